Context: an optimization exercise on an open-source flow, tuned for small area and a short achievable clock period. The choices shown serve that exercise and are no tape-out recipe.
At most, simulation tests tie the RTL to the original design; equivalence was not proved.
Runs are listed by start time; runs that overlapped did not see each other's results, and the first one shown may already differ from the original design.
Not every run is shown, and edits may drop behaviour that the tests do not exercise.
No functional check of the RTL was part of runs 2, 3, 7, 9 and 11.

### design/flow/design.v
module muldiv_hilo #(
  parameter int MULT_CYCLES = 5,
  parameter int DIV_CYCLES  = 10
) (
  input  logic        clk,
  input  logic        reset,
  input  logic        start,
  input  logic [1:0]  op,
  input  logic        we,
  input  logic        hilo_wsel,
  input  logic        rd_sel,
  input  logic [31:0] A,
  input  logic [31:0] B,
  output logic        busy,
  output logic [31:0] result
);
  localparam int MAX_CYCLES = (MULT_CYCLES > DIV_CYCLES) ? MULT_CYCLES : DIV_CYCLES;
  localparam int CNT_W      = $clog2(MAX_CYCLES + 1);
  logic [CNT_W-1:0] cnt_q, cnt_d;
  logic [31:0]      hi_q, hi_d;
  logic [31:0]      lo_q, lo_d;
  logic [31:0]      a_q, a_d;
  logic [31:0]      b_q, b_d;
  logic [1:0]       op_q, op_d;
  logic        is_signed;
  logic [63:0] prod;
  logic        a_neg, b_neg;
  logic [31:0] a_mag, b_mag;
  logic [31:0] q_mag, r_mag;
  logic [31:0] quot, rem;
  logic        finish;
  assign busy   = (cnt_q != '0);
  assign finish = (cnt_q == CNT_W'(1));
  assign result = rd_sel ? lo_q : hi_q;
  assign is_signed = op_q[0];
  assign prod = {{32{is_signed & a_q[31]}}, a_q} * {{32{is_signed & b_q[31]}}, b_q};
  assign a_neg = is_signed & a_q[31];
  assign b_neg = is_signed & b_q[31];
  assign a_mag = a_neg ? (32'd0 - a_q) : a_q;
  assign b_mag = b_neg ? (32'd0 - b_q) : b_q;
  assign q_mag = (b_mag == 32'd0) ? 32'd0 : (a_mag / b_mag);
  assign r_mag = (b_mag == 32'd0) ? 32'd0 : (a_mag % b_mag);
  assign quot  = (a_neg ^ b_neg) ? (32'd0 - q_mag) : q_mag;
  assign rem   = a_neg ? (32'd0 - r_mag) : r_mag;
  always_comb begin
    cnt_d = cnt_q;
    hi_d  = hi_q;
    lo_d  = lo_q;
    a_d   = a_q;
    b_d   = b_q;
    op_d  = op_q;
    if (busy) begin
      cnt_d = cnt_q - CNT_W'(1);
      if (finish) begin
        if (!op_q[1]) begin
          hi_d = prod[63:32];
          lo_d = prod[31:0];
        end else if (b_q == 32'd0) begin
          hi_d = a_q;
          lo_d = 32'hFFFF_FFFF;
        end else begin
          hi_d = rem;
          lo_d = quot;
        end
      end
    end else if (start) begin
      a_d   = A;
      b_d   = B;
      op_d  = op;
      cnt_d = op[1] ? CNT_W'(DIV_CYCLES) : CNT_W'(MULT_CYCLES);
    end else if (we) begin
      if (hilo_wsel) hi_d = A;
      else           lo_d = A;
    end
  end
  always_ff @(posedge clk or posedge reset) begin
    if (reset) begin
      cnt_q <= '0;
      hi_q  <= '0;
      lo_q  <= '0;
      a_q   <= '0;
      b_q   <= '0;
      op_q  <= '0;
    end else begin
      cnt_q <= cnt_d;
      hi_q  <= hi_d;
      lo_q  <= lo_d;
      a_q   <= a_d;
      b_q   <= b_d;
      op_q  <= op_d;
    end
  end
endmodule
### design/flow/run.sh
#!/bin/bash
# synth_recipe.tcl (not shown) runs the flow's synth.tcl, then flattens the netlist and writes it again
# the make line also repeats each setting of config.mk as NAME=value (left out here)
make -C /OpenROAD-flow-scripts/flow DESIGN_CONFIG=/design/flow/config.mk WORK_HOME=/design/flow/orfs CLKGATE_MAP_FILE= SYNTH_SCRIPT=/design/flow/synth_recipe.tcl finish
### design/flow/config.mk
export PLATFORM = sky130hd
export DESIGN_NAME = muldiv_hilo
export DESIGN_NICKNAME = muldiv_hilo
export VERILOG_FILES = /design/flow/design.v
export SDC_FILE = /design/flow/constraint.sdc
export NUM_CORES = 4
export LEC_CHECK = 0
export CAP_MARGIN = 40
export CORE_MARGIN = 2
export CORE_UTILIZATION = 40
export SLEW_MARGIN = 40
### design/flow/constraint.sdc
create_clock -name core_clock -period 110.0 [get_ports {clk}]
set_input_delay 22.0000 -clock core_clock [delete_from_list [all_inputs] [get_ports {clk}]]
set_output_delay 22.0000 -clock core_clock [all_outputs]
set_load 0.01 [all_outputs]
==> results of run 1 <==
logic make-up after synthesis:
| kind of cell | after synthesis |
|---|---|
| AND/OR/NAND/NOR | 3388 |
| AO/OA/AOI/OAI | 2280 |
| adder cells (fa/ha/maj) | 1877 |
| buffers and inverters | 1797 |
| XOR/XNOR | 543 |
| multiplexers | 176 |
| flip-flops | 134 |
layout make-up:
class                           count  area [um2]  area share, %
Clock buffer                       19         433          0.508
Multi-Input combinational cell   8264       70100           82.4
Tap cell                         2640        3300           3.88
Antenna cell                       11        27.5         0.0323
Timing Repair Buffer              344        2840           3.34
Clock inverter                     13         146          0.172
Inverter                         1294        4860           5.71
Sequential cell                   134        3390           3.98
path summary, 6_finish.rpt:
check | slack (ns) | from | endpoint | cells after the start
setup / recovery | 11.43 | b_q[1] | lo_q[28] | 317
hold / removal | 0.48 | hi_q[22] | hi_q[22] | 2
setup reg to reg | 11.43 | b_q[1] | lo_q[28] | 317
hold reg to reg | 0.48 | hi_q[22] | hi_q[22] | 2
max in group asynchronous | 86.96 | reset | a_q[22] | 3
min in group asynchronous | 21.91 | reset | cnt_q[3] | 2
registers in the layout (all words and copies together), names as in the netlist:
name	flops
a_q	32
b_q	32
cnt_q	4
hi_q	32
lo_q	32
op_q	2
synth_stat cells, types with 61 or more instances:
cell	count
o21bai_1	61
ha_1	751
dfrtp_1	134
nor2_1	681
and3_1	75
mux2_2	133
a21oi_1	621
nor3_1	193
nand2b_1	96
a211oi_1	89
a31oi_1	118
o21ai_0	415
clkbuf_1	390
and2_1	284
nand3_1	168
buf_1	97
nand2_1	1435
o211ai_1	109
xor2_1	206
nand4_1	77
or3_1	76
o21a_1	150
xnor2_1	335
fa_1	1126
inv_1	1291
a21o_1	185
o31ai_1	69
stage by stage:
stage	util (%)	cells	worst slack [ns]	hold slack (ns)	instance area, um2
finish	43.1	12700	11.43	0.477	85100
CTS	43.1	12700	15.31	0.481	85100
floorplan	-	10200	29.03	0.443	79600
detailed placement	42.8	12700	15.66	0.468	84500
global route	43.1	12700	8.01	0.507	85100
global placement	42.6	12700	12.54	0.455	84200
critical path: cells and delay by family, from the launching register on:
kind / cells / cell delay, ns
compound gates: 159 / 48.46
simple gates: 95 / 30.55
fa+ha+maj: 33 / 11.54
buf+inv: 28 / 6.68
flops: 1 / 0.36
mux: 1 / 0.31
xor+xnor: 1 / 0.16
layer usage:
layer	up-vias	global-route usage [%]
li1	34100	-
met1	39400	48.0
met2	4478	52.8
met3	1000	7.66
met4	26	23.4
met5	-	0
==> impl_metrics.py, run 1 <==
metrics = {
    "place": {
        "io_buffers": 104,
        "hpwl_um": 295000,
        "gp_congestion": 1.09,
    },
    "route": {
        "drc": 0,
        "ant_nets": 0,
        "post_drt_wl_per_cell_um": 29.2,
        "routed_via_density": 6.21,
        "top_layer_used": "met5",
        "first_iter_violations": 9234,
        "wl_met2_um": 154000,
        "wl_met3_um": 38300,
        "finalWirelength_um": 371000,
        "wl_met1_um": 149000,
        "first_pass_iters": 9,
        "vias": 79000,
    },
    "final_layout": {
        "drive_gt1_share_pct": 6.48,
        "layout_commonest_cell": "nand2_1",
        "fill_cells": 20200,
        "nNetsFinal": 12000,
        "final_cell_mix": "nand2_1 (1,434), inv_1 (1,286), fa_1 (1,126)",
        "syn2layout_area_growth_pct": 7.00,
    },
    "setup_path": {
        "critPathRequiredTime_ns": 110.39,
        "critPathArrivalTime_ns": 98.96,
        "path_max_fanout": 43,
        "cp_common_cell": "ha_1",
        "slowest_delay_ns": 0.95,
        "worstSetupEndpointType": "flop",
        "timing_worst_setup_path_type": "reg2reg",
        "start_kind": "flop",
        "cp_slowest_cell": "nor4_1",
    },
    "cts": {
        "cts-htree-levels": 4,
        "cts_resized": 0,
        "cts_tree": "built",
        "numCtsBuffers": 17,
        "post_cts.repair.setup_buffers": 0,
        "clk_pin_slew_worst_paths_ns": 0.07,
        "cts-root-buf": "clkbuf_16",
        "cts_buffer_depth": 2,
        "insertion_delay_ns": 0.48,
        "postCtsHoldBufs": 0,
        "clock-sinks": 134,
    },
    "timing": {
        "rsz0062_at_grt": "false",
        "slew_viol_final": 0,
        "period_minus_slack_ns": 98.57,
        "fin_setup_tns_ns": 0,
        "finalCritPeriodShare_pct": 89.6,
        "setup_violations": 0,
        "relSlewSlack_pct": 34.8,
        "final-hold-violation-count": 0,
        "worst-slew-pin-transition_ns": 0.967,
        "clock_skew_ns": 0.0158,
        "timing.fmax_mhz": 10.1,
    },
    "logic_synthesis": {
        "yosysSeqAreaShare_pct": 4.21,
        "syn-cell-area_um2": 79600,
        "synth_area_per_cell_um2": 7.81,
        "syn_inst": 10200,
        "yosys.area.top_type_share_pct": 28.3,
        "synth-simple-area-share_pct": 19.9,
        "yosysWarnings": 1,
        "synth_edf_count": 0,
        "syn-num-nets": 12100,
        "synthArstFlopShare_pct": 100,
        "ys_seq_elements": 134,
        "synthAdderAreaFrac_pct": 40.1,
        "synth_cell_types": 99,
        "synth_comb_area_leader": "adder cells",
        "synth_area_leader_cell": "fa_1",
        "synth_xor_area_share_pct": 6.01,
        "synth_area_leaders": "fa_1 (28%), ha_1 (12%), nand2_1 (6.8%)",
        "synth_ff_type": "dfrtp_1",
        "synth_mux_area_share_pct": 2.44,
        "synth-compound-area-share_pct": 18.8,
    },
    "die": {
        "core_area_um2": 197000,
        "die_h_um": 450,
        "dieArea_um2": 203000,
        "start_util_pct": 40.3,
        "ios": 105,
        "die_width_um": 450,
        "rows": 163,
    },
    "grt": {
        "grt_pass1_wl_um": 540000,
        "grt_overflow_total": 0,
        "first_global_vias": 78300,
        "grt_start_max_net_pins": 68,
        "antenna_found_initial": 31,
        "track_usage_pct": 36.1,
    },
    "hold_path": {
        "min_path_type": "reg2reg",
    },
    "run_status": {
        "status": "complete, no violations",
    },
    "job": {
        "drv_cap": 0,
    },
}
Power of run 1 is left out: the tool's default activity adds up to more than one toggle a clock period on the data nets, which glitch-free logic cannot reach.
==> run 2: changes to the inputs <==
==> design/flow/design.v (replaced) <==
module muldiv_hilo (
  input  logic        clk,
  input  logic        reset,
  input  logic        start,
  input  logic [1:0]  op,
  input  logic        we,
  input  logic        hilo_wsel,
  input  logic        rd_sel,
  input  logic [31:0] A,
  input  logic [31:0] B,
  output logic        busy,
  output logic [31:0] result
);
  localparam int W = 35;
  localparam logic [7:0] STYLE = 8'h0A;
  localparam int CSL = 18;
  logic [3:0]  cnt_q;
  logic        hv_q, lv_q;   
  logic [31:0] hi_q, lo_q, m_q;
  logic        hx_q;         
  logic        bp_q;         
  logic        div_q, sgn_q, sa_q;
  assign busy = (cnt_q != 4'd0);
  wire sel_lo = rd_sel & lv_q;
  wire sel_hi = ~rd_sel & hv_q;
  assign result = ({32{sel_lo}} & lo_q) | ({32{sel_hi}} & hi_q);
  wire accept = start & ~busy;
  wire wr     = we & ~start & ~busy;
  wire last   = (cnt_q == 4'd1);
  wire first  = (cnt_q == (div_q ? 4'd9 : 4'd5));   
  wire dabs   = div_q & (cnt_q == 4'd10);
  wire dstep  = div_q & ~last & ~dabs;
  wire mstep  = ~div_q & ~last;
  wire         sb    = sgn_q & m_q[31];
  wire [W-1:0] acc_x = {{(W-33){hx_q}}, hx_q, hi_q};
  wire [W-1:0] m_x   = {{(W-32){sb}}, m_q};
  wire [W-1:0] m_x2  = {m_x[W-2:0], 1'b0};
  wire [W-1:0] lo_x  = {{(W-32){1'b0}}, lo_q};
  logic [W-1:0] X [1:4];
  logic [W-1:0] Y [1:4];
  logic         N [1:4];
  logic [W-1:0] S [1:4];
  logic         x_d [1:4];    
  logic         x_m [1:4];    
  logic         y_1 [1:4];    
  logic         y_2 [1:4];    
  logic         y_a [1:4];    
  logic [W-1:0] alt [1:4];
  logic [W-1:0] prv [1:4];
  always_comb begin
    logic b2, b1, b0;
    for (int k = 1; k <= 4; k++) begin
      b2 = lo_q[2*k-1];
      b1 = lo_q[2*k-2];
      b0 = (k == 1) ? bp_q : lo_q[2*k-3];
      x_d[k] = dstep & ~(k == 1 & first);
      x_m[k] = (k == 1) ? (~dstep & ~first) : mstep;
      y_a[k] = 1'b0;
      alt[k] = lo_x;
      if (mstep) begin
        y_1[k] = b1 ^ b0;
        y_2[k] = (b2 & ~b1 & ~b0) | (~b2 & b1 & b0);
        N[k]   = b2 & ~(b1 & b0);
      end else if (dstep) begin
        y_1[k] = 1'b1;
        y_2[k] = 1'b0;
        N[k]   = 1'b0;   
      end else if (dabs) begin
        y_1[k] = 1'b0;
        y_2[k] = 1'b0;
        y_a[k] = (k == 3);
        N[k]   = (k == 3) & sa_q;
      end else begin
        y_1[k] = (k == 1) & (div_q ? hx_q : (~sgn_q & bp_q));
        y_2[k] = 1'b0;
        y_a[k] = (k == 2) | (k == 3 & div_q);
        N[k]   = (k == 1) ? (div_q & sb) :
                 (k == 2) ? (div_q & sa_q) :
                 (k == 3) ? (div_q & (sa_q ^ sb) & ~(lo_q[31] & lo_q[30])) : 1'b0;
      end
    end
    alt[2] = S[1];
    for (int k = 1; k <= 4; k++) begin
      prv[k] = (k == 1) ? (acc_x & {W{~first}}) : S[k-1];
      if (k == 1)
        X[k] = ({W{x_d[k]}} & {acc_x[W-2:0], lo_q[31]})
             | ({W{x_m[k]}} & acc_x)
             | {{(W-1){1'b0}}, dstep & first & lo_q[31]};
      else
        X[k] = ({W{x_d[k]}} & {S[k-1][W-2:0], lo_q[32-k]})
             | ({W{x_m[k]}} & {{2{S[k-1][W-1]}}, S[k-1][W-1:2]});
      if (dstep) N[k] = ~prv[k][W-1] ^ sb;
      Y[k] = ({W{y_1[k]}} & m_x) | ({W{y_2[k]}} & m_x2) | ({W{y_a[k]}} & alt[k]);
      if (STYLE[2*(k-1) +: 2] == 2'd1) begin
        S[k] = X[k] + (Y[k] ^ {W{N[k]}}) + {{(W-1){1'b0}}, N[k]};
      end else if (STYLE[2*(k-1) +: 2] == 2'd2) begin
        logic c, yy, p;
        c = N[k];
        for (int j = 0; j < W; j++) begin
          yy      = Y[k][j] ^ N[k];
          p       = X[k][j] ^ yy;
          S[k][j] = p ^ c;
          c       = p ? c : yy;
        end
      end else if (STYLE[2*(k-1) +: 2] == 2'd3) begin
        logic c, c0, c1, yy;
        logic [W-1:0] s0, s1;
        c = N[k];
        for (int j = 0; j < CSL; j++) begin
          yy      = Y[k][j] ^ N[k];
          S[k][j] = X[k][j] ^ yy ^ c;
          c       = (X[k][j] & yy) | (c & (X[k][j] ^ yy));
        end
        c0 = 1'b0;
        c1 = 1'b1;
        s0 = '0;
        s1 = '0;
        for (int j = CSL; j < W; j++) begin
          yy      = Y[k][j] ^ N[k];
          s0[j]   = X[k][j] ^ yy ^ c0;
          c0      = (X[k][j] & yy) | (c0 & (X[k][j] ^ yy));
          s1[j]   = X[k][j] ^ yy ^ c1;
          c1      = (X[k][j] & yy) | (c1 & (X[k][j] ^ yy));
        end
        for (int j = CSL; j < W; j++) S[k][j] = c ? s1[j] : s0[j];
      end else begin
        logic c, yy;
        c = N[k];
        for (int j = 0; j < W; j++) begin
          yy      = Y[k][j] ^ N[k];
          S[k][j] = X[k][j] ^ yy ^ c;
          c       = (X[k][j] & yy) | (c & (X[k][j] ^ yy));
        end
      end
    end
  end
  always_ff @(posedge clk or posedge reset) begin
    if (reset) begin
      cnt_q <= '0;
      hv_q  <= 1'b0;
      lv_q  <= 1'b0;
    end else begin
      if (busy) begin
        cnt_q <= cnt_q - 4'd1;
        if (last) begin
          hv_q <= 1'b1;
          lv_q <= 1'b1;
        end
      end else if (accept) begin
        cnt_q <= op[1] ? 4'd10 : 4'd5;
      end else if (wr) begin
        if (hilo_wsel) hv_q <= 1'b1;
        else           lv_q <= 1'b1;
      end
    end
  end
  always_ff @(posedge clk) begin
    if (busy) begin
      if (last) begin
        hi_q <= S[2][31:0];
        if (div_q) lo_q <= S[3][31:0];
      end else if (mstep) begin
        hi_q <= S[4][33:2];
        hx_q <= S[4][34];
        lo_q <= {S[4][1:0], S[3][1:0], S[2][1:0], S[1][1:0], lo_q[31:8]};
        bp_q <= lo_q[7];
      end else if (dstep) begin
        hi_q <= S[4][31:0];
        hx_q <= S[4][32];
        lo_q <= {lo_q[27:0], ~S[1][W-1], ~S[2][W-1], ~S[3][W-1], ~S[4][W-1]};
      end else begin
        lo_q <= S[3][31:0];
      end
    end else if (accept) begin
      lo_q  <= A;
      m_q   <= B;
      bp_q  <= 1'b0;
      div_q <= op[1];
      sgn_q <= op[0];
      sa_q  <= op[0] & A[31];
    end else if (wr) begin
      if (hilo_wsel) hi_q <= A;
      else           lo_q <= A;
    end
  end
endmodule
--- a/design/flow/config.mk
+++ b/design/flow/config.mk
@@ -5,7 +5,8 @@
 export SDC_FILE = /design/flow/constraint.sdc
 export NUM_CORES = 4
 export LEC_CHECK = 0
+export ABC_AREA = 1
 export CAP_MARGIN = 40
 export CORE_MARGIN = 2
-export CORE_UTILIZATION = 40
+export CORE_UTILIZATION = 60
 export SLEW_MARGIN = 40
==> run 2 against run 1 <==
  * Still clean
  * Flip-flop and latch count shrank 27
  * Critical path depth is 80 lower
  * First-iteration DRC count shrank 80%
==> impl_metrics.py, run 2 <==
metrics = {
    "die": {
        "rows": 56,
        "die_h_um": 158,
        "start_util_pct": 60.8,
        "die_width_um": 158,
        "ios": 105,
        "dieArea_um2": 25000,
        "core_area_um2": 23400,
    },
    "setup_path": {
        "critPathRequiredTime_ns": 110.13,
        "slowest_delay_ns": 0.77,
        "path_max_fanout": 41,
        "timing_worst_setup_path_type": "reg2reg",
        "start_kind": "flop",
        "cp_slowest_cell": "nand2_2",
        "critPathArrivalTime_ns": 47.60,
        "cp_common_cell": "nand2_2",
        "crit_buf_inv": 7,
        "worstSetupEndpointType": "flop",
        "crit_family": "adder cells",
    },
    "timing": {
        "worst-slew-pin-transition_ns": 0.852,
        "timing.hold.ws_ns": 0.457,
        "setup_violations": 0,
        "period_minus_slack_ns": 47.48,
        "fin_setup_tns_ns": 0,
        "finalCritPeriodShare_pct": 43.2,
        "final-hold-violation-count": 0,
        "rsz0062_at_grt": "false",
        "slew_viol_final": 0,
        "clock_skew_ns": 0.0119,
        "timing.fmax_mhz": 21.1,
        "relSlewSlack_pct": 43.0,
    },
    "route": {
        "finalWirelength_um": 50100,
        "first_pass_iters": 6,
        "first_iter_violations": 1877,
        "drc": 0,
        "post_drt_wl_per_cell_um": 22.2,
        "vias": 14500,
        "ant_nets": 0,
        "routed_via_density": 6.44,
    },
    "logic_synthesis": {
        "yosysSeqAreaShare_pct": 22.4,
        "synth_ff_type": "edfxtp_1",
        "synth.most_common_cell": "nand2_1",
        "synthArstFlopShare_pct": 5.61,
        "yosys.area.top_type_share_pct": 21.3,
        "netlist_top_cells_count": "nand2_1 (460), inv_1 (233), o22ai_1 (200), xor2_1 (121), nand2_2 (108)",
        "synth_area_per_cell_um2": 7.49,
        "syn-cell-area_um2": 14200,
        "yosysWarnings": 12,
        "synth_area_leaders": "edfxtp_1 (21%), nand2_1 (12%), fa_1 (9.3%)",
        "synth_edf_count": 101,
        "synth_cell_types": 54,
        "syn_inst": 1900,
        "syn-num-nets": 2045,
        "synth_area_leader_cell": "edfxtp_1",
        "ys_seq_elements": 107,
    },
    "cts": {
        "cts-root-buf": "clkbuf_16",
        "cts_resized": 0,
        "cts-htree-levels": 3,
        "clk_pin_slew_worst_paths_ns": 0.08,
        "numCtsBuffers": 9,
        "insertion_delay_ns": 0.37,
        "post_cts.repair.setup_buffers": 0,
        "clock-sinks": 107,
        "cts_buffer_depth": 2,
        "postCtsHoldBufs": 0,
        "cts_tree": "built",
    },
    "grt": {
        "antenna_found_initial": 0,
        "grt_pass1_wl_um": 76700,
        "grt_start_max_net_pins": 69,
        "first_global_vias": 13700,
        "track_usage_pct": 40.4,
        "grt_overflow_total": 0,
    },
    "final_layout": {
        "fill_cells": 2139,
        "top_regs": "hi_q: 32 flops, lo_q: 32 flops, m_q: 32 flops",
        "diodes": 0,
        "drive_gt1_share_pct": 12.0,
        "nNetsFinal": 2075,
        "fin_util_pct": 66.7,
        "layout_commonest_cell": "nand2_1",
        "final_cells": 2254,
        "final_cell_mix": "nand2_1 (457), inv_1 (233), o22ai_1 (200)",
        "syn2layout_area_growth_pct": 9.75,
    },
    "place": {
        "hpwl_um": 35500,
        "io_buffers": 104,
        "place_inst": 2238,
        "gp_congestion": 1.03,
    },
    "hold_path": {
        "min_path_type": "reg2reg",
    },
    "job": {
        "drv_cap": 0,
    },
    "run_status": {
        "status": "complete, no violations",
    },
}
run 2: metal layers:
layer	vias up	global-route usage [%]	wire length, um
met1	6803	53.7	19600
met4	0	18.3	2410
met2	988	63.5	22500
met3	191	8.51	5540
met5	-	0	0
li1	6539	-	-
run 2: path summary, 6_finish.rpt:
path	slack (ns)	to	startpoint	depth (start not counted)
max in group asynchronous	87.93	hv_q	reset	2
min in group asynchronous	21.85	cnt_q[3]	reset	2
worst min-delay path	0.46	hv_q	hv_q	2
worst min register to register	0.46	hv_q	hv_q	2
worst max-delay path	62.52	lo_q[0]	cnt_q[1]	237
worst max register to register	62.52	lo_q[0]	cnt_q[1]	237
run 2: area by class of cell:
| type | count | area [um2] | area share [%] |
|---|---|---|---|
| repair buffers | 128 | 1220 | 7.82 |
| inverters | 243 | 917 | 5.87 |
| clock inverters | 7 | 76.3 | 0.489 |
| well taps | 319 | 399 | 2.56 |
| multi-input cells | 1441 | 9590 | 61.4 |
| clock buffers | 9 | 225 | 1.44 |
| flip-flops and latches | 107 | 3180 | 20.4 |
run 2: cells by family (layout without fill, tap and decap cells):
logic type      count (synthesis)  count (layout)  share of synthesized area, %
compound gates                419             419                          20.0
fa+ha+maj                      73              73                          9.90
flops                         107             107                          22.4
xor+xnor                      199             199                          12.3
simple gates                  748             748                          24.6
buf+inv                       352             387                          10.6
mux                             2               2                         0.141
run 2: tightest hold or removal path, cell delays in order, from the launching register on:
cell and delay (ns):
dfrtp_1 0.32, inv_1 0.05, o31ai_1 0.05
run 2: stage by stage:
step	cell area [um2]	setup WS, ns
3_5_place_dp	15300	62.98
4_1_cts	15600	62.79
2_1_floorplan	14200	64.94
3_3_place_gp	15300	63.50
5_1_grt	15600	59.99
6_report	15600	62.52
Power of run 2 is left out for the same reason.
==> run 3: changes to the inputs <==
--- a/design/flow/design.v
+++ b/design/flow/design.v
@@ -12,7 +12,7 @@
   output logic [31:0] result
 );
   localparam int W = 35;
-  localparam logic [7:0] STYLE = 8'h0A;
+  localparam logic [7:0] STYLE = 8'h8A;
   localparam int CSL = 18;
   logic [3:0]  cnt_q;
   logic        hv_q, lv_q;   
==> run 3 against run 2 <==
  * Critical path type is now in2out
  * Global-route usage fell by 1.2 points
  * Worst setup slack better by 1.8 ns
  * Core utilization rose by 1.1 points
  * Via count is 8.4% higher
  * Area after synthesis grew 5.2%
==> impl_metrics.py, run 3 <==
metrics = {
    "timing": {
        "finalCritPeriodShare_pct": 41.6,
        "setup_violations": 0,
        "slew_viol_final": 0,
        "period_minus_slack_ns": 45.71,
        "relSlewSlack_pct": 48.2,
        "final-hold-violation-count": 0,
        "worst-slew-pin-transition_ns": 0.774,
        "clock_skew_ns": 0.0176,
        "timing.hold.ws_ns": 0.465,
        "timing.fmax_mhz": 21.9,
        "rsz0062_at_grt": "false",
        "fin_setup_tns_ns": 0,
    },
    "logic_synthesis": {
        "synth-compound-area-share_pct": 20.5,
        "synthArstFlopShare_pct": 5.61,
        "yosysSeqAreaShare_pct": 21.3,
        "synth_edf_count": 101,
        "syn-num-nets": 2242,
        "syn_inst": 2130,
        "ys_seq_elements": 107,
        "yosysWarnings": 12,
        "synthAdderAreaFrac_pct": 5.00,
        "synth_area_per_cell_um2": 7.02,
        "synth_area_leaders": "edfxtp_1 (20%), nand2_1 (11%), o22ai_1 (9.9%)",
        "synth_comb_area_leader": "simple AND/OR/NAND/NOR gates",
        "syn-cell-area_um2": 15000,
        "synth_area_leader_cell": "edfxtp_1",
        "synth_cell_types": 53,
        "synth_ff_type": "edfxtp_1",
        "synth_xor_area_share_pct": 13.7,
        "yosys.area.top_type_share_pct": 20.3,
        "synth.most_common_cell": "nand2_1",
        "netlist_top_cells_count": "nand2_1 (436), inv_1 (319), o22ai_1 (236), xor2_1 (135), nand2_2 (132)",
        "synth-simple-area-share_pct": 27.8,
        "synth_mux_area_share_pct": 0.151,
    },
    "setup_path": {
        "cp_common_cell": "clkdlybuf4s50_1",
        "worstSetupEndpointType": "primary output",
        "path_max_fanout": 32,
        "crit_chain": "clkdlybuf4s50_1 -> or2_4 -> o22ai_1 -> clkdlybuf4s50_1",
        "slowest_delay_ns": 0.59,
        "cp_slowest_cell": "clkdlybuf4s50_1",
        "reg2reg_to": "lo_q[0]",
        "critPathRequiredTime_ns": 88.00,
        "timing_worst_setup_path_type": "in2out",
        "rr_startpoint": "div_q",
        "r2r_slack_ns": 74.40,
        "start_kind": "input port",
        "critPathArrivalTime_ns": 23.71,
        "rr_worst_depth": 264,
    },
    "cts": {
        "cts_tree": "built",
        "cts-root-buf": "clkbuf_16",
        "cts-htree-levels": 3,
        "postCtsHoldBufs": 0,
        "numCtsBuffers": 9,
        "insertion_delay_ns": 0.38,
        "post_cts.repair.setup_buffers": 0,
        "clock-sinks": 107,
        "cts_buffer_depth": 2,
        "clk_pin_slew_worst_paths_ns": 0.08,
        "cts_resized": 0,
    },
    "die": {
        "core_area_um2": 24400,
        "rows": 57,
        "start_util_pct": 61.3,
        "ios": 105,
        "die_h_um": 162,
        "dieArea_um2": 26200,
        "die_width_um": 162,
    },
    "route": {
        "drc": 0,
        "routed_via_density": 6.32,
        "post_drt_wl_per_cell_um": 20.8,
        "ant_nets": 0,
        "finalWirelength_um": 51700,
        "first_pass_iters": 6,
        "first_iter_violations": 2039,
        "vias": 15700,
    },
    "place": {
        "gp_congestion": 0.954,
        "io_buffers": 104,
        "hpwl_um": 37000,
    },
    "final_layout": {
        "layout_commonest_cell": "nand2_1",
        "multiInputGateArea_um2": 10100,
        "top_regs": "hi_q: 32 flops, lo_q: 32 flops, m_q: 32 flops",
        "diodes": 0,
        "syn2layout_area_growth_pct": 10.6,
        "fill_cells": 2205,
        "final_cell_mix": "nand2_1 (434), inv_1 (319), o22ai_1 (236)",
        "nNetsFinal": 2273,
        "drive_gt1_share_pct": 13.2,
        "regArea_um2": 3180,
    },
    "grt": {
        "first_global_vias": 14900,
        "grt_overflow_total": 0,
        "antenna_found_initial": 0,
        "grt_start_max_net_pins": 65,
        "grt_pass1_wl_um": 80400,
        "track_usage_pct": 39.2,
    },
    "job": {
        "drv_cap": 0,
    },
    "hold_path": {
        "holdPathStages": 2,
        "min_path_type": "reg2reg",
        "hold_path_startpoint": "hv_q",
        "min_to": "hv_q",
    },
    "run_status": {
        "status": "complete, no violations",
    },
}
-- run 3: cell types whose count changed after synthesis, sizes merged, moves of 20 or more --
| cell | change |
|---|---|
| a22oi | -27 |
| fa | -33 |
| inv | +94 |
| nand2 | +24 |
| nand3 | +45 |
| nor2 | +27 |
| o2111ai | -20 |
| o21ai | +25 |
| o221ai | +21 |
| o22ai | +35 |
-- run 3: logic make-up (layout without fill, tap and decap cells) --
logic type / after synthesis / in the layout
simple gates: 842 / 842
flops: 107 / 107
mux: 1 / 1
fa+ha+maj: 40 / 40
buf+inv: 447 / 483
compound gates: 462 / 462
xor+xnor: 231 / 231
-- run 3: metrics by stage --
stage,worst slack (ns),utilization [%],area [um2],instances
final,64.29,67.8,16500,2490
after global routing,64.27,67.8,16500,2490
after CTS,64.05,67.8,16500,2490
after detailed placement,64.07,66.5,16200,2474
after global placement,64.16,66.3,16200,2471
after floorplan,65.19,-,15000,2130
-- run 3: layer usage --
layer	global-route usage, %	vias to the layer above	wire length, um
met5	0	-	0
met4	16.3	0	1880
met3	8.12	171	6020
met2	61.8	990	23300
met1	52.5	7302	20600
li1	-	7274	-
-- run 3: cell type report --
class                           count  share of cell area [%]
Sequential cell                   107                    19.2
Multi-Input combinational cell   1576                    61.2
Timing Repair Buffer              130                    7.58
Clock inverter                      7                   0.499
Clock buffer                        9                    1.36
Inverter                          337                    7.68
Tap cell                          324                    2.45
-- run 3: worst max-delay path by stage --
stage / startpoint / endpoint / slack, ns
3_3_place_gp: rd_sel / result[14] / 64.16
5_1_grt: rd_sel / result[22] / 64.27
2_1_floorplan: rd_sel / result[10] / 65.19
6_report: rd_sel / result[21] / 64.29
4_1_cts: rd_sel / result[22] / 64.05
3_5_place_dp: rd_sel / result[22] / 64.07
-- run 3: worst max-delay path, delay by kind of cell --
family                 cells  cell delay [ns]
and+or+nand+nor            1             0.46
AOI/OAI and AO/OA          1             0.22
buffers and inverters      2             1.02
Power of run 3 is left out for the same reason.
==> run 4: changes to the inputs <==
--- a/design/flow/design.v
+++ b/design/flow/design.v
@@ -11,9 +11,9 @@
   output logic        busy,
   output logic [31:0] result
 );
-  localparam int W = 35;
-  localparam logic [7:0] STYLE = 8'h8A;
-  localparam int CSL = 18;
+  localparam int W = 34;
+  localparam logic [7:0] STYLE = 8'h3A;
+  localparam int HYB = 12;
   logic [3:0]  cnt_q;
   logic        hv_q, lv_q;   
   logic [31:0] hi_q, lo_q, m_q;
@@ -26,11 +26,25 @@
   assign result = ({32{sel_lo}} & lo_q) | ({32{sel_hi}} & hi_q);
   wire accept = start & ~busy;
   wire wr     = we & ~start & ~busy;
-  wire last   = (cnt_q == 4'd1);
-  wire first  = (cnt_q == (div_q ? 4'd9 : 4'd5));   
-  wire dabs   = div_q & (cnt_q == 4'd10);
-  wire dstep  = div_q & ~last & ~dabs;
-  wire mstep  = ~div_q & ~last;
+  logic [3:0] cnt_d;
+  logic       div_d;
+  logic       last, first, dabs, dstep, mstep;
+  always_comb begin
+    cnt_d = cnt_q;
+    div_d = div_q;
+    if (busy) cnt_d = cnt_q - 4'd1;
+    else if (accept) begin
+      cnt_d = op[1] ? 4'd10 : 4'd5;
+      div_d = op[1];
+    end
+  end
+  always_ff @(posedge clk) begin
+    last  <= (cnt_d == 4'd1);
+    first <= (cnt_d == (div_d ? 4'd9 : 4'd5));
+    dabs  <= div_d & (cnt_d == 4'd10);
+    dstep <= div_d & (cnt_d != 4'd1) & (cnt_d != 4'd10);
+    mstep <= ~div_d & (cnt_d != 4'd1);
+  end
   wire         sb    = sgn_q & m_q[31];
   wire [W-1:0] acc_x = {{(W-33){hx_q}}, hx_q, hi_q};
   wire [W-1:0] m_x   = {{(W-32){sb}}, m_q};
@@ -89,7 +103,7 @@
       else
         X[k] = ({W{x_d[k]}} & {S[k-1][W-2:0], lo_q[32-k]})
              | ({W{x_m[k]}} & {{2{S[k-1][W-1]}}, S[k-1][W-1:2]});
-      if (dstep) N[k] = ~prv[k][W-1] ^ sb;
+      if (dstep) N[k] = ~prv[k][33] ^ sb;
       Y[k] = ({W{y_1[k]}} & m_x) | ({W{y_2[k]}} & m_x2) | ({W{y_a[k]}} & alt[k]);
       if (STYLE[2*(k-1) +: 2] == 2'd1) begin
         S[k] = X[k] + (Y[k] ^ {W{N[k]}}) + {{(W-1){1'b0}}, N[k]};
@@ -103,26 +117,19 @@
           c       = p ? c : yy;
         end
       end else if (STYLE[2*(k-1) +: 2] == 2'd3) begin
-        logic c, c0, c1, yy;
-        logic [W-1:0] s0, s1;
+        logic c, yy, p;
         c = N[k];
-        for (int j = 0; j < CSL; j++) begin
-          yy      = Y[k][j] ^ N[k];
-          S[k][j] = X[k][j] ^ yy ^ c;
-          c       = (X[k][j] & yy) | (c & (X[k][j] ^ yy));
+        for (int j = 0; j < W; j++) begin
+          yy = Y[k][j] ^ N[k];
+          if (j < HYB) begin
+            p       = X[k][j] ^ yy;
+            S[k][j] = p ^ c;
+            c       = p ? c : yy;
+          end else begin
+            S[k][j] = X[k][j] ^ yy ^ c;
+            c       = (X[k][j] & yy) | (c & (X[k][j] ^ yy));
+          end
         end
-        c0 = 1'b0;
-        c1 = 1'b1;
-        s0 = '0;
-        s1 = '0;
-        for (int j = CSL; j < W; j++) begin
-          yy      = Y[k][j] ^ N[k];
-          s0[j]   = X[k][j] ^ yy ^ c0;
-          c0      = (X[k][j] & yy) | (c0 & (X[k][j] ^ yy));
-          s1[j]   = X[k][j] ^ yy ^ c1;
-          c1      = (X[k][j] & yy) | (c1 & (X[k][j] ^ yy));
-        end
-        for (int j = CSL; j < W; j++) S[k][j] = c ? s1[j] : s0[j];
       end else begin
         logic c, yy;
         c = N[k];
@@ -140,47 +147,50 @@
       hv_q  <= 1'b0;
       lv_q  <= 1'b0;
     end else begin
+      cnt_q <= cnt_d;
       if (busy) begin
-        cnt_q <= cnt_q - 4'd1;
         if (last) begin
           hv_q <= 1'b1;
           lv_q <= 1'b1;
         end
-      end else if (accept) begin
-        cnt_q <= op[1] ? 4'd10 : 4'd5;
       end else if (wr) begin
         if (hilo_wsel) hv_q <= 1'b1;
         else           lv_q <= 1'b1;
       end
     end
   end
+  wire h_a  = wr & hilo_wsel;
+  wire h_s  = busy & last;
+  wire h_m  = busy & mstep;
+  wire h_d  = busy & dstep;
+  wire h_h  = ~(h_a | h_s | h_m | h_d);
+  wire l_a  = accept | (wr & ~hilo_wsel);
+  wire l_s  = busy & ((last & div_q) | dabs);
+  wire l_m  = h_m;
+  wire l_d  = h_d;
+  wire l_h  = ~(l_a | l_s | l_m | l_d);
+  wire [31:0] hi_d = ({32{h_a}} & A) | ({32{h_s}} & S[2][31:0]) | ({32{h_m}} & S[4][33:2])
+                   | ({32{h_d}} & S[4][31:0]) | ({32{h_h}} & hi_q);
+  wire [31:0] lo_d = ({32{l_a}} & A) | ({32{l_s}} & S[3][31:0])
+                   | ({32{l_m}} & {S[4][1:0], S[3][1:0], S[2][1:0], S[1][1:0], lo_q[31:8]})
+                   | ({32{l_d}} & {lo_q[27:0], ~S[1][33], ~S[2][33], ~S[3][33], ~S[4][33]})
+                   | ({32{l_h}} & lo_q);
   always_ff @(posedge clk) begin
+    hi_q <= hi_d;
+    lo_q <= lo_d;
     if (busy) begin
-      if (last) begin
-        hi_q <= S[2][31:0];
-        if (div_q) lo_q <= S[3][31:0];
-      end else if (mstep) begin
-        hi_q <= S[4][33:2];
-        hx_q <= S[4][34];
-        lo_q <= {S[4][1:0], S[3][1:0], S[2][1:0], S[1][1:0], lo_q[31:8]};
+      if (mstep) begin
+        hx_q <= S[4][33];
         bp_q <= lo_q[7];
       end else if (dstep) begin
-        hi_q <= S[4][31:0];
         hx_q <= S[4][32];
-        lo_q <= {lo_q[27:0], ~S[1][W-1], ~S[2][W-1], ~S[3][W-1], ~S[4][W-1]};
-      end else begin
-        lo_q <= S[3][31:0];
       end
     end else if (accept) begin
-      lo_q  <= A;
       m_q   <= B;
       bp_q  <= 1'b0;
       div_q <= op[1];
       sgn_q <= op[0];
       sa_q  <= op[0] & A[31];
-    end else if (wr) begin
-      if (hilo_wsel) hi_q <= A;
-      else           lo_q <= A;
     end
   end
 endmodule
==> design/flow/flow/run.sh (new file) <==
#!/bin/bash
# Own layout flow: the standard layout (standard synthesis unchanged), with
# the port buffers made as the smallest buffer cell instead of the default
# choice. Every tool's output goes to a log file in this folder; ORFS also
# keeps its per-step logs under orfs/logs.
set -euo pipefail
export BUFFER_PORTS_ARGS="-buffer_cell sky130_fd_sc_hd__buf_1"
bash standard.sh finish > flow_make.log 2>&1
test -s out/final.def
==> design/flow/standard.sh (new file) <==
#!/bin/bash
# synth_recipe.tcl (not shown) runs the flow's synth.tcl, then flattens the netlist and writes it again
# the make line also repeats each setting of config.mk as NAME=value (left out here)
make -C /OpenROAD-flow-scripts/flow DESIGN_CONFIG=/design/flow/config.mk WORK_HOME=/design/flow/orfs CLKGATE_MAP_FILE= SYNTH_SCRIPT=/design/flow/synth_recipe.tcl "${@:-finish}"
removed: design/flow/run.sh
==> run 4 against run 3 <==
  * Flip-flop and latch count up 5
  * Highest routed layer unchanged
  * Synthesized cell count down 8.6%
  * Largest cell class unchanged
  * Via count down 6.8%
  * Critical endpoint is now result[30]
  * Area after synthesis down 7.0%
  * Critical path depth up 1
  * Sequential share of layout area down 1.3 points
  * Still clean on timing, DRC and antenna
  * Fmax up 1.2%
  * Hold slack worse by 0.011 ns
  * Global-route usage up 0.61 points
==> impl_metrics.py, run 4 <==
metrics = {
    "setup_path": {
        "cp_slowest_cell": "or2_2",
        "cp_common_cell": "buf_1",
        "critPathRequiredTime_ns": 88.00,
        "worstSetupEndpointType": "primary output",
        "cp-startpoint": "rd_sel",
        "crit_chain": "buf_1 -> or2_2 -> buf_16 -> o22ai_1 -> buf_1",
        "rr_startpoint": "mstep",
        "path_max_fanout": 18,
        "critPathArrivalTime_ns": 23.17,
        "slowest_delay_ns": 0.51,
        "timing_worst_setup_path_type": "in2out",
        "start_kind": "input port",
    },
    "final_layout": {
        "diodes": 0,
        "layout_commonest_cell": "nand2_1",
        "final_cell_mix": "nand2_1 (340), inv_1 (301), o22ai_1 (242)",
        "design_area_um2": 14700,
        "syn2layout_area_growth_pct": 5.44,
        "drive_gt1_share_pct": 11.7,
        "top_regs": "hi_q: 32 flops, lo_q: 32 flops, m_q: 32 flops",
        "nNetsFinal": 2110,
    },
    "timing": {
        "fin_setup_tns_ns": 0,
        "worst-slew-pin-transition_ns": 0.848,
        "timing.hold.ws_ns": 0.454,
        "timing.fmax_mhz": 22.1,
        "finalCritPeriodShare_pct": 41.1,
        "relSlewSlack_pct": 43.4,
        "setup_slack_ns": 64.83,
        "clock_skew_ns": 0.0180,
        "rsz0062_at_grt": "false",
        "final-hold-violation-count": 0,
        "slew_viol_final": 0,
        "period_minus_slack_ns": 45.17,
        "setup_violations": 0,
    },
    "logic_synthesis": {
        "syn-cell-area_um2": 13900,
        "syn-num-nets": 2076,
        "synthArstFlopShare_pct": 5.36,
        "ys_seq_elements": 112,
        "synth.most_common_cell": "nand2_1",
        "yosys.area.top_type_share_pct": 14.0,
        "yosysSeqAreaShare_pct": 18.9,
        "synth_area_per_cell_um2": 7.15,
        "syn_inst": 1946,
        "synth_edf_count": 36,
        "synth_area_leader_cell": "xor2_1",
        "synth_area_leaders": "xor2_1 (14%), o22ai_1 (11%), dfxtp_1 (10%)",
        "synth_cell_types": 60,
        "synth_ff_type": "dfxtp_1",
        "netlist_top_cells_count": "nand2_1 (341), inv_1 (303), o22ai_1 (242), xor2_1 (223), nand2_2 (116)",
        "yosysWarnings": 12,
    },
    "cts": {
        "postCtsHoldBufs": 0,
        "post_cts.repair.setup_buffers": 0,
        "cts_resized": 0,
        "insertion_delay_ns": 0.38,
        "cts-root-buf": "clkbuf_16",
        "numCtsBuffers": 9,
        "clk_pin_slew_worst_paths_ns": 0.08,
        "clock-sinks": 112,
        "cts_tree": "built",
        "cts-htree-levels": 3,
        "cts_buffer_depth": 2,
    },
    "route": {
        "drc": 0,
        "vias": 14700,
        "first_iter_violations": 1652,
        "routed_via_density": 6.46,
        "first_pass_iters": 7,
        "ant_nets": 0,
        "post_drt_wl_per_cell_um": 21.6,
        "finalWirelength_um": 49000,
    },
    "grt": {
        "met2_usage_pct": 63.1,
        "grt_start_max_net_pins": 56,
        "met3_usage_pct": 5.65,
        "grt_use_met1_pct": 54.6,
        "grt_busiest_layer": "met2",
        "grt_pass1_wl_um": 75600,
        "first_global_vias": 13700,
        "track_usage_pct": 39.8,
        "antenna_found_initial": 0,
        "grt_overflow_total": 0,
    },
    "die": {
        "die_width_um": 156,
        "start_util_pct": 61.3,
        "rows": 55,
        "core_area_um2": 22700,
        "ios": 105,
        "die_h_um": 156,
        "dieArea_um2": 24400,
    },
    "hold_path": {
        "min_path_type": "reg2reg",
        "hold_path_startpoint": "hv_q",
    },
    "place": {
        "pre_cts_ws_ns": 64.86,
        "hpwl_um": 34400,
        "gp_congestion": 0.935,
        "io_buffers": 104,
        "placed_area_um2": 14300,
    },
    "job": {
        "drv_cap": 0,
    },
    "run_status": {
        "status": "complete, no violations",
    },
}
## run 4: final timing paths
| path | to | slack (ns) | cells after the start |
|---|---|---|---|
| min | hv_q | 0.45 | 2 |
| max | result[30] | 64.83 | 5 |
| max reg2reg | hx_q | 68.70 | 235 |
| min reg2reg | hv_q | 0.45 | 2 |
| max in group asynchronous | cnt_q[3] | 88.29 | 2 |
| min in group asynchronous | hv_q | 21.51 | 2 |
## run 4: critical path: cells and delay by family
| kind | cells | cell delay [ns] |
|---|---|---|
| and+or+nand+nor | 1 | 0.51 |
| AOI/OAI and AO/OA | 1 | 0.13 |
| buffers and inverters | 3 | 0.52 |
## run 4: kinds of logic after synthesis
group | Yosys count | synth area share, %
buffers and inverters | 426 | 12.8
flip-flops | 112 | 18.9
multiplexers | 2 | 0.171
adder cells (fa/ha/maj) | 58 | 8.07
XOR/XNOR | 249 | 15.8
AND/OR/NAND/NOR | 617 | 20.8
AO/OA/AOI/OAI | 482 | 23.4
## run 4: layout make-up
cell class	count	area (um2)
flip-flops and latches	112	2630
inverters	318	1210
repair buffers	131	613
fillers	2101	8040
well taps	285	357
clock inverters	5	56.3
multi-input cells	1408	9560
clock buffers	11	243
## run 4: layer usage
layer | wire length [um] | vias to the layer above
met4 | 1690 | 0
li1 | - | 6662
met5 | 0 | -
met3 | 4950 | 139
met1 | 20200 | 6944
met2 | 22200 | 920
## run 4: stage by stage
| stage | utilization (%) | std cells |
|---|---|---|
| 2_1_floorplan | - | 1946 |
| 3_3_place_gp | 63.1 | 2253 |
| 3_5_place_dp | 63.2 | 2253 |
| 4_1_cts | 64.5 | 2269 |
| 5_1_grt | 64.6 | 2270 |
| 6_report | 64.6 | 2270 |
Power of run 4 is left out for the same reason.
==> run 5: changes to the inputs <==
==> design/flow/flow/run.sh (replaced) <==
#!/bin/bash
# Own layout flow: the standard layout (standard synthesis unchanged), with
# the port buffers made as the smallest buffer cell instead of the default
# choice, and the timing repair steps asked to keep a setup margin, so that
# they also work on paths that meet the clock by a wide margin but set the
# period the design achieves. Every tool's output goes to a log file in this
# folder; ORFS also keeps its per-step logs under orfs/logs.
set -euo pipefail
export BUFFER_PORTS_ARGS="-buffer_cell sky130_fd_sc_hd__buf_1"
export SETUP_SLACK_MARGIN=65
bash standard.sh finish > flow_make.log 2>&1
test -s out/final.def
==> run 5 against run 4 <==
  * Critical path depth fell by 1
  * Cell area fell by 0.17%
  * Die area did not move
  * Cell count barely moved
  * Still clean on timing, DRC and antenna
  * Wire length fell by 0.31%
  * Clock skew fell by 0.0010 ns
  * Fmax rose by 0.50%
  * Flip-flop and latch count did not move
  * Core utilization fell by 0.11 points
  * Hold slack improved by 0.021 ns
  * Largest cell class unchanged
  * Register-to-register slack barely moved
==> impl_metrics.py, run 5 <==
metrics = {
    "setup_path": {
        "critPathRequiredTime_ns": 88.00,
        "critPathArrivalTime_ns": 22.95,
        "timing_worst_setup_path_type": "in2out",
        "cp-startpoint": "rd_sel",
        "start_kind": "input port",
        "worstSetupEndpointType": "primary output",
        "rr_startpoint": "mstep",
        "path_max_fanout": 32,
    },
    "logic_synthesis": {
        "synth_comb_area_leader": "compound AO/OA/AOI/OAI gates",
        "syn-num-nets": 2076,
        "synth_edf_count": 36,
        "synth-simple-area-share_pct": 20.8,
        "synth_cell_types": 60,
        "ys_seq_elements": 112,
        "synth_area_leader_cell": "xor2_1",
        "synth_ff_type": "dfxtp_1",
        "synth.most_common_cell": "nand2_1",
        "yosysWarnings": 12,
        "synth-compound-area-share_pct": 23.4,
        "synth_mux_area_share_pct": 0.171,
        "synth_xor_area_share_pct": 15.8,
        "netlist_top_cells_count": "nand2_1 (341), inv_1 (303), o22ai_1 (242), xor2_1 (223), nand2_2 (116)",
        "syn-cell-area_um2": 13900,
        "synthAdderAreaFrac_pct": 8.07,
        "yosys.area.top_type_share_pct": 14.0,
        "synthArstFlopShare_pct": 5.36,
        "synth_area_per_cell_um2": 7.15,
        "yosysSeqAreaShare_pct": 18.9,
        "synth_area_leaders": "xor2_1 (14%), o22ai_1 (11%), dfxtp_1 (10%)",
        "syn_inst": 1946,
    },
    "grt": {
        "first_global_vias": 13700,
        "grt_pass1_wl_um": 75600,
        "met2_usage_pct": 63.2,
        "grt_start_max_net_pins": 56,
        "grt_busiest_layer": "met2",
        "met3_usage_pct": 5.65,
        "antenna_found_initial": 0,
        "grt_overflow_total": 0,
        "grt_use_met1_pct": 54.6,
        "track_usage_pct": 39.8,
    },
    "timing": {
        "final-hold-violation-count": 0,
        "setup_violations": 0,
        "worst-slew-pin-transition_ns": 0.856,
        "timing.fmax_mhz": 22.2,
        "setup_slack_ns": 65.05,
        "period_minus_slack_ns": 44.95,
        "finalCritPeriodShare_pct": 40.9,
        "clock_skew_ns": 0.0169,
        "slew_viol_final": 0,
        "fin_setup_tns_ns": 0,
        "relSlewSlack_pct": 42.9,
        "rsz0062_at_grt": "false",
    },
    "route": {
        "routed_via_density": 6.41,
        "post_drt_wl_per_cell_um": 21.5,
        "first_iter_violations": 1740,
        "finalWirelength_um": 48900,
        "ant_nets": 0,
        "vias": 14500,
        "drc": 0,
        "first_pass_iters": 6,
    },
    "final_layout": {
        "nNetsFinal": 2109,
        "top_regs": "hi_q: 32 flops, lo_q: 32 flops, m_q: 32 flops",
        "design_area_um2": 14600,
        "syn2layout_area_growth_pct": 5.26,
        "diodes": 0,
        "drive_gt1_share_pct": 11.7,
        "layout_commonest_cell": "nand2_1",
        "final_cell_mix": "nand2_1 (340), inv_1 (301), o22ai_1 (242)",
    },
    "cts": {
        "clk_pin_slew_worst_paths_ns": 0.08,
        "cts_buffer_depth": 2,
        "cts-root-buf": "clkbuf_16",
        "numCtsBuffers": 9,
        "clock-sinks": 112,
        "post_cts.repair.setup_buffers": 0,
        "insertion_delay_ns": 0.38,
        "cts-htree-levels": 3,
        "cts_tree": "built",
    },
    "place": {
        "hpwl_um": 34400,
        "gp_congestion": 0.935,
        "pre_cts_ws_ns": 64.86,
        "io_buffers": 104,
        "placed_area_um2": 14300,
    },
    "hold_path": {
        "min_path_type": "reg2reg",
        "hold_path_startpoint": "hv_q",
    },
    "die": {
        "dieArea_um2": 24400,
        "die_width_um": 156,
        "die_h_um": 156,
        "core_area_um2": 22700,
        "rows": 55,
        "start_util_pct": 61.3,
        "ios": 105,
    },
    "run_status": {
        "status": "complete, no violations",
    },
    "job": {
        "drv_cap": 0,
    },
}
[run 5: cell counts after synthesis]
No cell type changed its count.
[run 5: logic make-up (layout without fill, tap and decap cells)]
logic type | after synthesis | count (layout)
AO/OA/AOI/OAI | 482 | 482
XOR/XNOR | 249 | 249
adder cells (fa/ha/maj) | 58 | 58
buffers and inverters | 426 | 464
flip-flops | 112 | 112
multiplexers | 2 | 2
AND/OR/NAND/NOR | 617 | 617
[run 5: per-stage QoR]
step	utilization, %	hold WS (ns)	instances
after floorplan	-	0.417	1946
after global placement	63.1	0.438	2253
after CTS	64.5	0.463	2269
after detailed placement	63.2	0.437	2253
final	64.5	0.474	2269
after global routing	64.5	0.478	2269
[run 5: critical path, stage by stage]
cell     delay, ns
buf_1         0.10
or2_4         0.44
o22ai_1       0.20
buf_1         0.18
[run 5: path summary, 6_finish.rpt]
kind                              end  slack, ns  cells past startpoint
max                        result[19]      65.05                      4
min                              hv_q       0.47                      2
max reg2reg                      hx_q      68.70                    230
min reg2reg                      hv_q       0.47                      2
max in group asynchronous    cnt_q[3]      88.29                      2
min in group asynchronous        hv_q      21.51                      2
[run 5: layout make-up]
cell class / instances / area (um2)
multi-input combinational: 1408 / 9570
fill: 2107 / 8060
sequential: 112 / 2630
inverter: 318 / 1210
timing repair buffer: 130 / 586
tap: 285 / 357
clock buffer: 11 / 243
clock inverter: 5 / 56.3
[run 5: repair_timing]
item,4_1_cts,5_1_grt
hold buffers,0,0
setup endpoints to repair,32,0
resized for setup,1,0
[run 5: per-layer routing]
layer / routed length (um) / part of all wire (%) / up-vias
met3: 5130 / 10 / 158
met1: 19900 / 41 / 6818
met2: 21900 / 45 / 916
li1: - / - / 6644
met4: 1920 / 3.9 / 0
met5: 0 / 0 / -
Power of run 5 is left out for the same reason.
==> run 6: changes to the inputs <==
--- a/design/flow/config.mk
+++ b/design/flow/config.mk
@@ -6,7 +6,7 @@
 export NUM_CORES = 4
 export LEC_CHECK = 0
 export ABC_AREA = 1
-export CAP_MARGIN = 40
+export CAP_MARGIN = 20
 export CORE_MARGIN = 2
-export CORE_UTILIZATION = 60
-export SLEW_MARGIN = 40
+export CORE_UTILIZATION = 70
+export SLEW_MARGIN = 20
==> run 6 against run 5 <==
  * Worst setup slack gained 0.037 ns
  * Flip-flop and latch count is the same
  * Wire length shrank 3.1%
  * Area after synthesis is the same
  * Largest cell class unchanged
==> impl_metrics.py, run 6 <==
metrics = {
    "final_layout": {
        "layout_commonest_cell": "nand2_1",
        "final_cell_mix": "nand2_1 (340), inv_1 (303), o22ai_1 (242)",
        "syn2layout_area_growth_pct": 5.00,
        "diodes": 0,
        "top_regs": "hi_q: 32 flops, lo_q: 32 flops, m_q: 32 flops",
        "drive_gt1_share_pct": 11.5,
        "nNetsFinal": 2108,
    },
    "setup_path": {
        "r2r_slack_ns": 68.56,
        "crit_family": "simple AND/OR/NAND/NOR gates",
        "start_kind": "input port",
        "worstSetupEndpointType": "primary output",
        "critPathRequiredTime_ns": 88.00,
        "cp_common_cell": "buf_1",
        "critPathArrivalTime_ns": 22.91,
        "crit_chain": "buf_1 -> or2_4 -> o22ai_1 -> buf_1",
        "crit_buf_inv": 2,
        "rr_worst_depth": 230,
        "cp_slowest_cell": "or2_4",
        "timing_worst_setup_path_type": "in2out",
        "rr_startpoint": "mstep",
        "slowest_delay_ns": 0.44,
        "path_max_fanout": 32,
        "reg2reg_to": "hx_q",
    },
    "logic_synthesis": {
        "synth_area_leaders": "xor2_1 (14%), o22ai_1 (11%), dfxtp_1 (10%)",
        "syn_inst": 1946,
        "synth_area_leader_cell": "xor2_1",
        "synth.most_common_cell": "nand2_1",
        "syn-num-nets": 2076,
        "syn-cell-area_um2": 13900,
        "synthArstFlopShare_pct": 5.36,
        "synth_cell_types": 60,
        "ys_seq_elements": 112,
        "synth_edf_count": 36,
        "yosysWarnings": 12,
        "netlist_top_cells_count": "nand2_1 (341), inv_1 (303), o22ai_1 (242), xor2_1 (223), nand2_2 (116)",
        "yosys.area.top_type_share_pct": 14.0,
        "yosysSeqAreaShare_pct": 18.9,
        "synth_ff_type": "dfxtp_1",
        "synth_area_per_cell_um2": 7.15,
    },
    "route": {
        "post_drt_wl_per_cell_um": 21.1,
        "drc": 0,
        "routed_via_density": 6.65,
        "ant_nets": 0,
        "vias": 14900,
        "finalWirelength_um": 47400,
        "first_iter_violations": 2080,
        "first_pass_iters": 6,
    },
    "hold_path": {
        "hold_path_startpoint": "hv_q",
        "holdPathStages": 2,
        "min_path_type": "reg2reg",
        "min_to": "hv_q",
    },
    "cts": {
        "cts_tree": "built",
        "cts-root-buf": "clkbuf_16",
        "numCtsBuffers": 9,
        "postCtsHoldBufs": 0,
        "cts-htree-levels": 3,
        "clock-sinks": 112,
        "cts_buffer_depth": 2,
        "clk_pin_slew_worst_paths_ns": 0.08,
        "post_cts.repair.setup_buffers": 0,
        "insertion_delay_ns": 0.38,
    },
    "grt": {
        "track_usage_pct": 43.9,
        "first_global_vias": 14300,
        "antenna_found_initial": 0,
        "grt_overflow_total": 0,
        "grt_pass1_wl_um": 74800,
        "grt_start_max_net_pins": 57,
    },
    "timing": {
        "setup_violations": 0,
        "period_minus_slack_ns": 44.91,
        "relSlewSlack_pct": 29.2,
        "rsz0062_at_grt": "false",
        "clock_skew_ns": 0.0219,
        "timing.fmax_mhz": 22.3,
        "slew_viol_final": 0,
        "finalCritPeriodShare_pct": 40.8,
        "worst-slew-pin-transition_ns": 1.06,
        "final-hold-violation-count": 0,
        "fin_setup_tns_ns": 0,
    },
    "place": {
        "gp_congestion": 0.978,
        "hpwl_um": 33300,
        "io_buffers": 104,
    },
    "die": {
        "start_util_pct": 71.5,
        "die_h_um": 145,
        "rows": 51,
        "ios": 105,
        "dieArea_um2": 21000,
        "core_area_um2": 19500,
        "die_width_um": 145,
    },
    "job": {
        "drv_cap": 0,
    },
    "run_status": {
        "status": "complete, no violations",
    },
}
## run 6: cell count changes in the layout (fill, tap and decap cells not counted), moves of 2 or more
| cell | previous run | this run |
|---|---|---|
| clkinv_2 | 3 | 0 |
| o21ai_4 | 3 | 1 |
| inv_6 | 1 | 3 |
| inv_1 | 301 | 303 |
| o21ai_2 | 3 | 5 |
## run 6: worst max-delay path by stage
stage                 from         end  slack, ns  cells after the start
CTS                 rd_sel  result[21]      65.11                      4
floorplan           rd_sel  result[10]      65.19                      4
global placement    rd_sel  result[12]      64.92                      4
global route        rd_sel  result[21]      65.03                      4
detailed placement  rd_sel  result[21]      64.86                      4
finish              rd_sel  result[21]      65.09                      4
## run 6: kinds of logic (layout without fill, tap and decap cells)
group                    count (synthesis)  after routing  synth area share [%]
buffers and inverters                  426            463                  12.8
flip-flops                             112            112                  18.9
AND/OR/NAND/NOR                        617            617                  20.8
XOR/XNOR                               249            249                  15.8
adder cells (fa/ha/maj)                 58             58                  8.07
AO/OA/AOI/OAI                          482            482                  23.4
multiplexers                             2              2                 0.171
## run 6: routing by layer
metal | up-vias | wire length, um | GRT usage [%]
met5 | - | 0 | 0
met4 | 0 | 2190 | 20.6
met3 | 214 | 5790 | 6.76
met2 | 1145 | 21300 | 70.3
met1 | 6929 | 18100 | 58.6
li1 | 6650 | - | -
## run 6: layout make-up
type,count,area [um2]
Clock buffer,11,243
Clock inverter,5,62.6
Fill cell,1665,4850
Inverter,318,1210
Multi-Input combinational cell,1408,9560
Sequential cell,112,2630
Tap cell,265,332
Timing Repair Buffer,129,578
## run 6: through the flow
stage               area, um2  hold slack, ns  setup slack (ns)  util [%]  std cells
finish                  14600           0.460             65.09      75.1       2248
global route            14600           0.495             65.03      75.1       2248
CTS                     14600           0.465             65.11      75.1       2248
detailed placement      14300           0.440             64.86      73.5       2232
global placement        14300           0.431             64.92      73.5       2232
floorplan               13900           0.417             65.19         -       1946
## run 6: timing repair
item / in CTS / in global routing
endpoints found under the setup margin: 32 / 0
endpoints found under the hold margin: 0 / 0
gates resized for setup: 1 / 0
## run 6: worst min-delay path, delay by kind of cell (launching register included)
kind | cells | cell delay, ns
flip-flops | 1 | 0.33
buffers and inverters | 1 | 0.05
AND/OR/NAND/NOR | 1 | 0.05
Power of run 6 is left out for the same reason.
==> run 7: changes to the inputs <==
--- a/design/flow/design.v
+++ b/design/flow/design.v
@@ -13,7 +13,7 @@
 );
   localparam int W = 34;
   localparam logic [7:0] STYLE = 8'h3A;
-  localparam int HYB = 12;
+  localparam int HYB = 6;
   logic [3:0]  cnt_q;
   logic        hv_q, lv_q;   
   logic [31:0] hi_q, lo_q, m_q;
@@ -59,7 +59,6 @@
   logic         y_1 [1:4];    
   logic         y_2 [1:4];    
   logic         y_a [1:4];    
-  logic [W-1:0] alt [1:4];
   logic [W-1:0] prv [1:4];
   always_comb begin
     logic b2, b1, b0;
@@ -70,7 +69,6 @@
       x_d[k] = dstep & ~(k == 1 & first);
       x_m[k] = (k == 1) ? (~dstep & ~first) : mstep;
       y_a[k] = 1'b0;
-      alt[k] = lo_x;
       if (mstep) begin
         y_1[k] = b1 ^ b0;
         y_2[k] = (b2 & ~b1 & ~b0) | (~b2 & b1 & b0);
@@ -93,7 +91,6 @@
                  (k == 3) ? (div_q & (sa_q ^ sb) & ~(lo_q[31] & lo_q[30])) : 1'b0;
       end
     end
-    alt[2] = S[1];
     for (int k = 1; k <= 4; k++) begin
       prv[k] = (k == 1) ? (acc_x & {W{~first}}) : S[k-1];
       if (k == 1)
@@ -104,7 +101,8 @@
         X[k] = ({W{x_d[k]}} & {S[k-1][W-2:0], lo_q[32-k]})
              | ({W{x_m[k]}} & {{2{S[k-1][W-1]}}, S[k-1][W-1:2]});
       if (dstep) N[k] = ~prv[k][33] ^ sb;
-      Y[k] = ({W{y_1[k]}} & m_x) | ({W{y_2[k]}} & m_x2) | ({W{y_a[k]}} & alt[k]);
+      Y[k] = ({W{y_1[k]}} & m_x) | ({W{y_2[k]}} & m_x2)
+           | ({W{y_a[k]}} & ((k == 2) ? S[1] : lo_x));
       if (STYLE[2*(k-1) +: 2] == 2'd1) begin
         S[k] = X[k] + (Y[k] ^ {W{N[k]}}) + {{(W-1){1'b0}}, N[k]};
       end else if (STYLE[2*(k-1) +: 2] == 2'd2) begin
--- a/design/flow/flow/run.sh
+++ b/design/flow/flow/run.sh
@@ -7,6 +7,6 @@
 # folder; ORFS also keeps its per-step logs under orfs/logs.
 set -euo pipefail
 export BUFFER_PORTS_ARGS="-buffer_cell sky130_fd_sc_hd__buf_1"
-export SETUP_SLACK_MARGIN=65
+export SETUP_SLACK_MARGIN=65.5
 bash standard.sh finish > flow_make.log 2>&1
 test -s out/final.def
==> run 7 against run 6 <==
  * Still clean
  * Count of clock-buffer cells in the layout increased by 2
  * Area after synthesis is essentially flat
  * Core utilization grew 4.8 points
  * Die area about the same
  * Critical endpoint is now result[26]
  * Largest cell class unchanged
  * Highest routed layer unchanged
==> impl_metrics.py, run 7 <==
metrics = {
    "cts": {
        "clk_pin_slew_worst_paths_ns": 0.08,
        "insertion_delay_ns": 0.38,
        "cts_tree": "built",
        "clock-sinks": 112,
        "cts-root-buf": "clkbuf_16",
        "postCtsHoldBufs": 0,
        "cts_buffer_depth": 2,
        "numCtsBuffers": 9,
        "cts-htree-levels": 3,
    },
    "logic_synthesis": {
        "syn-cell-area_um2": 13900,
        "yosys.area.top_type_share_pct": 13.8,
        "yosysWarnings": 11,
        "synth-simple-area-share_pct": 19.8,
        "synth-compound-area-share_pct": 23.5,
        "synth_mux_area_share_pct": 0.0719,
        "synth_ff_type": "dfxtp_1",
        "synthAdderAreaFrac_pct": 8.93,
        "netlist_top_cells_count": "nand2_1 (352), inv_1 (304), o22ai_1 (246), xor2_1 (219), nand2_2 (99)",
        "synth_area_per_cell_um2": 7.20,
        "synthArstFlopShare_pct": 5.36,
        "synth_area_leader_cell": "xor2_1",
        "synth_cell_types": 52,
        "synth_comb_area_leader": "compound AO/OA/AOI/OAI gates",
        "synth_edf_count": 36,
        "synth.most_common_cell": "nand2_1",
        "synth_xor_area_share_pct": 15.5,
        "syn_inst": 1934,
        "synth_area_leaders": "xor2_1 (14%), o22ai_1 (11%), dfxtp_1 (10%)",
        "yosysSeqAreaShare_pct": 18.9,
        "ys_seq_elements": 112,
        "syn-num-nets": 2070,
    },
    "grt": {
        "antenna_found_initial": 0,
        "track_usage_pct": 45.8,
        "met3_usage_pct": 10.9,
        "first_global_vias": 14700,
        "grt_use_met1_pct": 58.6,
        "grt_pass1_wl_um": 77500,
        "met2_usage_pct": 71.4,
        "grt_start_max_net_pins": 56,
        "grt_busiest_layer": "met2",
        "grt_overflow_total": 0,
    },
    "die": {
        "core_area_um2": 19500,
        "dieArea_um2": 21000,
        "die_h_um": 145,
        "start_util_pct": 71.5,
        "rows": 51,
        "die_width_um": 145,
        "ios": 105,
    },
    "timing": {
        "clock_skew_ns": 0.0102,
        "rsz0062_at_grt": "true",
        "period_minus_slack_ns": 44.84,
        "worst-slew-pin-transition_ns": 0.839,
        "relSlewSlack_pct": 43.9,
        "finalCritPeriodShare_pct": 40.8,
        "slew_viol_final": 0,
        "final-hold-violation-count": 0,
        "fin_setup_tns_ns": 0,
        "setup_violations": 0,
        "timing.fmax_mhz": 22.3,
    },
    "run_status": {
        "status": "complete, no violations",
    },
    "route": {
        "ant_nets": 0,
        "first_iter_violations": 2475,
        "post_drt_wl_per_cell_um": 22.5,
        "first_pass_iters": 8,
        "routed_via_density": 6.82,
        "vias": 15400,
        "finalWirelength_um": 50800,
        "drc": 0,
    },
    "setup_path": {
        "rr_worst_depth": 226,
        "start_kind": "input port",
        "timing_worst_setup_path_type": "in2out",
        "worstSetupEndpointType": "primary output",
        "critPathRequiredTime_ns": 88.00,
        "critPathArrivalTime_ns": 22.84,
        "r2r_slack_ns": 67.56,
        "rr_startpoint": "dstep",
        "reg2reg_to": "hx_q",
        "path_max_fanout": 5,
    },
    "final_layout": {
        "top_regs": "hi_q: 32 flops, lo_q: 32 flops, m_q: 32 flops",
        "drive_gt1_share_pct": 14.5,
        "fill_cells": 1418,
        "nNetsFinal": 2125,
        "layout_commonest_cell": "nand2_1",
        "diodes": 0,
        "final_cell_mix": "nand2_1 (347), inv_1 (300), xor2_1 (219)",
        "syn2layout_area_growth_pct": 11.7,
    },
    "hold_path": {
        "holdPathStages": 2,
        "min_path_type": "reg2reg",
        "hold_path_startpoint": "hi_q[4]",
        "min_to": "hi_q[4]",
    },
    "place": {
        "hpwl_um": 33400,
        "gp_congestion": 0.962,
        "io_buffers": 104,
    },
    "job": {
        "drv_cap": 0,
    },
}
## run 7: cell count changes in the layout (fill, tap and decap cells not counted), sizes merged, moves of 6 or more
| cell | before | now |
|---|---|---|
| nand2 | 466 | 456 |
| o2111ai | 11 | 17 |
| buf | 129 | 148 |
| fa | 53 | 59 |
| xnor2 | 24 | 17 |
| inv | 319 | 311 |
## run 7: worst max path at each step
stage	startpoint	to	slack (ns)	cells after the start
6_report	rd_sel	result[26]	65.16	5
5_1_grt	rd_sel	result[10]	65.16	5
4_1_cts	rd_sel	result[10]	65.17	5
3_5_place_dp	rd_sel	result[0]	64.49	5
3_3_place_gp	rd_sel	result[0]	64.51	5
2_1_floorplan	rd_sel	result[10]	65.32	4
## run 7: cell families (layout without fill, tap and decap cells)
group | count (synthesis) | count (layout)
AO/OA/AOI/OAI | 485 | 485
XOR/XNOR | 240 | 240
adder cells (fa/ha/maj) | 64 | 64
buffers and inverters | 424 | 480
flip-flops | 112 | 112
multiplexers | 1 | 1
AND/OR/NAND/NOR | 608 | 612
## run 7: area by class of cell
type                       instances  area [um2]  share of cell area [%]
clock buffer                      13         293                    1.88
tap                              265         332                    2.13
sequential                       112        2630                    16.9
inverter                         314        1180                    7.61
clock inverter                     3        26.3                   0.169
timing repair buffer             150        1080                    6.94
multi-input combinational       1402       10000                    64.3
## run 7: repair_timing
item	in CTS	in global routing
setup endpoints to repair	32	40
setup buffers	7	7
gates resized for setup	44	56
pin swaps	3	6
cloned	1	5
## run 7: per-stage QoR
step | worst slack, ns | utilization (%) | std cells | cell area (um2) | hold WS (ns)
global route | 65.16 | 79.9 | 2259 | 15600 | 0.512
detailed placement | 64.49 | 75.0 | 2222 | 14600 | 0.460
floorplan | 65.32 | - | 1934 | 14300 | 0.422
CTS | 65.17 | 77.8 | 2246 | 15100 | 0.499
finish | 65.16 | 79.9 | 2259 | 15600 | 0.504
global placement | 64.51 | 74.9 | 2222 | 14600 | 0.434
## run 7: critical path, cell delays in order
cell     delay (ns)
buf_12         0.12
or2_4          0.27
buf_12         0.15
o22ai_2        0.11
buf_2          0.17
## run 7: per-layer routing
metal	share of wire, %	wire (um)	up-vias
met5	0	0	-
li1	-	-	6679
met4	6.1	3110	0
met2	44	22300	1326
met3	15	7470	307
met1	35	18000	7102
Power of run 7 is left out for the same reason.
==> run 8: changes to the inputs <==
--- a/design/flow/design.v
+++ b/design/flow/design.v
@@ -13,7 +13,7 @@
 );
   localparam int W = 34;
   localparam logic [7:0] STYLE = 8'h3A;
-  localparam int HYB = 6;
+  localparam int HYB = 12;
   logic [3:0]  cnt_q;
   logic        hv_q, lv_q;   
   logic [31:0] hi_q, lo_q, m_q;
@@ -59,6 +59,7 @@
   logic         y_1 [1:4];    
   logic         y_2 [1:4];    
   logic         y_a [1:4];    
+  logic [W-1:0] alt [1:4];
   logic [W-1:0] prv [1:4];
   always_comb begin
     logic b2, b1, b0;
@@ -69,6 +70,7 @@
       x_d[k] = dstep & ~(k == 1 & first);
       x_m[k] = (k == 1) ? (~dstep & ~first) : mstep;
       y_a[k] = 1'b0;
+      alt[k] = lo_x;
       if (mstep) begin
         y_1[k] = b1 ^ b0;
         y_2[k] = (b2 & ~b1 & ~b0) | (~b2 & b1 & b0);
@@ -91,6 +93,7 @@
                  (k == 3) ? (div_q & (sa_q ^ sb) & ~(lo_q[31] & lo_q[30])) : 1'b0;
       end
     end
+    alt[2] = S[1];
     for (int k = 1; k <= 4; k++) begin
       prv[k] = (k == 1) ? (acc_x & {W{~first}}) : S[k-1];
       if (k == 1)
@@ -101,8 +104,7 @@
         X[k] = ({W{x_d[k]}} & {S[k-1][W-2:0], lo_q[32-k]})
              | ({W{x_m[k]}} & {{2{S[k-1][W-1]}}, S[k-1][W-1:2]});
       if (dstep) N[k] = ~prv[k][33] ^ sb;
-      Y[k] = ({W{y_1[k]}} & m_x) | ({W{y_2[k]}} & m_x2)
-           | ({W{y_a[k]}} & ((k == 2) ? S[1] : lo_x));
+      Y[k] = ({W{y_1[k]}} & m_x) | ({W{y_2[k]}} & m_x2) | ({W{y_a[k]}} & alt[k]);
       if (STYLE[2*(k-1) +: 2] == 2'd1) begin
         S[k] = X[k] + (Y[k] ^ {W{N[k]}}) + {{(W-1){1'b0}}, N[k]};
       end else if (STYLE[2*(k-1) +: 2] == 2'd2) begin
==> design/flow/flow/run.sh (replaced) <==
#!/bin/bash
# Own layout flow: the standard layout (standard synthesis unchanged), with
#  - the port buffers made as the smallest buffer cell instead of the default
#    choice,
#  - the timing repair steps asked to keep a setup margin, so that they also
#    work on the paths that set the period the design achieves, although
#    those meet the clock by a wide margin,
#  - after placement, the cells that synthesis upsized downsized wherever the
#    setup slack stays within that margin (flow/post_resize.tcl).
# Every tool's output goes to a log file in this folder; ORFS also keeps its
# per-step logs under orfs/logs.
set -euo pipefail
here=$(pwd)
export BUFFER_PORTS_ARGS="-buffer_cell sky130_fd_sc_hd__buf_1"
export SETUP_SLACK_MARGIN=65
export DS_MARGIN=65
export POST_RESIZE_TCL="$here/flow/post_resize.tcl"
bash standard.sh finish > flow_make.log 2>&1
test -s out/final.def
==> design/flow/flow/downsize.tcl (new file) <==
# Downsize cells that synthesis upsized where the timing allows it: every
# combinational cell with a drive strength above 1 is tried at strength 1
# (or 0), kept there only if the worst setup slack stays at least the repair
# margin and the cell's output slew/capacitance stays legal.
proc ds_worst {} {
  return [expr {[sta::worst_slack_cmd max] * 1e9}]
}
proc ds_viol {} {
  return [expr {[sta::max_slew_violation_count] + [sta::max_capacitance_violation_count]}]
}
proc ds_run { margin } {
  set block [ord::get_db_block]
  set db [ord::get_db]
  set tried 0
  set kept 0
  set saved 0.0
  set w0 [ds_worst]
  if { $w0 < $margin } { set margin $w0 }
  set v0 [ds_viol]
  foreach inst [$block getInsts] {
    set m [$inst getMaster]
    set mn [$m getName]
    if { ![regexp {^(sky130_fd_sc_hd__[a-z0-9]+)_([0-9]+)$} $mn -> base drive] } { continue }
    if { $drive <= 1 } { continue }
    if { [regexp {df|dl|clkbuf|clkinv|clkdly|buf_|bufinv|fill|tap|conb|decap|sdf|edf} $base] } { continue }
    if { [$m isSequential] } { continue }
    set new ""
    foreach d {1 0} {
      set cand [$db findMaster "${base}_$d"]
      if { $cand != "NULL" } { set new $cand; break }
    }
    if { $new == "" } { continue }
    incr tried
    set iname [$inst getName]
    set old_area [expr {[$m getWidth] * [$m getHeight] / 1e6}]
    replace_cell [get_cells $iname] [get_lib_cells [$new getName]]
    if { [ds_worst] < $margin || [ds_viol] > $v0 } {
      replace_cell [get_cells $iname] [get_lib_cells $mn]
    } else {
      incr kept
      set saved [expr {$saved + $old_area - [$new getWidth] * [$new getHeight] / 1e6}]
    }
  }
  puts "downsize: tried $tried, kept $kept, area saved [format %.1f $saved] um2, worst slack [ds_worst]"
}
==> design/flow/flow/post_resize.tcl (new file) <==
# Sourced by ORFS at the end of its resize step (POST_RESIZE_TCL): downsize
# the cells that synthesis upsized where the setup slack allows it, then let
# repair_design restore the slew and capacitance margins.
source [file join [file dirname [info script]] downsize.tcl]
ds_run $::env(DS_MARGIN)
estimate_parasitics -placement
repair_design_helper
puts "after downsizing and repair: worst slack [ds_worst]"
report_design_area
==> run 8 against run 7 <==
  * Core utilization shrank 6.3 points
  * Count of clock-buffer cells in the layout shrank 3
  * Die area is essentially flat
  * Worst setup slack lost 0.073 ns
  * Cell count is essentially flat
  * Register-to-register slack gained 0.33 ns
  * Synthesized cell count grew 0.62%
  * Critical endpoint is now result[2]
  * Largest cell class unchanged
==> impl_metrics.py, run 8 <==
metrics = {
    "grt": {
        "track_usage_pct": 43.7,
        "grt_pass1_wl_um": 74000,
        "antenna_found_initial": 0,
        "first_global_vias": 14100,
        "grt_start_max_net_pins": 46,
        "grt_overflow_total": 0,
    },
    "die": {
        "dieArea_um2": 21000,
        "ios": 105,
        "die_h_um": 145,
        "die_width_um": 145,
        "rows": 51,
        "core_area_um2": 19500,
        "start_util_pct": 71.5,
    },
    "cts": {
        "insertion_delay_ns": 0.38,
        "cts-htree-levels": 3,
        "cts-root-buf": "clkbuf_16",
        "cts_tree": "built",
        "clk_pin_slew_worst_paths_ns": 0.08,
        "numCtsBuffers": 9,
        "clock-sinks": 112,
        "cts_buffer_depth": 2,
        "postCtsHoldBufs": 0,
    },
    "route": {
        "finalWirelength_um": 47800,
        "vias": 15000,
        "routed_via_density": 6.63,
        "post_drt_wl_per_cell_um": 21.2,
        "drc": 0,
        "first_iter_violations": 1936,
        "ant_nets": 0,
        "first_pass_iters": 9,
    },
    "hold_path": {
        "min_to": "hv_q",
        "min_path_type": "reg2reg",
        "hold_path_startpoint": "hv_q",
        "holdPathStages": 2,
    },
    "final_layout": {
        "final_cell_mix": "nand2_1 (459), inv_1 (311), o22ai_1 (242)",
        "syn2layout_area_growth_pct": 2.98,
        "diodes": 0,
        "drive_gt1_share_pct": 3.21,
        "layout_commonest_cell": "nand2_1",
        "top_regs": "hi_q: 32 flops, lo_q: 32 flops, m_q: 32 flops",
        "nNetsFinal": 2117,
    },
    "setup_path": {
        "critPathArrivalTime_ns": 22.91,
        "slowest_delay_ns": 0.43,
        "worstSetupPathDepth": 4,
        "start_kind": "input port",
        "cp_common_cell": "buf_1",
        "worstSetupEndpointType": "primary output",
        "timing_worst_setup_path_type": "in2out",
        "reg2reg_to": "hx_q",
        "rr_worst_depth": 230,
        "crit_buf_inv": 2,
        "rr_startpoint": "m_q[31]",
        "crit_chain": "buf_1 -> or2_4 -> o22ai_1 -> buf_1",
        "critPathRequiredTime_ns": 88.00,
        "path_max_fanout": 32,
        "r2r_slack_ns": 67.89,
        "crit_family": "simple AND/OR/NAND/NOR gates",
        "cp_slowest_cell": "or2_4",
    },
    "logic_synthesis": {
        "synth.most_common_cell": "nand2_1",
        "synth_area_per_cell_um2": 7.15,
        "yosysWarnings": 12,
        "syn_inst": 1946,
        "syn-num-nets": 2076,
        "synth_cell_types": 60,
        "synthAdderAreaFrac_pct": 8.07,
        "yosys.area.top_type_share_pct": 14.0,
        "ys_seq_elements": 112,
        "synth_comb_area_leader": "compound AO/OA/AOI/OAI gates",
        "synth_edf_count": 36,
        "synth_area_leaders": "xor2_1 (14%), o22ai_1 (11%), dfxtp_1 (10%)",
        "synth_ff_type": "dfxtp_1",
        "synth_mux_area_share_pct": 0.171,
        "synth-compound-area-share_pct": 23.4,
        "netlist_top_cells_count": "nand2_1 (341), inv_1 (303), o22ai_1 (242), xor2_1 (223), nand2_2 (116)",
        "synthArstFlopShare_pct": 5.36,
        "yosysSeqAreaShare_pct": 18.9,
        "synth_area_leader_cell": "xor2_1",
        "synth_xor_area_share_pct": 15.8,
        "synth-simple-area-share_pct": 20.8,
        "syn-cell-area_um2": 13900,
    },
    "job": {
        "drv_cap": 0,
    },
    "timing": {
        "relSlewSlack_pct": 17.8,
        "rsz0062_at_grt": "false",
        "setup_violations": 0,
        "worst-slew-pin-transition_ns": 1.22,
        "timing.fmax_mhz": 22.3,
        "period_minus_slack_ns": 44.91,
        "final-hold-violation-count": 0,
        "slew_viol_final": 0,
        "finalCritPeriodShare_pct": 40.8,
        "fin_setup_tns_ns": 0,
        "clock_skew_ns": 0.0150,
    },
    "run_status": {
        "status": "complete, no violations",
    },
    "place": {
        "gp_congestion": 0.978,
        "hpwl_um": 32900,
        "io_buffers": 104,
    },
}
-- run 8: cell count changes after synthesis, moves of 5 or more --
cell / change
clkbuf_1: +13
dlygate4sd3_1: -6
fa_1: -6
inv_2: +8
nand2_1: -11
nand2_2: +17
nand2_4: +7
nand3_1: -5
o2111ai_1: -6
xnor2_1: +6
-- run 8: per-layer routing --
layer | part of all wire, % | wire length (um) | track usage [%] | vias up
met5 | 0 | 0 | 0 | -
met3 | 14 | 6780 | 8.71 | 215
met1 | 37 | 17900 | 58.2 | 6822
met4 | 4.8 | 2300 | 22.0 | 0
li1 | - | - | - | 6687
met2 | 44 | 20800 | 67.7 | 1236
-- run 8: timing repair --
item / in CTS / in global routing
setup buffers: 0 / 3
gates resized for setup: 1 / 31
endpoints found under the hold margin: 0 / 0
gates cloned: 0 / 4
pin swaps: 0 / 4
setup endpoints to repair: 32 / 7
-- run 8: worst max-delay path by stage --
stage	startpoint	slack, ns	endpoint
6_report	rd_sel	65.09	result[2]
5_1_grt	sgn_q	64.93	hx_q
4_1_cts	rd_sel	65.11	result[2]
3_5_place_dp	rd_sel	64.87	result[2]
3_3_place_gp	rd_sel	64.92	result[12]
2_1_floorplan	rd_sel	65.19	result[10]
-- run 8: tightest hold or removal path: stages (launching register included) --
cell and delay, ns:
dfrtp_1 0.33, inv_1 0.05, nand2_1 0.05
-- run 8: area by class of cell --
cell class / count / area, um2
Clock buffer: 10 / 229
Clock inverter: 6 / 67.6
Fill cell: 1722 / 5130
Inverter: 318 / 1220
Multi-Input combinational cell: 1412 / 9250
Sequential cell: 112 / 2630
Tap cell: 265 / 332
Timing Repair Buffer: 134 / 603
-- run 8: cells by family after synthesis --
family / count (synthesis)
xor gates and xnor gates: 249
AOI/OAI and AO/OA: 482
DFF: 112
buffers and inverters: 426
muxes: 2
and+or+nand+nor: 617
adders and majority gates: 58
-- run 8: per-stage QoR --
step                      hold WS (ns)  std cells  worst slack [ns]  utilization [%]  area, um2
after detailed placement         0.443       2234             64.87             71.1      13800
final                            0.464       2257             65.09             73.6      14300
after global routing             0.500       2257             64.93             73.6      14300
after floorplan                  0.417       1946             65.19                -      13900
after global placement           0.431       2232             64.92             73.5      14300
after CTS                        0.468       2250             65.11             72.6      14100
Power of run 8 is left out for the same reason.
==> run 9: changes to the inputs <==
--- a/design/flow/design.v
+++ b/design/flow/design.v
@@ -13,7 +13,7 @@
 );
   localparam int W = 34;
   localparam logic [7:0] STYLE = 8'h3A;
-  localparam int HYB = 12;
+  localparam int HYB = 6;
   logic [3:0]  cnt_q;
   logic        hv_q, lv_q;   
   logic [31:0] hi_q, lo_q, m_q;
==> run 9 against run 8 <==
  * Still clean on timing, DRC and antenna
  * First-iteration DRC count increased by 9.2%
  * Cell area increased by 2.0%
  * Fmax about the same
==> impl_metrics.py, run 9 <==
metrics = {
    "timing": {
        "finalCritPeriodShare_pct": 40.8,
        "slew_viol_final": 0,
        "period_minus_slack_ns": 44.93,
        "final-hold-violation-count": 0,
        "worst-slew-pin-transition_ns": 1.27,
        "setup_slack_ns": 65.07,
        "relSlewSlack_pct": 15.4,
        "fin_setup_tns_ns": 0,
        "setup_violations": 0,
        "rsz0062_at_grt": "false",
        "timing.fmax_mhz": 22.3,
        "clock_skew_ns": 0.00972,
    },
    "setup_path": {
        "r2r_slack_ns": 67.36,
        "start_kind": "input port",
        "critPathArrivalTime_ns": 22.93,
        "crit_buf_inv": 2,
        "path_max_fanout": 32,
        "crit_family": "simple AND/OR/NAND/NOR gates",
        "cp-startpoint": "rd_sel",
        "critPathRequiredTime_ns": 88.00,
        "slowest_delay_ns": 0.45,
        "worstSetupEndpointType": "primary output",
        "timing_worst_setup_path_type": "in2out",
        "cp_slowest_cell": "or2_4",
        "crit_chain": "buf_1 -> or2_4 -> o22ai_1 -> buf_1",
        "cp_common_cell": "buf_1",
        "rr_startpoint": "lo_q[1]",
    },
    "job": {
        "drv_cap": 0,
    },
    "die": {
        "die_h_um": 144,
        "core_area_um2": 19300,
        "dieArea_um2": 20700,
        "rows": 51,
        "die_width_um": 144,
        "start_util_pct": 71.0,
        "ios": 105,
    },
    "route": {
        "wl_met2_um": 21600,
        "ant_nets": 0,
        "finalWirelength_um": 49000,
        "drc": 0,
        "wl_met1_um": 17900,
        "vias": 15200,
        "wl_met3_um": 6950,
        "routed_via_density": 6.74,
        "first_iter_violations": 2114,
        "top_layer_used": "met4",
        "first_pass_iters": 9,
        "post_drt_wl_per_cell_um": 21.7,
    },
    "cts": {
        "cts-htree-levels": 3,
        "clk_pin_slew_worst_paths_ns": 0.08,
        "cts_buffer_depth": 2,
        "cts-root-buf": "clkbuf_16",
        "clock-sinks": 112,
        "cts_tree": "built",
        "insertion_delay_ns": 0.37,
        "numCtsBuffers": 9,
    },
    "place": {
        "io_buffers": 104,
        "gp_congestion": 0.973,
        "hpwl_um": 33300,
        "pre_cts_ws_ns": 63.52,
        "place_inst": 2224,
        "placed_area_um2": 13900,
    },
    "final_layout": {
        "multiInputGateArea_um2": 9340,
        "design_area_um2": 14600,
        "fill_cells": 1575,
        "final_cell_mix": "nand2_1 (444), inv_1 (305), o22ai_1 (243)",
        "diodes": 0,
        "syn2layout_area_growth_pct": 6.53,
        "final_cells": 2259,
        "regArea_um2": 2640,
        "drive_gt1_share_pct": 5.52,
        "top_regs": "hi_q: 32 flops, lo_q: 32 flops, m_q: 32 flops",
        "layout_commonest_cell": "nand2_1",
        "nNetsFinal": 2125,
    },
    "hold_path": {
        "hold_path_startpoint": "hv_q",
        "min_path_type": "reg2reg",
    },
    "logic_synthesis": {
        "synth_edf_count": 36,
        "syn-cell-area_um2": 13700,
        "ys_seq_elements": 112,
        "yosysWarnings": 12,
        "synth.most_common_cell": "nand2_1",
        "synth_cell_types": 45,
        "syn-num-nets": 2072,
        "netlist_top_cells_count": "nand2_1 (332), inv_1 (297), o22ai_1 (243), xor2_1 (222), nand2_2 (121)",
        "yosysSeqAreaShare_pct": 19.2,
        "synthArstFlopShare_pct": 5.36,
        "syn_inst": 1936,
        "synth_area_leaders": "xor2_1 (14%), o22ai_1 (11%), dfxtp_1 (10%)",
        "synth_ff_type": "dfxtp_1",
        "synth_area_leader_cell": "xor2_1",
        "synth_area_per_cell_um2": 7.09,
        "yosys.area.top_type_share_pct": 14.2,
    },
    "grt": {
        "grt_overflow_total": 0,
        "grt_pass1_wl_um": 74600,
        "first_global_vias": 14100,
        "track_usage_pct": 46.3,
        "grt_start_max_net_pins": 49,
        "antenna_found_initial": 0,
    },
    "run_status": {
        "status": "complete, no violations",
    },
}
==> run 9: metal layers <==
metal,global-route usage (%),vias to the layer above
met5,0,-
met3,13.0,267
met2,70.7,1303
met1,60.2,6956
met4,23.3,0
li1,-,6690
==> run 9: kinds of logic after synthesis <==
family                     after synthesis  share of synthesized area [%]
buffers and inverters                  425                           12.1
adders and majority gates               64                           9.06
xor gates and xnor gates               240                           15.4
and+or+nand+nor                        611                           20.5
DFF                                    112                           19.2
muxes                                    1                         0.0729
AOI/OAI and AO/OA                      483                           23.8
==> run 9: worst register-to-register path: cells and delay by family (launching register included) <==
kind	cells	cell delay [ns]
AOI/OAI and AO/OA	4	0.80
adders and majority gates	59	26.38
DFF	1	0.43
and+or+nand+nor	143	11.80
buffers and inverters	11	1.55
xor gates and xnor gates	7	1.46
==> run 9: path summary, 6_finish.rpt <==
check,to,depth (start not counted)
worst min-delay path,hv_q,2
worst min register to register,hv_q,2
worst max register to register,hx_q,224
max in group asynchronous,cnt_q[3],2
min in group asynchronous,hv_q,2
worst max-delay path,result[15],4
==> run 9: stage by stage <==
stage | util [%] | hold WS [ns]
floorplan | - | 0.417
global placement | 73.5 | 0.433
detailed placement | 71.8 | 0.440
CTS | 73.9 | 0.464
global route | 75.6 | 0.504
finish | 75.6 | 0.474
==> run 9: area by class of cell <==
cell class	count	area share, %
multi-input combinational	1401	63.9
sequential	112	18.0
inverter	314	8.29
timing repair buffer	151	5.45
tap	265	2.27
clock buffer	9	1.54
clock inverter	7	0.548
==> run 9: what timing repair did <==
item                       in CTS  in global routing
pin swaps                       1                  2
setup endpoints to repair      38                 10
setup buffers                   4                 12
hold buffers                    0                  0
gates resized for setup        14                 61
cloned                          1                  2
Power of run 9 is left out for the same reason.
==> run 10: changes to the inputs <==
--- a/design/flow/design.v
+++ b/design/flow/design.v
@@ -13,7 +13,7 @@
 );
   localparam int W = 34;
   localparam logic [7:0] STYLE = 8'h3A;
-  localparam int HYB = 6;
+  localparam int HYB = 12;
   logic [3:0]  cnt_q;
   logic        hv_q, lv_q;   
   logic [31:0] hi_q, lo_q, m_q;
--- a/design/flow/flow/run.sh
+++ b/design/flow/flow/run.sh
@@ -12,8 +12,8 @@
 set -euo pipefail
 here=$(pwd)
 export BUFFER_PORTS_ARGS="-buffer_cell sky130_fd_sc_hd__buf_1"
-export SETUP_SLACK_MARGIN=65
-export DS_MARGIN=65
+export SETUP_SLACK_MARGIN=65.3
+export DS_MARGIN=65.3
 export POST_RESIZE_TCL="$here/flow/post_resize.tcl"
 bash standard.sh finish > flow_make.log 2>&1
 test -s out/final.def
==> run 10 against run 9 <==
  * Fmax is 0.31% higher
  * Sequential share of layout area is 0.099 points lower
  * Clock skew is 0.0075 ns higher
  * Worst setup slack better by 0.14 ns
  * Hold slack better by 0.0061 ns
  * Critical path depth stayed put
  * Flip-flop and latch count stayed put
  * Wire length is 1.8% higher
  * Register-to-register slack better by 0.46 ns
  * Global-route usage is 0.81 points lower
  * Die area is 1.3% higher
  * Via count is 0.15% lower
==> impl_metrics.py, run 10 <==
metrics = {
    "run_status": {
        "status": "complete, no violations",
    },
    "logic_synthesis": {
        "synth_cell_types": 60,
        "synth_edf_count": 36,
        "synth_area_leaders": "xor2_1 (14%), o22ai_1 (11%), dfxtp_1 (10%)",
        "yosys.area.top_type_share_pct": 14.0,
        "synth_area_leader_cell": "xor2_1",
        "yosysSeqAreaShare_pct": 18.9,
        "ys_seq_elements": 112,
        "syn-num-nets": 2076,
        "synth_area_per_cell_um2": 7.15,
        "syn-cell-area_um2": 13900,
        "netlist_top_cells_count": "nand2_1 (341), inv_1 (303), o22ai_1 (242), xor2_1 (223), nand2_2 (116)",
        "yosysWarnings": 12,
        "synth_ff_type": "dfxtp_1",
        "synth.most_common_cell": "nand2_1",
        "syn_inst": 1946,
        "synthArstFlopShare_pct": 5.36,
    },
    "final_layout": {
        "final_cells": 2267,
        "syn2layout_area_growth_pct": 5.45,
        "drive_gt1_share_pct": 6.74,
        "layout_commonest_cell": "nand2_1",
        "nNetsFinal": 2127,
        "top_regs": "hi_q: 32 flops, lo_q: 32 flops, m_q: 32 flops",
        "final_cell_mix": "nand2_1 (458), inv_1 (311), xor2_1 (224)",
        "diodes": 0,
        "fill_cells": 1623,
        "regArea_um2": 2630,
        "multiInputGateArea_um2": 9430,
    },
    "cts": {
        "numCtsBuffers": 9,
        "postCtsHoldBufs": 0,
        "cts_tree": "built",
        "clock-sinks": 112,
        "insertion_delay_ns": 0.38,
        "clk_pin_slew_worst_paths_ns": 0.08,
        "cts-htree-levels": 3,
        "cts_buffer_depth": 2,
        "cts-root-buf": "clkbuf_16",
    },
    "route": {
        "ant_nets": 0,
        "routed_via_density": 6.70,
        "vias": 15200,
        "post_drt_wl_per_cell_um": 22.0,
        "wl_met3_um": 7480,
        "drc": 0,
        "first_pass_iters": 7,
        "first_iter_violations": 2304,
        "wl_met2_um": 21500,
        "top_layer_used": "met4",
        "finalWirelength_um": 49900,
        "wl_met1_um": 18000,
    },
    "timing": {
        "setup_slack_ns": 65.21,
        "timing.fmax_mhz": 22.3,
        "period_minus_slack_ns": 44.79,
        "rsz0062_at_grt": "true",
        "timing.hold.ws_ns": 0.480,
        "clock_skew_ns": 0.0172,
        "fin_setup_tns_ns": 0,
        "finalCritPeriodShare_pct": 40.7,
        "relSlewSlack_pct": 7.64,
        "setup_violations": 0,
        "final-hold-violation-count": 0,
        "worst-slew-pin-transition_ns": 1.37,
        "slew_viol_final": 0,
    },
    "die": {
        "ios": 105,
        "dieArea_um2": 21000,
        "start_util_pct": 71.5,
        "die_width_um": 145,
        "die_h_um": 145,
        "core_area_um2": 19500,
        "rows": 51,
    },
    "setup_path": {
        "worstSetupEndpointType": "primary output",
        "critPathArrivalTime_ns": 22.79,
        "cp-startpoint": "rd_sel",
        "timing_worst_setup_path_type": "in2out",
        "rr_startpoint": "lo_q[1]",
        "start_kind": "input port",
        "critPathRequiredTime_ns": 88.00,
        "path_max_fanout": 8,
    },
    "place": {
        "pre_cts_ws_ns": 64.40,
        "gp_congestion": 0.994,
        "hpwl_um": 33100,
        "place_inst": 2235,
        "io_buffers": 104,
    },
    "grt": {
        "grt_pass1_wl_um": 76600,
        "first_global_vias": 14400,
        "track_usage_pct": 45.5,
        "antenna_found_initial": 0,
        "grt_start_max_net_pins": 58,
        "grt_overflow_total": 0,
    },
    "hold_path": {
        "min_path_type": "reg2reg",
        "hold_path_startpoint": "hi_q[3]",
    },
    "job": {
        "drv_cap": 0,
    },
}
## run 10: per-stage QoR
step | util (%) | area [um2]
floorplan | - | 14200
global route | 75.4 | 14700
CTS | 73.5 | 14300
global placement | 74.9 | 14600
finish | 75.4 | 14700
detailed placement | 71.1 | 13800
## run 10: logic make-up (layout without fill, tap and decap cells)
logic type / after synthesis / count (layout) / share of synthesized area (%)
AO/OA/AOI/OAI: 482 / 482 / 23.4
XOR/XNOR: 249 / 249 / 15.8
adder cells (fa/ha/maj): 58 / 58 / 8.07
buffers and inverters: 426 / 476 / 12.8
flip-flops: 112 / 112 / 18.9
multiplexers: 2 / 2 / 0.171
AND/OR/NAND/NOR: 617 / 623 / 20.8
## run 10: worst paths after layout
check	end	slack (ns)	depth (start not counted)
worst max-delay path	result[25]	65.21	4
worst min-delay path	hi_q[3]	0.48	2
worst max register to register	hx_q	67.82	223
worst min register to register	hi_q[3]	0.48	2
max in group asynchronous	cnt_q[3]	88.32	2
min in group asynchronous	lv_q	21.50	2
## run 10: worst max-delay path, stage by stage
cell	delay (ns)
buf_12	0.12
or2_4	0.36
o22ai_1	0.15
buf_2	0.15
## run 10: area by class of cell
type	count	share of cell area, %
clock buffer	11	1.65
clock inverter	5	0.435
inverter	318	8.25
multi-input combinational	1414	64.3
sequential	112	17.9
tap	265	2.26
timing repair buffer	142	5.18
## run 10: what timing repair did
item	CTS	global route
setup buffers	1	9
setup endpoints to repair	32	39
gates resized for setup	58	53
pin swaps	7	13
cloned	3	3
## run 10: per-layer routing
metal	track usage, %	vias to the layer above
li1	-	6695
met1	59.3	6947
met2	69.7	1284
met3	11.4	267
met4	24.3	0
met5	0	-
Power of run 10 is left out for the same reason.
==> run 11: changes to the inputs <==
--- a/design/flow/design.v
+++ b/design/flow/design.v
@@ -13,7 +13,7 @@
 );
   localparam int W = 34;
   localparam logic [7:0] STYLE = 8'h3A;
-  localparam int HYB = 12;
+  localparam int HYB = 20;
   logic [3:0]  cnt_q;
   logic        hv_q, lv_q;   
   logic [31:0] hi_q, lo_q, m_q;
--- a/design/flow/flow/run.sh
+++ b/design/flow/flow/run.sh
@@ -12,8 +12,8 @@
 set -euo pipefail
 here=$(pwd)
 export BUFFER_PORTS_ARGS="-buffer_cell sky130_fd_sc_hd__buf_1"
-export SETUP_SLACK_MARGIN=65.3
-export DS_MARGIN=65.3
+export SETUP_SLACK_MARGIN=65
+export DS_MARGIN=65
 export POST_RESIZE_TCL="$here/flow/post_resize.tcl"
 bash standard.sh finish > flow_make.log 2>&1
 test -s out/final.def
==> run 11 against run 10 <==
  * Cell area fell by 1.2%
  * Critical path depth unchanged
  * Worst setup slack worse by 0.16 ns
  * Area after synthesis is 2.2% higher
  * Via count increased by 1.4%
  * Wire length down 1.9%
  * First-iteration DRC count decreased by 10%
  * Sequential share of layout area increased by 0.22 points
  * Count of clock-buffer cells in the layout decreased by 1
  * Fmax decreased by 0.36%
  * Core utilization is 3.3 points lower
==> impl_metrics.py, run 11 <==
metrics = {
    "grt": {
        "antenna_found_initial": 1,
        "first_global_vias": 14300,
        "grt_overflow_total": 0,
        "grt_pass1_wl_um": 74700,
        "track_usage_pct": 43.6,
        "grt_start_max_net_pins": 47,
    },
    "timing": {
        "relSlewSlack_pct": 21.1,
        "rsz0062_at_grt": "false",
        "clock_skew_ns": 0.00653,
        "setup_violations": 0,
        "timing.hold.ws_ns": 0.485,
        "fin_setup_tns_ns": 0,
        "worst-slew-pin-transition_ns": 1.18,
        "slew_viol_final": 0,
        "final-hold-violation-count": 0,
        "period_minus_slack_ns": 44.96,
        "finalCritPeriodShare_pct": 40.9,
        "timing.fmax_mhz": 22.2,
    },
    "logic_synthesis": {
        "synth_ff_type": "dfxtp_1",
        "syn_inst": 2058,
        "synth_edf_count": 36,
        "syn-num-nets": 2180,
        "yosysSeqAreaShare_pct": 18.5,
        "yosysWarnings": 12,
        "synthArstFlopShare_pct": 5.36,
        "netlist_top_cells_count": "nand2_1 (370), inv_1 (331), o22ai_1 (280), xor2_1 (219), nand2_2 (130)",
        "synth_area_per_cell_um2": 6.91,
        "synth_area_leaders": "xor2_1 (13%), o22ai_1 (12%), dfxtp_1 (9.9%)",
        "synth_area_leader_cell": "xor2_1",
        "syn-cell-area_um2": 14200,
        "ys_seq_elements": 112,
        "synth.most_common_cell": "nand2_1",
        "yosys.area.top_type_share_pct": 13.5,
        "synth_cell_types": 55,
    },
    "die": {
        "core_area_um2": 20100,
        "rows": 52,
        "die_h_um": 147,
        "ios": 105,
        "die_width_um": 147,
        "start_util_pct": 70.7,
        "dieArea_um2": 21500,
    },
    "cts": {
        "cts-htree-levels": 3,
        "numCtsBuffers": 9,
        "cts-root-buf": "clkbuf_16",
        "clock-sinks": 112,
        "clk_pin_slew_worst_paths_ns": 0.08,
        "postCtsHoldBufs": 0,
        "cts_buffer_depth": 2,
        "cts_tree": "built",
        "insertion_delay_ns": 0.37,
    },
    "route": {
        "finalWirelength_um": 49000,
        "routed_via_density": 6.50,
        "vias": 15400,
        "first_iter_violations": 2067,
        "post_drt_wl_per_cell_um": 20.7,
        "ant_nets": 0,
        "first_pass_iters": 7,
        "drc": 0,
    },
    "final_layout": {
        "fill_cells": 1778,
        "top_regs": "hi_q: 32 flops, lo_q: 32 flops, m_q: 32 flops",
        "layout_commonest_cell": "nand2_1",
        "final_cell_mix": "nand2_1 (504), inv_1 (339), o22ai_1 (280)",
        "drive_gt1_share_pct": 2.48,
        "fin_util_pct": 72.1,
        "syn2layout_area_growth_pct": 1.97,
        "nNetsFinal": 2218,
        "design_area_um2": 14500,
        "diodes": 0,
    },
    "setup_path": {
        "timing_worst_setup_path_type": "in2out",
        "path_max_fanout": 16,
        "start_kind": "input port",
        "critPathArrivalTime_ns": 22.96,
        "crit_buf_inv": 2,
        "critPathRequiredTime_ns": 88.00,
        "crit_chain": "clkbuf_2 -> or2_4 -> o22ai_1 -> buf_1",
        "cp_slowest_cell": "or2_4",
        "slowest_delay_ns": 0.41,
        "worstSetupEndpointType": "primary output",
        "crit_family": "simple AND/OR/NAND/NOR gates",
    },
    "place": {
        "gp_congestion": 0.972,
        "io_buffers": 104,
        "hpwl_um": 34400,
        "placed_area_um2": 14100,
    },
    "hold_path": {
        "min_path_type": "reg2reg",
    },
    "job": {
        "drv_cap": 0,
    },
    "run_status": {
        "status": "complete, no violations",
    },
}
run 11: cell types whose count changed in the layout (fill, tap and decap cells not counted), moves of 28 or more:
cell      change
o22ai_1      +62
o221ai_1     -29
o21bai_1     +28
nand2_1      +46
buf_2        -30
inv_1        +28
buf_1        +31
nand3_1      +39
run 11: logic make-up after synthesis:
kind of cell,Yosys count,share of synthesized area (%)
and+or+nand+nor,684,22.5
AOI/OAI and AO/OA,504,23.2
xor gates and xnor gates,252,15.7
muxes,2,0.141
adders and majority gates,50,6.78
DFF,112,18.5
buffers and inverters,454,13.1
run 11: path summary, 6_finish.rpt:
path / from / endpoint / slack (ns) / cells past startpoint
min in group asynchronous: reset / hv_q / 21.52 / 2
worst max-delay path: rd_sel / result[4] / 65.04 / 4
worst min-delay path: hi_q[11] / hi_q[11] / 0.49 / 2
max in group asynchronous: reset / lv_q / 88.27 / 2
worst min register to register: hi_q[11] / hi_q[11] / 0.49 / 2
worst max register to register: dstep / hx_q / 67.84 / 234
run 11: routing by layer:
layer  GRT usage (%)  share of wire (%)  up-vias
li1                -                  -     6981
met1            56.3                 37     7050
met2            69.6                 45     1155
met3            9.84                 13      220
met4            20.3                4.5        2
met5               0              0.025        -
run 11: area by class of cell:
class                   count  area [um2]  share of cell area, %
clock inverters             6        48.8                  0.337
flip-flops and latches    112        2630                   18.2
repair buffers            138         643                   4.44
clock buffers              10         250                   1.73
multi-input cells        1493        9300                   64.1
well taps                 270         338                   2.33
inverters                 342        1290                   8.87
run 11: per-stage QoR:
step | setup slack, ns | cells
3_3_place_gp | 64.68 | 2350
2_1_floorplan | 65.19 | 2058
6_report | 65.04 | 2371
4_1_cts | 65.00 | 2369
5_1_grt | 65.04 | 2371
3_5_place_dp | 64.63 | 2353
run 11: worst register-to-register path: cells and delay by family (launching register included):
family          cells  cell delay [ns]
compound gates      5             0.83
fa+ha+maj          45            21.12
mux                 2             0.58
buf+inv             6             2.16
simple gates      170            15.57
xor+xnor            6             1.40
flops               1             0.32
run 11: timing repair:
action                                  4_1_cts  5_1_grt
cloned                                        0        1
setup buffers                                 0        1
endpoints found under the setup margin       32       19
pin swaps                                     0        2
resized for setup                             3        3
Power of run 11 is left out for the same reason.
==> run 12: changes to the inputs <==
--- a/design/flow/design.v
+++ b/design/flow/design.v
@@ -13,7 +13,7 @@
 );
   localparam int W = 34;
   localparam logic [7:0] STYLE = 8'h3A;
-  localparam int HYB = 20;
+  localparam int HYB = 12;
   logic [3:0]  cnt_q;
   logic        hv_q, lv_q;   
   logic [31:0] hi_q, lo_q, m_q;
--- a/design/flow/config.mk
+++ b/design/flow/config.mk
@@ -6,7 +6,7 @@
 export NUM_CORES = 4
 export LEC_CHECK = 0
 export ABC_AREA = 1
-export CAP_MARGIN = 20
+export CAP_MARGIN = 10
 export CORE_MARGIN = 2
 export CORE_UTILIZATION = 70
-export SLEW_MARGIN = 20
+export SLEW_MARGIN = 10
==> run 12 against run 11 <==
  * Still clean on timing, DRC and antenna
  * Fmax up 0.11%
  * Synthesized cell count fell by 5.4%
  * Sequential share of layout area increased by 0.17 points
  * Area after synthesis decreased by 2.1%
  * Cell area is 0.91% lower
  * Wire length fell by 2.4%
  * Flip-flop and latch count unchanged
  * Clock skew is 0.0049 ns higher
  * Global-route usage decreased by 0.26 points
  * Core utilization is 1.7 points higher
  * Via count decreased by 2.6%
  * Largest cell class unchanged
==> impl_metrics.py, run 12 <==
metrics = {
    "grt": {
        "antenna_found_initial": 0,
        "track_usage_pct": 43.3,
        "grt_pass1_wl_um": 73700,
        "grt_overflow_total": 0,
        "first_global_vias": 14000,
        "grt_start_max_net_pins": 46,
    },
    "timing": {
        "timing.fmax_mhz": 22.3,
        "fin_setup_tns_ns": 0,
        "timing.hold.ws_ns": 0.466,
        "finalCritPeriodShare_pct": 40.8,
        "setup_violations": 0,
        "relSlewSlack_pct": 9.15,
        "slew_viol_final": 0,
        "period_minus_slack_ns": 44.91,
        "clock_skew_ns": 0.0114,
        "final-hold-violation-count": 0,
        "rsz0062_at_grt": "false",
        "worst-slew-pin-transition_ns": 1.36,
    },
    "logic_synthesis": {
        "synth.most_common_cell": "nand2_1",
        "synth_area_leader_cell": "xor2_1",
        "syn-num-nets": 2076,
        "netlist_top_cells_count": "nand2_1 (341), inv_1 (303), o22ai_1 (242), xor2_1 (223), nand2_2 (116)",
        "synth_area_per_cell_um2": 7.15,
        "yosys.area.top_type_share_pct": 14.0,
        "synth_cell_types": 60,
        "synth_ff_type": "dfxtp_1",
        "syn-cell-area_um2": 13900,
        "synthArstFlopShare_pct": 5.36,
        "yosysSeqAreaShare_pct": 18.9,
        "synth_edf_count": 36,
        "ys_seq_elements": 112,
        "syn_inst": 1946,
        "yosysWarnings": 12,
        "synth_area_leaders": "xor2_1 (14%), o22ai_1 (11%), dfxtp_1 (10%)",
    },
    "setup_path": {
        "start_kind": "input port",
        "path_max_fanout": 32,
        "critPathArrivalTime_ns": 22.91,
        "critPathRequiredTime_ns": 88.00,
        "worstSetupEndpointType": "primary output",
        "timing_worst_setup_path_type": "in2out",
    },
    "die": {
        "die_h_um": 145,
        "start_util_pct": 71.5,
        "rows": 51,
        "core_area_um2": 19500,
        "die_width_um": 145,
        "dieArea_um2": 21000,
        "ios": 105,
    },
    "run_status": {
        "status": "complete, no violations",
    },
    "route": {
        "finalWirelength_um": 47800,
        "drc": 0,
        "first_iter_violations": 1937,
        "ant_nets": 0,
        "vias": 15000,
        "routed_via_density": 6.64,
        "first_pass_iters": 6,
        "post_drt_wl_per_cell_um": 21.2,
    },
    "cts": {
        "insertion_delay_ns": 0.37,
        "cts_tree": "built",
        "numCtsBuffers": 9,
        "cts-root-buf": "clkbuf_16",
        "cts-htree-levels": 3,
        "clk_pin_slew_worst_paths_ns": 0.08,
        "clock-sinks": 112,
        "cts_buffer_depth": 2,
    },
    "final_layout": {
        "fill_cells": 1676,
        "drive_gt1_share_pct": 3.31,
        "syn2layout_area_growth_pct": 3.24,
        "nNetsFinal": 2119,
        "fin_util_pct": 73.8,
        "diodes": 0,
        "final_cell_mix": "nand2_1 (458), inv_1 (311), o22ai_1 (242)",
        "layout_commonest_cell": "nand2_1",
        "design_area_um2": 14400,
        "top_regs": "hi_q: 32 flops, lo_q: 32 flops, m_q: 32 flops",
    },
    "place": {
        "gp_congestion": 0.978,
        "hpwl_um": 32800,
        "io_buffers": 104,
        "placed_area_um2": 13800,
    },
    "hold_path": {
        "min_path_type": "reg2reg",
    },
    "job": {
        "drv_cap": 0,
    },
}
[run 12: cells by family after synthesis]
group	count (synthesis)	share of synthesized area (%)
simple gates	617	20.8
compound gates	482	23.4
buf+inv	426	12.8
xor+xnor	249	15.8
flops	112	18.9
fa+ha+maj	58	8.07
mux	2	0.171
[run 12: through the flow]
stage | worst slack (ns) | instances
2_1_floorplan | 65.19 | 1946
3_3_place_gp | 64.92 | 2232
3_5_place_dp | 64.88 | 2234
4_1_cts | 65.12 | 2250
5_1_grt | 64.93 | 2259
6_report | 65.09 | 2259
[run 12: final cells by class]
class	instances	area, um2	share of cell area [%]
Clock buffer	10	250	1.74
Clock inverter	6	63.8	0.444
Inverter	318	1220	8.49
Timing Repair Buffer	136	616	4.28
Multi-Input combinational cell	1412	9250	64.4
Sequential cell	112	2630	18.3
Tap cell	265	332	2.31
[run 12: path summary, 6_finish.rpt]
check	startpoint	slack, ns	cells after the start	to
setup / recovery	rd_sel	65.09	4	result[23]
hold / removal	hv_q	0.47	2	hv_q
setup reg to reg	dstep	68.09	230	hx_q
hold reg to reg	hv_q	0.47	2	hv_q
max in group asynchronous	reset	88.30	2	cnt_q[2]
min in group asynchronous	reset	21.51	2	hv_q
[run 12: critical path: stages]
cell and delay (ns):
buf_1 0.08, or2_4 0.44, o22ai_1 0.20, buf_1 0.18
[run 12: repair_timing]
item / 4_1_cts / 5_1_grt
pin swaps: 0 / 4
setup buffers: 0 / 5
gates resized for setup: 1 / 32
hold endpoints to repair: 0 / 0
hold buffers: 0 / 0
cloned: 0 / 4
setup endpoints to repair: 32 / 7
[run 12: metal layers]
metal	part of all wire (%)	wire length [um]	track usage [%]	up-vias
met2	44	20900	68.2	1246
li1	-	-	-	6672
met3	14	6520	7.83	213
met4	4.9	2360	20.6	0
met1	38	18000	57.8	6878
met5	0	0	0	-
Power of run 12 is left out for the same reason.
==> run 13: changes to the inputs <==
--- a/design/flow/config.mk
+++ b/design/flow/config.mk
@@ -6,7 +6,7 @@
 export NUM_CORES = 4
 export LEC_CHECK = 0
 export ABC_AREA = 1
-export CAP_MARGIN = 10
+export CAP_MARGIN = 20
 export CORE_MARGIN = 2
-export CORE_UTILIZATION = 70
-export SLEW_MARGIN = 10
+export CORE_UTILIZATION = 80
+export SLEW_MARGIN = 20
==> run 13 against run 12 <==
  * Critical path depth did not move
  * Highest routed layer is now met5
  * Global-route usage up 8.1 points
  * Area after synthesis unchanged
  * Cell count fell by 1.8%
  * Wire length increased by 1.0%
  * Still clean
  * Synthesized cell count unchanged
  * Die area fell by 12%
  * Flip-flop and latch count is the same
  * Core utilization up 9.1 points
  * First-iteration DRC count rose by 32%
  * Fmax decreased by 0.14%
  * Count of clock-buffer cells in the layout rose by 1
==> impl_metrics.py, run 13 <==
metrics = {
    "run_status": {
        "status": "complete, no violations",
    },
    "final_layout": {
        "diodes": 0,
        "design_area_um2": 14200,
        "layout_commonest_cell": "nand2_1",
        "top_regs": "hi_q: 32 flops, lo_q: 32 flops, m_q: 32 flops",
        "syn2layout_area_growth_pct": 2.36,
        "drive_gt1_share_pct": 3.11,
        "fill_cells": 1221,
        "final_cell_mix": "nand2_1 (458), inv_1 (313), o22ai_1 (242)",
        "nNetsFinal": 2119,
    },
    "cts": {
        "cts_buffer_depth": 2,
        "clock-sinks": 112,
        "cts-root-buf": "clkbuf_16",
        "cts_tree": "built",
        "clk_pin_slew_worst_paths_ns": 0.09,
        "postCtsHoldBufs": 0,
        "numCtsBuffers": 9,
        "insertion_delay_ns": 0.37,
        "cts-htree-levels": 3,
    },
    "timing": {
        "slew_viol_final": 0,
        "rsz0062_at_grt": "true",
        "finalCritPeriodShare_pct": 40.9,
        "fin_setup_tns_ns": 0,
        "timing.fmax_mhz": 22.2,
        "final-hold-violation-count": 0,
        "relSlewSlack_pct": 17.8,
        "clock_skew_ns": 0.0109,
        "setup_violations": 0,
        "worst-slew-pin-transition_ns": 1.22,
        "period_minus_slack_ns": 44.97,
        "timing.hold.ws_ns": 0.458,
    },
    "logic_synthesis": {
        "yosysSeqAreaShare_pct": 18.9,
        "synthArstFlopShare_pct": 5.36,
        "synth_area_leaders": "xor2_1 (14%), o22ai_1 (11%), dfxtp_1 (10%)",
        "synth.most_common_cell": "nand2_1",
        "netlist_top_cells_count": "nand2_1 (341), inv_1 (303), o22ai_1 (242), xor2_1 (223), nand2_2 (116)",
        "synth_edf_count": 36,
        "synth_cell_types": 60,
        "yosys.area.top_type_share_pct": 14.0,
        "ys_seq_elements": 112,
        "syn-cell-area_um2": 13900,
        "syn_inst": 1946,
        "synth_area_per_cell_um2": 7.15,
        "synth_ff_type": "dfxtp_1",
        "syn-num-nets": 2076,
        "synth_area_leader_cell": "xor2_1",
        "yosysWarnings": 12,
    },
    "route": {
        "first_pass_iters": 10,
        "post_drt_wl_per_cell_um": 21.8,
        "vias": 15500,
        "finalWirelength_um": 48300,
        "drc": 0,
        "first_iter_violations": 2552,
        "routed_via_density": 6.99,
        "ant_nets": 0,
    },
    "place": {
        "io_buffers": 104,
        "placed_area_um2": 13800,
        "hpwl_um": 32900,
        "gp_congestion": 0.991,
    },
    "setup_path": {
        "slowest_delay_ns": 0.49,
        "worstSetupEndpointType": "primary output",
        "timing_worst_setup_path_type": "in2out",
        "cp_slowest_cell": "or2_4",
        "crit_chain": "buf_1 -> or2_4 -> o22ai_1 -> buf_1",
        "path_max_fanout": 32,
        "cp_common_cell": "buf_1",
        "critPathRequiredTime_ns": 88.00,
        "start_kind": "input port",
        "critPathArrivalTime_ns": 22.97,
    },
    "die": {
        "core_area_um2": 17200,
        "start_util_pct": 81.0,
        "rows": 48,
        "die_h_um": 136,
        "dieArea_um2": 18500,
        "ios": 105,
        "die_width_um": 136,
    },
    "grt": {
        "grt_start_max_net_pins": 60,
        "antenna_found_initial": 1,
        "grt_pass1_wl_um": 74300,
        "first_global_vias": 14700,
        "track_usage_pct": 51.4,
        "grt_overflow_total": 0,
    },
    "job": {
        "drv_cap": 0,
    },
    "hold_path": {
        "min_path_type": "reg2reg",
    },
}
[run 13: repair_timing]
| action | 4_1_cts | 5_1_grt |
|---|---|---|
| endpoints found under the setup margin | 32 | 28 |
| gates resized for setup | 3 | 23 |
| setup buffers | 0 | 5 |
| pin swaps | 0 | 5 |
| cloned | 0 | 3 |
[run 13: routing by layer]
metal / global-route usage [%] / part of all wire (%) / vias up
met5: 0 / 0.025 / -
met4: 34.3 / 6.7 / 2
met3: 16.4 / 16 / 365
met2: 77.2 / 43 / 1467
met1: 63.3 / 34 / 6984
li1: - / - / 6685
[run 13: cells by family (layout without fill, tap and decap cells)]
group | Yosys count | count (layout) | synth area share, %
AOI/OAI and AO/OA | 482 | 482 | 23.4
xor gates and xnor gates | 249 | 249 | 15.8
adders and majority gates | 58 | 58 | 8.07
buffers and inverters | 426 | 471 | 12.8
DFF | 112 | 112 | 18.9
muxes | 2 | 2 | 0.171
and+or+nand+nor | 617 | 620 | 20.8
[run 13: worst max-delay path: cells and delay by family]
kind | cells | cell delay (ns)
AO/OA/AOI/OAI | 1 | 0.14
buffers and inverters | 2 | 0.32
AND/OR/NAND/NOR | 1 | 0.49
[run 13: final timing paths]
| path | startpoint | endpoint | slack (ns) | cells past startpoint |
|---|---|---|---|---|
| max | rd_sel | result[15] | 65.03 | 4 |
| min | hv_q | hv_q | 0.46 | 2 |
| max reg2reg | mstep | hx_q | 67.39 | 230 |
| min reg2reg | hv_q | hv_q | 0.46 | 2 |
| max in group asynchronous | reset | cnt_q[1] | 88.31 | 2 |
| min in group asynchronous | reset | hv_q | 21.49 | 2 |
[run 13: layout make-up]
type                       count  area, um2  area share [%]
multi-input combinational   1411       9210            64.7
clock inverter                 5       37.5           0.264
timing repair buffer         137        622            4.37
clock buffer                  11        254            1.78
inverter                     318       1210            8.47
tap                          225        282            1.98
sequential                   112       2630            18.5
[run 13: per-stage QoR]
step / instances / utilization [%] / setup slack (ns)
finish: 2219 / 82.9 / 65.03
global route: 2219 / 82.9 / 64.96
CTS: 2211 / 81.9 / 65.04
detailed placement: 2195 / 80.2 / 64.66
global placement: 2194 / 83.0 / 64.69
floorplan: 1946 / - / 65.19
Power of run 13 is left out for the same reason.

## afterwards: timing with drivers on the ports
The results above use ideal ports. As a check the final layouts listed here were re-extracted and re-timed, cells and wires unchanged.
Step 1 (the two cells are an assumption about what drives the block):
set clk [get_ports {clk}]
set_driving_cell -lib_cell sky130_fd_sc_hd__clkbuf_16 $clk
set_driving_cell -lib_cell sky130_fd_sc_hd__buf_2 [delete_from_list [all_inputs] $clk]
Step 2 also shifts input and output timing later by t, the mid clock arrival at the registers, as if the neighbouring blocks saw the same clock.
Three values: no drivers, after step 1, after step 2; two values: the first two.
| run | shift t [ns] | slack for setup (ns) | worst setup path at the end | worst register clock-pin slew, ns | worst data-port slew with drivers (ns) |
|---|---|---|---|---|---|
| run 1 | 0.545 | 11.434 / 11.434 / 11.434 | register to register | 0.08 / 0.08 | 0.22 |
| run 2 | 0.418 | 62.522 / 62.522 / 62.522 | register to register | 0.08 / 0.08 | 0.04 |
| run 3 | 0.424 | 64.292 / 64.258 / 64.258 | input to output | 0.09 / 0.09 | 0.05 |
| run 4 | 0.416 | 64.828 / 64.807 / 64.807 | input to output | 0.09 / 0.09 | 0.04 |
| run 5 | 0.416 | 65.054 / 65.033 / 65.033 | input to output | 0.09 / 0.09 | 0.04 |
| run 6 | 0.420 | 65.091 / 65.070 / 65.070 | input to output | 0.10 / 0.10 | 0.04 |
| run 7 | 0.421 | 65.162 / 65.114 / 65.114 | input to output | 0.09 / 0.09 | 0.06 |
| run 8 | 0.419 | 65.089 / 65.067 / 65.067 | input to output | 0.09 / 0.09 | 0.04 |
| run 9 | 0.418 | 65.066 / 65.043 / 65.043 | input to output | 0.09 / 0.09 | 0.04 |
| run 10 | 0.414 | 65.205 / 65.151 / 65.151 | input to output | 0.09 / 0.09 | 0.07 |
| run 11 | 0.419 | 65.043 / 65.021 / 65.021 | input to output | 0.09 / 0.09 | 0.04 |
| run 12 | 0.411 | 65.093 / 65.072 / 65.072 | input to output | 0.09 / 0.09 | 0.04 |
| run 13 | 0.419 | 65.029 / 64.989 / 64.989 | input to output | 0.09 / 0.09 | 0.04 |
After both steps setup and hold are still met in every run listed. For run 10, which loses most, drivers alone change the setup slack by -0.054 ns; drivers and shift together by -0.054 ns.
